Background: an optimization exercise with open tools, aiming at a short achievable clock period and few clock cycles. Do not read the settings as production practice. Function was checked by simulation only, so behaviour that the tests miss may differ from the original. Runs are listed by start time; runs that overlapped did not see each other's results, and the first one shown may already differ from the original design. Not every run is shown, and edits may drop behaviour that the tests do not exercise. Power is estimated from default activity; no workload was simulated.

==> flow/design.v <==
`default_nettype none
package core_pkg;
   typedef enum logic [2:0] {
      T_NOP          = 3'd0,
      T_CALC_CONST_A = 3'd1,
      T_CALC_CONST_B = 3'd2,
      T_CALC         = 3'd3,
      T_MEM_ACT      = 3'd4,
      T_HLT          = 3'd5,
      T_BRANCH       = 3'd6,
      T_ILLEGAL      = 3'd7
   } instr_type_e;
   typedef enum logic [2:0] {
      S_FETCH   = 3'd0,
      S_EXECUTE = 3'd1,
      S_MEM     = 3'd2,
      S_PC_INC  = 3'd3,
      S_HALT    = 3'd4
   } state_e;
   localparam int c_type_lsb  = 0;
   localparam int c_type_msb  = 2;
   localparam int c_op_lsb    = 3;
   localparam int c_op_msb    = 6;
   localparam int c_rega_lsb  = 7;
   localparam int c_rega_msb  = 11;
   localparam int c_regb_lsb  = 12;
   localparam int c_regb_msb  = 16;
   localparam int c_regc_lsb  = 17;
   localparam int c_regc_msb  = 21;
   localparam int c_imm15_lsb = 17;
   localparam int c_imm20_lsb = 12;
   localparam int c_imm_msb   = 31;
   localparam logic [4:0] c_pc_idx  = 5'd31;
   localparam int         c_sel_ram = 0;
endpackage
`default_nettype wire
`default_nettype none
module alu #(
   parameter int bit_width = 32
)(
   input  wire logic [3:0]           op,
   input  wire logic [bit_width-1:0] a,
   input  wire logic [bit_width-1:0] b,
   input  wire logic [bit_width-1:0] pc,
   output logic      [bit_width-1:0] result
);
   always_comb begin
      result = '0;
      case (op)
         4'd0:    result = a + b;
         4'd1:    result = a - b;
         4'd2:    result = a & b;
         4'd3:    result = a | b;
         4'd4:    result = a ^ b;
         4'd5:    result = a << b[4:0];
         4'd6:    result = a >> b[4:0];
         4'd7:    result = {{(bit_width-1){1'b0}}, (a < b)};
         4'd8:    result = a;
         4'd9:    result = b;
         4'd10:   result = pc + b;
         default: result = '0;
      endcase
   end
endmodule
`default_nettype wire
`default_nettype none
module core_regfile
#(
   parameter int XLEN = 32
)(
   input  wire logic            clk,
   input  wire logic            rst,
   input  wire logic            we,
   input  wire logic [4:0]      waddr,
   input  wire logic [XLEN-1:0] wdata,
   input  wire logic [4:0]      ra_a,
   input  wire logic [4:0]      ra_b,
   input  wire logic [4:0]      ra_c,
   output logic      [XLEN-1:0] rd_a,
   output logic      [XLEN-1:0] rd_b,
   output logic      [XLEN-1:0] rd_c
);
   logic [XLEN-1:0] r_gpr [0:30];
   always_ff @(posedge clk) begin
      if (!rst && we && waddr != core_pkg::c_pc_idx) begin
         r_gpr[waddr] <= wdata;
      end
   end
   assign rd_a = r_gpr[ra_a];
   assign rd_b = r_gpr[ra_b];
   assign rd_c = r_gpr[ra_c];
endmodule
`default_nettype wire
`default_nettype none
module core_v2
#(
   parameter int              XLEN     = 32,
   parameter int              ADDR_W   = 13,
   parameter int              SEL_W    = 2,
   parameter logic [XLEN-1:0] RESET_PC = '0
)(
   input  wire logic  clk,
   input  wire logic  rst,
   output logic              bus_req,
   output logic [ADDR_W-1:0] bus_addr,
   output logic [SEL_W-1:0]  bus_sel,
   output logic [1:0]        bus_op,
   output logic [XLEN-1:0]   bus_wdata,
   input  wire logic         bus_ack,
   input  wire logic [XLEN-1:0] bus_rdata,
   output logic       halted,
   output logic       illegal,
   output logic [XLEN-1:0] pc
);
   logic            r_fetch;     
   logic            r_data;      
   logic            r_gap;       
   logic            r_halted, r_illegal;
   logic            r_jal;       
   logic            r_jbr;       
   logic [XLEN-1:0] r_fa;        
   logic [ADDR_W-1:0] r_baddr;   
   logic [SEL_W-1:0] r_bsel;
   logic [1:0]      r_bop;
   logic [XLEN-1:0] r_pc;        
   logic            r_ex;        
   logic            r_we;        
   logic [3:0]      r_op;
   logic [4:0]      r_ra;
   logic [XLEN-1:0] r_a, r_b, r_c;
   logic [2:0]      d_type;
   logic [3:0]      d_op;
   logic [4:0]      d_ra, d_rb, d_rc;
   logic [XLEN-1:0] d_imm15, d_imm20;
   logic            d_alu, d_mem, d_hlt, d_br, d_ill, d_pcw;
   assign d_type  = bus_rdata[core_pkg::c_type_msb:core_pkg::c_type_lsb];
   assign d_op    = bus_rdata[core_pkg::c_op_msb:core_pkg::c_op_lsb];
   assign d_ra    = bus_rdata[core_pkg::c_rega_msb:core_pkg::c_rega_lsb];
   assign d_rb    = bus_rdata[core_pkg::c_regb_msb:core_pkg::c_regb_lsb];
   assign d_rc    = bus_rdata[core_pkg::c_regc_msb:core_pkg::c_regc_lsb];
   assign d_imm15 = XLEN'(bus_rdata[core_pkg::c_imm_msb:core_pkg::c_imm15_lsb]);
   assign d_imm20 = XLEN'(bus_rdata[core_pkg::c_imm_msb:core_pkg::c_imm20_lsb]);
   assign d_alu = (d_type == core_pkg::T_CALC_CONST_A) || (d_type == core_pkg::T_CALC_CONST_B) ||
                  (d_type == core_pkg::T_CALC);
   assign d_mem = (d_type == core_pkg::T_MEM_ACT);
   assign d_hlt = (d_type == core_pkg::T_HLT);
   assign d_br  = (d_type == core_pkg::T_BRANCH);
   assign d_ill = (d_type == core_pkg::T_ILLEGAL);
   assign d_pcw = (d_ra == core_pkg::c_pc_idx);
   logic [XLEN-1:0] w_alu_y, w_jfast, w_fa, w_fa_inc;
   logic            w_cond, w_taken;
   alu #(.bit_width(XLEN)) u_alu (
      .op     (r_op),
      .a      (r_a),
      .b      (r_b),
      .pc     (r_pc),
      .result (w_alu_y)
   );
   always_comb begin
      w_jfast = '0;
      if (!r_op[2]) begin
         case (r_op[1:0])
            2'd0:    w_jfast = r_a;
            2'd1:    w_jfast = r_b;
            2'd2:    w_jfast = r_pc + r_b;
            default: w_jfast = '0;
         endcase
      end
   end
   assign w_cond  = (r_c != '0);
   assign w_taken = r_jbr && w_cond;
   assign w_fa     = r_jal ? w_jfast : (w_taken ? r_a : r_fa);
   assign w_fa_inc = w_fa + XLEN'(1);
   logic            w_fack, w_dack, w_ld;
   logic            w_rf_we;
   logic [XLEN-1:0] w_rf_wdata;
   logic [XLEN-1:0] w_rf_a, w_rf_b, w_rf_c;
   logic [XLEN-1:0] w_rd_a, w_rd_b, w_rd_c;
   logic            w_fwd;
   assign w_fack = r_fetch && bus_ack;
   assign w_dack = r_data && bus_ack;
   assign w_ld   = w_dack && !r_bop[0];
   assign w_fwd      = r_ex && r_we;
   assign w_rf_we    = (w_fwd || w_ld) && !rst;
   assign w_rf_wdata = r_data ? bus_rdata : w_alu_y;
   core_regfile #(.XLEN(XLEN)) u_regfile (
      .clk   (clk),
      .rst   (rst),
      .we    (w_rf_we),
      .waddr (r_ra),
      .wdata (w_rf_wdata),
      .ra_a  (d_ra),
      .ra_b  (d_rb),
      .ra_c  (d_rc),
      .rd_a  (w_rf_a),
      .rd_b  (w_rf_b),
      .rd_c  (w_rf_c)
   );
   always_comb begin
      if (d_ra == core_pkg::c_pc_idx)    w_rd_a = w_fa;
      else if (w_fwd && r_ra == d_ra)    w_rd_a = w_alu_y;
      else                               w_rd_a = w_rf_a;
      if (d_rb == core_pkg::c_pc_idx)    w_rd_b = w_fa;
      else if (w_fwd && r_ra == d_rb)    w_rd_b = w_alu_y;
      else                               w_rd_b = w_rf_b;
      if (d_rc == core_pkg::c_pc_idx)    w_rd_c = w_fa;
      else if (w_fwd && r_ra == d_rc)    w_rd_c = w_alu_y;
      else                               w_rd_c = w_rf_c;
   end
   always_ff @(posedge clk) begin
      if (rst) begin
         r_fetch   <= 1'b1;
         r_data    <= 1'b0;
         r_gap     <= 1'b0;
         r_halted  <= 1'b0;
         r_illegal <= 1'b0;
         r_jal     <= 1'b0;
         r_jbr     <= 1'b0;
         r_ex      <= 1'b0;
         r_fa      <= RESET_PC;
         r_baddr   <= RESET_PC[ADDR_W-1:0];
         r_bsel    <= '0;
         r_bop     <= '0;
      end else begin
         r_ex <= 1'b0;
         if (w_fack) begin
            r_jal   <= d_alu && d_pcw && d_op[3];
            r_jbr   <= d_br;
            r_ex    <= d_alu;
            r_fa    <= w_fa_inc;
            r_baddr <= d_mem ? w_rd_b[ADDR_W-1:0] : w_fa_inc[ADDR_W-1:0];
            r_bsel  <= d_mem ? SEL_W'(d_op[3:2]) : SEL_W'(core_pkg::c_sel_ram);
            r_bop   <= d_mem ? d_op[1:0] : 2'b00;
            if (d_mem) begin
               r_fetch <= 1'b0;
               r_data  <= 1'b1;
            end else if (d_alu && d_pcw && !d_op[3]) begin
               r_fetch <= 1'b0;
               r_gap   <= 1'b1;
            end else if (d_hlt || d_ill) begin
               r_fetch   <= 1'b0;
               r_halted  <= 1'b1;
               r_illegal <= d_ill;
            end
         end
         if (r_gap) begin
            r_gap   <= 1'b0;
            r_fetch <= 1'b1;
            r_fa    <= w_alu_y;
            r_baddr <= w_alu_y[ADDR_W-1:0];
         end
         if (w_dack) begin
            r_data  <= 1'b0;
            r_fetch <= 1'b1;
            r_bsel  <= SEL_W'(core_pkg::c_sel_ram);
            r_bop   <= 2'b00;
            if (w_ld && r_ra == core_pkg::c_pc_idx) begin
               r_fa    <= bus_rdata;
               r_baddr <= bus_rdata[ADDR_W-1:0];
            end else begin
               r_baddr <= r_fa[ADDR_W-1:0];
            end
         end
      end
   end
   always_ff @(posedge clk) begin
      if (w_fack) begin
         r_pc <= w_fa;
         r_op <= d_op;
         r_ra <= d_ra;
         r_we <= !d_pcw;
         r_a  <= (d_type == core_pkg::T_CALC_CONST_A) ? d_imm20 : w_rd_b;
         r_b  <= (d_type == core_pkg::T_CALC_CONST_B) ? d_imm15 : w_rd_c;
         r_c  <= w_rd_a;
      end
   end
   assign bus_req   = (r_fetch || r_data) && !rst;
   assign bus_addr  = r_jal ? w_jfast[ADDR_W-1:0] : (w_taken ? r_a[ADDR_W-1:0] : r_baddr);
   assign bus_sel   = r_bsel;
   assign bus_op    = r_bop;
   assign bus_wdata = r_c;
   assign halted    = r_halted;
   assign illegal   = r_illegal;
   assign pc        = r_pc;
endmodule
`default_nettype wire
==> flow/run.sh <==
#!/bin/bash
# synth_recipe.tcl (not shown) runs the flow's synth.tcl, then flattens the netlist and writes it again
# the make line also repeats each setting of config.mk as NAME=value (left out here)
make -C /OpenROAD-flow-scripts/flow DESIGN_CONFIG=/design/flow/config.mk WORK_HOME=/design/flow/orfs CLKGATE_MAP_FILE= SYNTH_SCRIPT=/design/flow/synth_recipe.tcl finish
==> flow/config.mk <==
export PLATFORM = sky130hd
export DESIGN_NAME = core_v2
export DESIGN_NICKNAME = core_v2
export VERILOG_FILES = /design/flow/design.v
export SDC_FILE = /design/flow/constraint.sdc
export NUM_CORES = 4
export LEC_CHECK = 0
export CAP_MARGIN = 20
export CORE_MARGIN = 2
export CORE_UTILIZATION = 40
export SLEW_MARGIN = 20
==> flow/constraint.sdc <==
create_clock -name core_clock -period 12.0 [get_ports {clk}]
set_input_delay 2.4000 -clock core_clock [delete_from_list [all_inputs] [get_ports {clk}]]
set_output_delay 2.4000 -clock core_clock [all_outputs]
set_load 0.01 [all_outputs]
==> results of run 1 <==
## per-stage QoR
stage	instances	total power, W	setup slack, ps
finish	8148	0.0112	4460
global route	8144	0.0115	4260
CTS	8144	0.0112	4490
detailed placement	7928	0.00739	5310
global placement	7928	0.00738	5350
floorplan	5634	0.00646	4390
## layout by cell type (no fill, tap or decap), types with 103 or more instances in the layout
master                               n
sky130_fd_sc_hd__mux4_2            906
sky130_fd_sc_hd__edfxtp_1         1130
sky130_fd_sc_hd__mux2i_1           253
sky130_fd_sc_hd__inv_1             136
sky130_fd_sc_hd__a21oi_1           322
sky130_fd_sc_hd__clkbuf_16         118
sky130_fd_sc_hd__nor2_1            285
sky130_fd_sc_hd__o21ai_0           324
sky130_fd_sc_hd__clkdlybuf4s50_1   103
sky130_fd_sc_hd__nand2_1           473
sky130_fd_sc_hd__buf_4             166
sky130_fd_sc_hd__ha_1              129
## cell usage after synthesis (28+ instances only)
master	instances	area (um2)
sky130_fd_sc_hd__xnor2_1	55	482
sky130_fd_sc_hd__mux4_2	906	20400
sky130_fd_sc_hd__o21ai_0	326	1630
sky130_fd_sc_hd__buf_1	94	353
sky130_fd_sc_hd__o22ai_1	34	213
sky130_fd_sc_hd__nand4_1	33	206
sky130_fd_sc_hd__o221ai_1	28	245
sky130_fd_sc_hd__and3_1	31	194
sky130_fd_sc_hd__mux2i_1	264	2640
sky130_fd_sc_hd__clkbuf_1	311	1170
sky130_fd_sc_hd__buf_2	88	440
sky130_fd_sc_hd__edfxtp_1	1130	33900
sky130_fd_sc_hd__o211ai_1	44	330
sky130_fd_sc_hd__nand3_1	65	325
sky130_fd_sc_hd__ha_1	129	1610
sky130_fd_sc_hd__a31oi_1	33	206
sky130_fd_sc_hd__nand2_1	473	1780
sky130_fd_sc_hd__nor3_1	62	310
sky130_fd_sc_hd__a21oi_1	322	1610
sky130_fd_sc_hd__a21o_1	38	285
sky130_fd_sc_hd__mux2_2	48	541
sky130_fd_sc_hd__dfxtp_1	57	1140
sky130_fd_sc_hd__inv_1	140	526
sky130_fd_sc_hd__nor2_1	315	1180
sky130_fd_sc_hd__a211oi_1	81	608
## critical path, delay by kind of cell, from the launching register on
family / cells / cell delay, ps
AO/OA/AOI/OAI: 6 / 2020
adder cells (fa/ha/maj): 2 / 660
buffers and inverters: 3 / 1130
flip-flops: 1 / 350
AND/OR/NAND/NOR: 1 / 210
## final cells by class
class / instances / area, um2 / share of cell area, %
diodes: 4 / 10.0 / 0.0118
clock buffers: 141 / 3050 / 3.60
clock inverters: 75 / 892 / 1.05
inverters: 145 / 554 / 0.655
multi-input cells: 3797 / 39400 / 46.5
flip-flops and latches: 1187 / 35100 / 41.4
well taps: 2511 / 3140 / 3.71
repair buffers: 288 / 2560 / 3.03
## kinds of logic (layout without fill, tap and decap cells)
logic type / Yosys count / after routing
adders and majority gates: 132 / 132
AOI/OAI and AO/OA: 1196 / 1196
buffers and inverters: 650 / 649
xor gates and xnor gates: 81 / 81
other: 0 / 4
DFF: 1187 / 1187
and+or+nand+nor: 1170 / 1170
muxes: 1218 / 1218
## report_power, final
group | switching (W) | leakage, nW | internal [W]
Clock | 0.00166 | 1.92 | 0.00220
Combinational | 0.00158 | 15.1 | 0.000868
Sequential | 0.000134 | 10.8 | 0.00479
## state kept, by name, indices dropped and copies added, names as in the netlist, 2 cells and up
signal / count
r_a: 32
r_b: 32
r_baddr: 13
r_bop: 2
r_bsel: 2
r_c: 32
r_fa: 32
r_op: 4
r_pc: 32
r_ra: 5
u_regfile.r_gpr: 992
## worst max path at each step
stage / from / to / depth (start not counted)
after floorplan: bus_ack / r_baddr[3] / 6
after global placement: r_b[0] / bus_addr[12] / 12
after detailed placement: r_b[0] / bus_addr[12] / 12
after CTS: r_b[0] / bus_addr[12] / 12
after global routing: r_b[0] / bus_addr[12] / 12
final: r_b[0] / bus_addr[12] / 12
## routing by layer
layer,up-vias,track usage (%),share of wire (%)
li1,22800,-,-
met1,29100,38.6,36
met2,4051,48.2,46
met3,931,5.29,10
met4,0,18.7,7.2
met5,-,0,0
==> results.sh, run 1 <==
export IMPL_die_area_um2=195000
export IMPL_hold_path_class="reg -> reg"
export IMPL_min_period_over_period_pct=62.8
export IMPL_rsz0062_at_grt="false"
export IMPL_synth_seq_cells=1187
export IMPL_crit_path_frequent_cell="sky130_fd_sc_hd__a21oi_1"
export IMPL_synth_net_count=5801
export IMPL_chipWidth_um=442
export IMPL_final_setup_skew_ps=37.4
export IMPL_critical_path_max_stage_delay_ps=680
export IMPL_share_of_cells_above_drive_strength_1_pct=25.4
export IMPL_drt_pass_1_iters=6
export IMPL_reg2reg_from="r_b[2]"
export IMPL_die_height_um=442
export IMPL_final_cell_area_um2=84600
export IMPL_gp_congestion=0.970
export IMPL_buffer_ports_inserted=118
export IMPL_num_rows=160
export IMPL_detail_route_drc_violations=0
export IMPL_end_kind="primary output"
export IMPL_final_fill_count=16800
export IMPL_synthSimpleGateAreaFrac_pct=7.00
export IMPL_clock_tree_htree_level_count=3
export IMPL_vias=56800
export IMPL_critPathMaxFanout=29
export IMPL_post_cts_resize_count=0
export IMPL_post_synth_mux_area_share_pct=30.8
export IMPL_area_growth_synth_to_final_pct=10.4
export IMPL_number_of_enable_flip_flop_cells_after_synthesis=1130
export IMPL_worst_r2r_cell_count=15
export IMPL_worst_endpoint_arrival_ps=5140
export IMPL_post_route_util_pct=44.5
export IMPL_grtUsageTotal_pct=30.3
export IMPL_pwr_cell_area_nw_per_um2=133
export IMPL_dpl_instance_area_um2=80700
export IMPL_ys_types=110
export IMPL_grt_max_degree=134
export IMPL_number_of_placed_i_o_pins=119
export IMPL_first_global_vias=54900
export IMPL_finalSetupTns_ps=0
export IMPL_postRouteWirelength_mm=302
export IMPL_report_final_hold_viol_count=0
export IMPL_synthAdderAreaFrac_pct=2.18
export IMPL_drv_max_cap_violation_count=0
export IMPL_period_minus_slack_ps=7540
export IMPL_routed_via_density=6.97
export IMPL_globalRouteOverflowTotal=0
export IMPL_timing_hold_worst_start="r_halted"
export IMPL_clock_sink_count=1187
export IMPL_clk_pin_slew_worst_paths_ps=70
export IMPL_ant_nets=0
export IMPL_place_detailed_hpwl_mm=199
export IMPL_initial_utilization_pct=40.3
export IMPL_timing_max_slew_rel_slack_pct=22.6
export IMPL_fin_worst_hold_slack_ps=454
export IMPL_critPathLaunchType="flip-flop"
export IMPL_ir_worst_vdd_v=0.000104
export IMPL_cts_post_setup_buffers_inserted=0
export IMPL_finalMaxSlewViolations=0
export IMPL_slowest_stage="sky130_fd_sc_hd__clkdlybuf4s50_1"
export IMPL_final_net_count=5702
export IMPL_timing_worst_slew_pin_value_ps=1160
export IMPL_result_of_the_run="no timing/DRC/antenna violations"
export IMPL_synth_comb_area_leader="multiplexers"
export IMPL_post_synth_inst_count=5634
export IMPL_worst_setup_path_type="reg -> out"
export IMPL_setup_slack_of_the_worst_register_to_register_path_ps=5830
export IMPL_placeable_core_region_um2=190000
export IMPL_syn_area_cell_um2=13.6
export IMPL_max_clock_freq_mhz=133
export IMPL_seq_area_frac_synth_pct=45.7
export IMPL_async_reset_ff_share_pct=0
export IMPL_antenna_violations_before_repair=9
export IMPL_detailedRoute_firstIterationViolations=9009
export IMPL_cts_root_buf="sky130_fd_sc_hd__clkbuf_16"
export IMPL_cts_hold_repair_buffers=0
export IMPL_ctsLongestPathBuffers=3
export IMPL_crit_path_cell_chain="buf_4 > ha_1 > inv_1 > fa_1 > nand2b_1 > a21oi_1 > o31ai_1 > o21ai_1 > a21oi_1 > o31a_1 > o21ai_0 > clkdlybuf4s50_1"
export IMPL_whs_endpoint="r_halted"
export IMPL_cts_buffers=116
export IMPL_yosysWarnings=3
export IMPL_crit_reg2reg_capture="r_c[0]"
export IMPL_worst_endpoint_required_ps=9600
export IMPL_grt_pass1_wl_mm=422
export IMPL_xor_xnor_cell_area_share_of_the_yosys_netlist_pct=0.925
export IMPL_dominantRegCellSynth="sky130_fd_sc_hd__edfxtp_1"
export IMPL_clkLatencyLatePin_ps=770
export IMPL_static_leakage_power_nw=27.9
export IMPL_holdPathStages=2
export IMPL_final_setup_viol_count=0
export IMPL_synth_area_um2=76700
export IMPL_tritoncts="done"
export IMPL_synth_compound_area_share_pct=10.0
export IMPL_avgRoutedWirePerCell_um=37.1
Testbench counts, summed over its fixed seeds: cycles 114,194.
==> run 2: changes to the inputs <==
--- a/flow/config.mk
+++ b/flow/config.mk
@@ -5,7 +5,9 @@
 export SDC_FILE = /design/flow/constraint.sdc
 export NUM_CORES = 4
 export LEC_CHECK = 0
+export ABC_CLOCK_PERIOD_IN_PS = 3000
 export CAP_MARGIN = 20
 export CORE_MARGIN = 2
 export CORE_UTILIZATION = 40
+export SETUP_SLACK_MARGIN = 5
 export SLEW_MARGIN = 20
==> results.sh, run 2 <==
export IMPL_final_cell_area_um2=84800
export IMPL_clk_pin_slew_worst_paths_ps=60
export IMPL_ant_nets=0
export IMPL_antenna_violations_before_repair=10
export IMPL_synth_seq_cells=1187
export IMPL_final_net_count=5714
export IMPL_static_leakage_power_nw=28.0
export IMPL_avgRoutedWirePerCell_um=36.6
export IMPL_dpl_instance_area_um2=80700
export IMPL_ctsLongestPathBuffers=3
export IMPL_cts_root_buf="sky130_fd_sc_hd__clkbuf_16"
export IMPL_buffer_ports_inserted=118
export IMPL_postRouteWirelength_mm=299
export IMPL_grtUsageTotal_pct=29.9
export IMPL_number_of_enable_flip_flop_cells_after_synthesis=1130
export IMPL_worst_endpoint_required_ps=9600
export IMPL_clock_sink_count=1187
export IMPL_number_of_placed_i_o_pins=119
export IMPL_detailedRoute_firstIterationViolations=9027
export IMPL_critPathLaunchType="flip-flop"
export IMPL_pwr_cell_area_nw_per_um2=133
export IMPL_synth_area_top_cells="sky130_fd_sc_hd__edfxtp_1 44%, sky130_fd_sc_hd__mux4_2 27%, sky130_fd_sc_hd__mux2i_1 3.4%, sky130_fd_sc_hd__nand2_1 2.3%, sky130_fd_sc_hd__o21ai_0 2.1%"
export IMPL_final_setup_viol_count=0
export IMPL_seq_area_frac_synth_pct=45.7
export IMPL_area_growth_synth_to_final_pct=10.6
export IMPL_cts_buffers=118
export IMPL_num_rows=160
export IMPL_grt_pass1_wl_mm=419
export IMPL_post_synth_inst_count=5634
export IMPL_largest_register="u_regfile.r_gpr"
export IMPL_timing_max_slew_rel_slack_pct=15.7
export IMPL_initial_utilization_pct=40.3
export IMPL_critPathMaxFanout=34
export IMPL_chipWidth_um=442
export IMPL_yosys_top_cells_count="1,130 x sky130_fd_sc_hd__edfxtp_1, 906 x sky130_fd_sc_hd__mux4_2, 473 x sky130_fd_sc_hd__nand2_1, 326 x sky130_fd_sc_hd__o21ai_0, 322 x sky130_fd_sc_hd__a21oi_1"
export IMPL_period_minus_slack_ps=6920
export IMPL_yosys_area_top_type_share_pct=44.2
export IMPL_ys_types=110
export IMPL_place_detailed_hpwl_mm=192
export IMPL_min_period_over_period_pct=57.7
export IMPL_timing_worst_slew_pin_value_ps=1260
export IMPL_worst_setup_path_type="reg -> out"
export IMPL_sw_frac_of_total_pct=29.9
export IMPL_async_reset_ff_share_pct=0
export IMPL_largest_register_ffs=992
export IMPL_yosysWarnings=3
export IMPL_layout_cells_most_common_list="1,130 x sky130_fd_sc_hd__edfxtp_1, 906 x sky130_fd_sc_hd__mux4_2, 473 x sky130_fd_sc_hd__nand2_1"
export IMPL_sequentialPowerShare_pct=43.4
export IMPL_report_final_hold_viol_count=0
export IMPL_tritoncts="done"
export IMPL_clock_tree_htree_level_count=3
export IMPL_drt_pass_1_iters=8
export IMPL_drv_max_cap_violation_count=0
export IMPL_grt_max_degree=162
export IMPL_power_total_w=0.0113
export IMPL_non_filler_instances=8170
export IMPL_routed_via_density=6.99
export IMPL_die_area_um2=195000
export IMPL_placed_cells=7936
export IMPL_power_frac_comb_pct=21.9
export IMPL_p_switching_w=0.00338
export IMPL_synth_net_count=5801
export IMPL_layout_setup_ws_ps=5080
export IMPL_synth_area_um2=76700
export IMPL_worst_endpoint_arrival_ps=4520
export IMPL_detail_route_drc_violations=0
export IMPL_syn_area_cell_um2=13.6
export IMPL_max_clock_freq_mhz=144
export IMPL_die_height_um=442
export IMPL_dominantRegCellSynth="sky130_fd_sc_hd__edfxtp_1"
export IMPL_ir_worst_vdd_v=0.000120
export IMPL_result_of_the_run="no timing/DRC/antenna violations"
export IMPL_share_of_cells_above_drive_strength_1_pct=25.6
export IMPL_p_int_w=0.00793
export IMPL_p_clk_share_pct=34.7
export IMPL_hold_path_class="reg -> reg"
export IMPL_synth_largest_area_cell="sky130_fd_sc_hd__edfxtp_1"
export IMPL_finalMaxSlewViolations=0
export IMPL_rsz0062_at_grt="false"
export IMPL_end_kind="primary output"
export IMPL_clkLatencyLatePin_ps=770
export IMPL_globalRouteOverflowTotal=0
export IMPL_gp_congestion=1.02
export IMPL_setup_slack_of_the_worst_register_to_register_path_ps=5720
export IMPL_post_place_ws_ps=4950
export IMPL_yosys_cell_count_top_type="sky130_fd_sc_hd__edfxtp_1"
export IMPL_finalSetupTns_ps=0
export IMPL_layout_commonest_cell="sky130_fd_sc_hd__edfxtp_1"
export IMPL_first_global_vias=54900
export IMPL_final_setup_skew_ps=35.2
export IMPL_placeable_core_region_um2=190000
export IMPL_vias=57100
[run 2: cell counts after synthesis]
Identical to the previous run, type by type.
[run 2: final timing paths]
kind / cells past startpoint / from / end
setup / recovery: 7 / r_c[11] / bus_addr[6]
hold / removal: 2 / r_bop[1] / r_bop[1]
setup reg to reg: 14 / r_b[2] / u_regfile.r_gpr[18][0]
hold reg to reg: 2 / r_bop[1] / r_bop[1]
[run 2: cell type report]
class                      count  area [um2]
antenna                        8        20.0
clock buffer                 143        3130
clock inverter                81         911
fill                       16700      106000
inverter                     145         554
multi-input combinational   3797       39400
sequential                  1187       35100
tap                         2511        3140
timing repair buffer         298        2630
[run 2: logic make-up (layout without fill, tap and decap cells)]
logic type      Yosys count  in the layout  synth area share, %
mux                    1218           1218                 30.8
compound gates         1196           1196                 10.0
flops                  1187           1187                 45.7
simple gates           1170           1170                 7.00
buf+inv                 650            667                 3.40
fa+ha+maj               132            132                 2.18
xor+xnor                 81             81                0.925
other cells               0              8                    0
[run 2: layer usage]
layer | vias up | track usage [%] | wire (um)
met4 | 4 | 18.6 | 22200
li1 | 22800 | - | -
met1 | 29000 | 38.5 | 107000
met2 | 4374 | 46.2 | 135000
met3 | 958 | 6.65 | 35300
met5 | - | 0 | 23
[run 2: critical path: stages (launching register included)]
cell and delay, ps:
sky130_fd_sc_hd__edfxtp_1 450, sky130_fd_sc_hd__nor4_1 790, sky130_fd_sc_hd__and4_1 560, sky130_fd_sc_hd__a21oi_4 80, sky130_fd_sc_hd__buf_4 320, sky130_fd_sc_hd__mux2i_1 190
sky130_fd_sc_hd__o21ai_0 630, sky130_fd_sc_hd__clkdlybuf4s50_1 710
[run 2: power groups by stage]
stage / registers (W) / clock network, W / logic (W)
floorplan: 0.00493 / 0 / 0.00152
global placement: 0.00498 / 0 / 0.00238
detailed placement: 0.00498 / 0 / 0.00239
CTS: 0.00490 / 0.00395 / 0.00240
global route: 0.00490 / 0.00411 / 0.00259
finish: 0.00491 / 0.00392 / 0.00248
[run 2: stage by stage]
stage	hold slack [ps]	util, %
after global placement	434	42.4
after floorplan	448	-
after CTS	466	44.5
after global routing	492	44.6
after detailed placement	453	42.4
final	463	44.6
[run 2: timing repair]
action	in CTS	in global routing
endpoints found under the hold margin	0	0
pin swaps	1	0
setup buffers	1	0
endpoints found under the setup margin	2	3
hold buffers	0	0
gates resized for setup	6	3
==> run 3: changes to the inputs <==
--- a/flow/design.v
+++ b/flow/design.v
@@ -116,8 +116,6 @@
    logic            r_data;      
    logic            r_gap;       
    logic            r_halted, r_illegal;
-   logic            r_jal;       
-   logic            r_jbr;       
    logic [XLEN-1:0] r_fa;        
    logic [ADDR_W-1:0] r_baddr;   
    logic [SEL_W-1:0] r_bsel;
@@ -132,7 +130,7 @@
    logic [3:0]      d_op;
    logic [4:0]      d_ra, d_rb, d_rc;
    logic [XLEN-1:0] d_imm15, d_imm20;
-   logic            d_alu, d_mem, d_hlt, d_br, d_ill, d_pcw;
+   logic            d_alu, d_mem, d_hlt, d_br, d_ill, d_pcw, d_fast, d_jfast, d_jslow, d_taken;
    assign d_type  = bus_rdata[core_pkg::c_type_msb:core_pkg::c_type_lsb];
    assign d_op    = bus_rdata[core_pkg::c_op_msb:core_pkg::c_op_lsb];
    assign d_ra    = bus_rdata[core_pkg::c_rega_msb:core_pkg::c_rega_lsb];
@@ -147,33 +145,12 @@
    assign d_br  = (d_type == core_pkg::T_BRANCH);
    assign d_ill = (d_type == core_pkg::T_ILLEGAL);
    assign d_pcw = (d_ra == core_pkg::c_pc_idx);
-   logic [XLEN-1:0] w_alu_y, w_jfast, w_fa, w_fa_inc;
-   logic            w_cond, w_taken;
-   alu #(.bit_width(XLEN)) u_alu (
-      .op     (r_op),
-      .a      (r_a),
-      .b      (r_b),
-      .pc     (r_pc),
-      .result (w_alu_y)
-   );
-   always_comb begin
-      w_jfast = '0;
-      if (!r_op[2]) begin
-         case (r_op[1:0])
-            2'd0:    w_jfast = r_a;
-            2'd1:    w_jfast = r_b;
-            2'd2:    w_jfast = r_pc + r_b;
-            default: w_jfast = '0;
-         endcase
-      end
-   end
-   assign w_cond  = (r_c != '0);
-   assign w_taken = r_jbr && w_cond;
-   assign w_fa     = r_jal ? w_jfast : (w_taken ? r_a : r_fa);
-   assign w_fa_inc = w_fa + XLEN'(1);
+   assign d_fast  = d_op[3] && !(d_op[2:0] == 3'd2 && d_type != core_pkg::T_CALC_CONST_B);
+   assign d_jfast = d_alu && d_pcw && d_fast;
+   assign d_jslow = d_alu && d_pcw && !d_fast;
    logic            w_fack, w_dack, w_ld;
    logic            w_rf_we;
-   logic [XLEN-1:0] w_rf_wdata;
+   logic [XLEN-1:0] w_rf_wdata, w_alu_y;
    logic [XLEN-1:0] w_rf_a, w_rf_b, w_rf_c;
    logic [XLEN-1:0] w_rd_a, w_rd_b, w_rd_c;
    logic            w_fwd;
@@ -197,16 +174,39 @@
       .rd_c  (w_rf_c)
    );
    always_comb begin
-      if (d_ra == core_pkg::c_pc_idx)    w_rd_a = w_fa;
+      if (d_ra == core_pkg::c_pc_idx)    w_rd_a = r_fa;
       else if (w_fwd && r_ra == d_ra)    w_rd_a = w_alu_y;
       else                               w_rd_a = w_rf_a;
-      if (d_rb == core_pkg::c_pc_idx)    w_rd_b = w_fa;
+      if (d_rb == core_pkg::c_pc_idx)    w_rd_b = r_fa;
       else if (w_fwd && r_ra == d_rb)    w_rd_b = w_alu_y;
       else                               w_rd_b = w_rf_b;
-      if (d_rc == core_pkg::c_pc_idx)    w_rd_c = w_fa;
+      if (d_rc == core_pkg::c_pc_idx)    w_rd_c = r_fa;
       else if (w_fwd && r_ra == d_rc)    w_rd_c = w_alu_y;
       else                               w_rd_c = w_rf_c;
    end
+   logic [XLEN-1:0] d_a, d_b, d_jt, d_next, w_fa_inc;
+   assign d_a      = (d_type == core_pkg::T_CALC_CONST_A) ? d_imm20 : w_rd_b;
+   assign d_b      = (d_type == core_pkg::T_CALC_CONST_B) ? d_imm15 : w_rd_c;
+   assign w_fa_inc = r_fa + XLEN'(1);
+   assign d_taken  = d_br && (w_rd_a != '0);
+   always_comb begin
+      case (d_op[2:0])
+         3'd0:    d_jt = d_a;
+         3'd1:    d_jt = d_b;
+         3'd2:    d_jt = r_fa + d_imm15;
+         default: d_jt = '0;
+      endcase
+      if (d_jfast)      d_next = d_jt;
+      else if (d_taken) d_next = w_rd_b;
+      else              d_next = w_fa_inc;
+   end
+   alu #(.bit_width(XLEN)) u_alu (
+      .op     (r_op),
+      .a      (r_a),
+      .b      (r_b),
+      .pc     (r_pc),
+      .result (w_alu_y)
+   );
    always_ff @(posedge clk) begin
       if (rst) begin
          r_fetch   <= 1'b1;
@@ -214,8 +214,6 @@
          r_gap     <= 1'b0;
          r_halted  <= 1'b0;
          r_illegal <= 1'b0;
-         r_jal     <= 1'b0;
-         r_jbr     <= 1'b0;
          r_ex      <= 1'b0;
          r_fa      <= RESET_PC;
          r_baddr   <= RESET_PC[ADDR_W-1:0];
@@ -224,17 +222,15 @@
       end else begin
          r_ex <= 1'b0;
          if (w_fack) begin
-            r_jal   <= d_alu && d_pcw && d_op[3];
-            r_jbr   <= d_br;
             r_ex    <= d_alu;
-            r_fa    <= w_fa_inc;
-            r_baddr <= d_mem ? w_rd_b[ADDR_W-1:0] : w_fa_inc[ADDR_W-1:0];
+            r_fa    <= d_next;
+            r_baddr <= d_mem ? w_rd_b[ADDR_W-1:0] : d_next[ADDR_W-1:0];
             r_bsel  <= d_mem ? SEL_W'(d_op[3:2]) : SEL_W'(core_pkg::c_sel_ram);
             r_bop   <= d_mem ? d_op[1:0] : 2'b00;
             if (d_mem) begin
                r_fetch <= 1'b0;
                r_data  <= 1'b1;
-            end else if (d_alu && d_pcw && !d_op[3]) begin
+            end else if (d_jslow) begin
                r_fetch <= 1'b0;
                r_gap   <= 1'b1;
             end else if (d_hlt || d_ill) begin
@@ -265,17 +261,17 @@
    end
    always_ff @(posedge clk) begin
       if (w_fack) begin
-         r_pc <= w_fa;
+         r_pc <= r_fa;
          r_op <= d_op;
          r_ra <= d_ra;
          r_we <= !d_pcw;
-         r_a  <= (d_type == core_pkg::T_CALC_CONST_A) ? d_imm20 : w_rd_b;
-         r_b  <= (d_type == core_pkg::T_CALC_CONST_B) ? d_imm15 : w_rd_c;
+         r_a  <= d_a;
+         r_b  <= d_b;
          r_c  <= w_rd_a;
       end
    end
    assign bus_req   = (r_fetch || r_data) && !rst;
-   assign bus_addr  = r_jal ? w_jfast[ADDR_W-1:0] : (w_taken ? r_a[ADDR_W-1:0] : r_baddr);
+   assign bus_addr  = r_baddr;
    assign bus_sel   = r_bsel;
    assign bus_op    = r_bop;
    assign bus_wdata = r_c;
==> results.sh, run 3 <==
export IMPL_result_of_the_run="no timing/DRC/antenna violations"
export IMPL_hold_path_class="reg -> reg"
export IMPL_max_clock_freq_mhz=141
export IMPL_critical_path_max_stage_delay_ps=650
export IMPL_synth_area_top_cells="sky130_fd_sc_hd__edfxtp_1 43%, sky130_fd_sc_hd__mux4_2 22%, sky130_fd_sc_hd__mux2i_1 4.9%, sky130_fd_sc_hd__nand2_1 2.5%, sky130_fd_sc_hd__ha_1 2.4%"
export IMPL_slowest_stage="sky130_fd_sc_hd__a2111oi_2"
export IMPL_yosys_area_top_type_share_pct=42.9
export IMPL_final_cell_area_um2=88200
export IMPL_gp_congestion=1.03
export IMPL_syn_area_cell_um2=12.9
export IMPL_avgRoutedWirePerCell_um=38.9
export IMPL_yosysWarnings=3
export IMPL_tritoncts="done"
export IMPL_largest_register="u_regfile.r_gpr"
export IMPL_power_frac_comb_pct=23.3
export IMPL_period_minus_slack_ps=7070
export IMPL_placeable_core_region_um2=197000
export IMPL_routed_via_density=7.00
export IMPL_critPathMaxFanout=51
export IMPL_startpoint="r_b[0]"
export IMPL_final_net_count=6253
export IMPL_cts_root_buf="sky130_fd_sc_hd__clkbuf_16"
export IMPL_detail_route_drc_violations=0
export IMPL_initial_utilization_pct=40.1
export IMPL_async_reset_ff_share_pct=0
export IMPL_worst_r2r_cell_count=17
export IMPL_p_int_w=0.00817
export IMPL_reg2reg_from="r_b[0]"
export IMPL_globalRouteOverflowTotal=0
export IMPL_cts_buffers=130
export IMPL_crit_path_cell_count=17
export IMPL_area_growth_synth_to_final_pct=11.7
export IMPL_post_synth_inst_count=6115
export IMPL_final_setup_viol_count=0
export IMPL_clock_sink_count=1185
export IMPL_static_leakage_power_nw=29.8
export IMPL_die_area_um2=201000
export IMPL_ant_nets=0
export IMPL_synth_seq_cells=1185
export IMPL_clkLatencyLatePin_ps=810
export IMPL_rsz0062_at_grt="false"
export IMPL_vias=61700
export IMPL_grt_pass1_wl_mm=472
export IMPL_sw_frac_of_total_pct=31.7
export IMPL_detailedRoute_firstIterationViolations=9128
export IMPL_crit_path_cell_chain="buf_6 > buf_6 > mux2i_2 > mux4_2 > nor2_1 > a2111oi_2 > o2111ai_1 > a21oi_4 > nand3_1 > a221oi_4 > nand4b_1 > or4b_4 > o21ai_4 > buf_4 > mux2_2 > a2111oi_0 > nor2_1"
export IMPL_synth_largest_area_cell="sky130_fd_sc_hd__edfxtp_1"
export IMPL_timing_worst_slew_pin_value_ps=1280
export IMPL_dominantRegCellSynth="sky130_fd_sc_hd__edfxtp_1"
export IMPL_number_of_enable_flip_flop_cells_after_synthesis=1130
export IMPL_setup_slack_of_the_worst_register_to_register_path_ps=4930
export IMPL_worst_endpoint_arrival_ps=7770
export IMPL_dpl_instance_area_um2=83000
export IMPL_grt_max_degree=106
export IMPL_clock_tree_htree_level_count=4
export IMPL_largest_register_ffs=992
export IMPL_final_setup_skew_ps=35.8
export IMPL_buffer_ports_inserted=118
export IMPL_p_clk_share_pct=35.2
export IMPL_number_of_placed_i_o_pins=119
export IMPL_postRouteWirelength_mm=344
export IMPL_seq_area_frac_synth_pct=44.3
export IMPL_critPathLaunchType="flip-flop"
export IMPL_finalSetupTns_ps=0
export IMPL_layout_cells_most_common_list="1,130 x sky130_fd_sc_hd__edfxtp_1, 777 x sky130_fd_sc_hd__mux4_2, 522 x sky130_fd_sc_hd__nand2_1"
export IMPL_ys_types=120
export IMPL_yosys_cell_count_top_type="sky130_fd_sc_hd__edfxtp_1"
export IMPL_drv_max_cap_violation_count=0
export IMPL_chipWidth_um=448
export IMPL_ctsLongestPathBuffers=3
export IMPL_end_kind="flip-flop"
export IMPL_share_of_cells_above_drive_strength_1_pct=24.3
export IMPL_yosys_top_cells_count="1,130 x sky130_fd_sc_hd__edfxtp_1, 777 x sky130_fd_sc_hd__mux4_2, 523 x sky130_fd_sc_hd__nand2_1, 386 x sky130_fd_sc_hd__mux2i_1, 369 x sky130_fd_sc_hd__nor2_1"
export IMPL_report_final_hold_viol_count=0
export IMPL_cts_hold_repair_buffers=0
export IMPL_worst_endpoint_required_ps=12690
export IMPL_cp_num_buf_inv=3
export IMPL_min_period_over_period_pct=58.9
export IMPL_fin_worst_hold_slack_ps=460
export IMPL_p_switching_w=0.00380
export IMPL_ir_worst_vdd_v=0.000131
export IMPL_synth_area_um2=79000
export IMPL_num_rows=163
export IMPL_sequentialPowerShare_pct=41.4
export IMPL_first_global_vias=59400
export IMPL_die_height_um=448
export IMPL_antenna_violations_before_repair=22
export IMPL_grtUsageTotal_pct=33.5
export IMPL_drt_pass_1_iters=6
export IMPL_pwr_cell_area_nw_per_um2=136
export IMPL_place_detailed_hpwl_mm=232
export IMPL_synth_net_count=6304
export IMPL_clk_pin_slew_worst_paths_ps=70
export IMPL_critPathTopFamily="compound AO/OA/AOI/OAI gates"
export IMPL_finalMaxSlewViolations=0
export IMPL_layout_commonest_cell="sky130_fd_sc_hd__edfxtp_1"
export IMPL_worstSetupEndpoint="r_fa[10]"
export IMPL_timing_max_slew_rel_slack_pct=14.2
export IMPL_worst_setup_path_type="reg -> reg"
export IMPL_crit_reg2reg_capture="r_fa[10]"
-- run 3: cell types whose count changed after synthesis, sizes merged, moves of 51 or more --
cell / previous run / this run
a22oi: 25 / 99
mux2i: 264 / 388
mux4: 906 / 783
nand2: 473 / 524
nor2: 315 / 369
o21ai: 346 / 279
-- run 3: cell families (layout without fill, tap and decap cells) --
| kind of cell | after synthesis | after routing | share of synthesized area [%] |
|---|---|---|---|
| buf+inv | 666 | 722 | 3.84 |
| flops | 1185 | 1185 | 44.3 |
| other cells | 0 | 11 | 0 |
| mux | 1266 | 1266 | 28.7 |
| fa+ha+maj | 154 | 154 | 2.47 |
| compound gates | 1292 | 1292 | 10.9 |
| xor+xnor | 101 | 101 | 1.12 |
| simple gates | 1451 | 1452 | 8.63 |
-- run 3: worst min-delay path, delay by kind of cell (launching register included) --
kind             cells  cell delay (ps)
flip-flops           1              310
AND/OR/NAND/NOR      1               50
AO/OA/AOI/OAI        1               50
-- run 3: final cells by class --
type                    instances  area [um2]
flip-flops and latches       1185       35000
fillers                     17600      109000
clock inverters                86        1040
repair inverters                1        7.51
repair buffers                349        3310
inverters                     132         514
well taps                    2640        3300
diodes                         11        27.5
multi-input cells            4265       41600
clock buffers                 154        3380
-- run 3: worst min path at each step --
stage,depth (start not counted),slack [ps],startpoint,to
final,2,460,r_bsel[1],r_bsel[1]
after global routing,2,490,r_bop[1],r_bop[1]
after CTS,2,470,r_bsel[1],r_bsel[1]
after detailed placement,2,460,r_bsel[1],r_bsel[1]
after global placement,2,440,r_halted,r_halted
after floorplan,0,410,r_fa[16],r_pc[16]
-- run 3: power by group through the flow --
| stage | sequential, W | clock, W | combinational (W) |
|---|---|---|---|
| after global placement | 0.00503 | 0 | 0.00263 |
| after global routing | 0.00495 | 0.00439 | 0.00289 |
| after detailed placement | 0.00503 | 0 | 0.00264 |
| after CTS | 0.00495 | 0.00425 | 0.00266 |
| final | 0.00496 | 0.00422 | 0.00279 |
| after floorplan | 0.00495 | 0 | 0.00163 |
-- run 3: timing repair --
item	CTS	global route
gates resized for setup	75	48
cloned	2	5
pin swaps	2	6
setup endpoints to repair	45	34
setup buffers	4	8
-- run 3: metrics by stage --
step,setup slack (ps),cells,utilization [%],total power [W]
6_report,4930,8823,44.8,0.0120
2_1_floorplan,5010,6115,-,0.00659
3_3_place_gp,3020,8552,42.2,0.00766
5_1_grt,5000,8816,44.8,0.0122
4_1_cts,5000,8798,44.6,0.0119
3_5_place_dp,2920,8552,42.2,0.00767
-- run 3: per-layer routing --
layer,track usage (%),up-vias,part of all wire [%],routed length [um]
met5,0,-,0.049,169
met4,24.3,20,8.9,30500
met3,8.09,1219,11,38300
met2,52.6,4807,45,156000
met1,40.4,31100,34,118000
li1,-,24600,-,-
Testbench counts for the RTL of run 3, summed over its fixed seeds: cycles 114,194.
==> run 4: changes to the inputs <==
--- a/flow/design.v
+++ b/flow/design.v
@@ -78,14 +78,18 @@
    input  wire logic [4:0]      ra_c,
    output logic      [XLEN-1:0] rd_a,
    output logic      [XLEN-1:0] rd_b,
-   output logic      [XLEN-1:0] rd_c
+   output logic      [XLEN-1:0] rd_c,
+   output logic                 nz_a
 );
    logic [XLEN-1:0] r_gpr [0:30];
+   logic [30:0]     r_nz;
    always_ff @(posedge clk) begin
       if (!rst && we && waddr != core_pkg::c_pc_idx) begin
          r_gpr[waddr] <= wdata;
+         r_nz[waddr]  <= (wdata != '0);
       end
    end
+   assign nz_a = r_nz[ra_a];
    assign rd_a = r_gpr[ra_a];
    assign rd_b = r_gpr[ra_b];
    assign rd_c = r_gpr[ra_c];
@@ -112,6 +116,7 @@
    output logic       illegal,
    output logic [XLEN-1:0] pc
 );
+   logic            r_req;       
    logic            r_fetch;     
    logic            r_data;      
    logic            r_gap;       
@@ -153,6 +158,7 @@
    logic [XLEN-1:0] w_rf_wdata, w_alu_y;
    logic [XLEN-1:0] w_rf_a, w_rf_b, w_rf_c;
    logic [XLEN-1:0] w_rd_a, w_rd_b, w_rd_c;
+   logic            w_rf_nz_a, w_nz_a;
    logic            w_fwd;
    assign w_fack = r_fetch && bus_ack;
    assign w_dack = r_data && bus_ack;
@@ -171,12 +177,16 @@
       .ra_c  (d_rc),
       .rd_a  (w_rf_a),
       .rd_b  (w_rf_b),
-      .rd_c  (w_rf_c)
+      .rd_c  (w_rf_c),
+      .nz_a  (w_rf_nz_a)
    );
    always_comb begin
       if (d_ra == core_pkg::c_pc_idx)    w_rd_a = r_fa;
       else if (w_fwd && r_ra == d_ra)    w_rd_a = w_alu_y;
       else                               w_rd_a = w_rf_a;
+      if (d_ra == core_pkg::c_pc_idx)    w_nz_a = (r_fa != '0);
+      else if (w_fwd && r_ra == d_ra)    w_nz_a = (w_alu_y != '0);
+      else                               w_nz_a = w_rf_nz_a;
       if (d_rb == core_pkg::c_pc_idx)    w_rd_b = r_fa;
       else if (w_fwd && r_ra == d_rb)    w_rd_b = w_alu_y;
       else                               w_rd_b = w_rf_b;
@@ -184,22 +194,30 @@
       else if (w_fwd && r_ra == d_rc)    w_rd_c = w_alu_y;
       else                               w_rd_c = w_rf_c;
    end
-   logic [XLEN-1:0] d_a, d_b, d_jt, d_next, w_fa_inc;
+   logic [XLEN-1:0] d_a, d_b, d_early, d_next, d_baddr, w_fa_inc;
+   logic            d_sel_b, d_sel_c, d_sel_e;
    assign d_a      = (d_type == core_pkg::T_CALC_CONST_A) ? d_imm20 : w_rd_b;
    assign d_b      = (d_type == core_pkg::T_CALC_CONST_B) ? d_imm15 : w_rd_c;
    assign w_fa_inc = r_fa + XLEN'(1);
-   assign d_taken  = d_br && (w_rd_a != '0);
+   assign d_taken  = d_br && w_nz_a;
    always_comb begin
-      case (d_op[2:0])
-         3'd0:    d_jt = d_a;
-         3'd1:    d_jt = d_b;
-         3'd2:    d_jt = r_fa + d_imm15;
-         default: d_jt = '0;
-      endcase
-      if (d_jfast)      d_next = d_jt;
-      else if (d_taken) d_next = w_rd_b;
-      else              d_next = w_fa_inc;
-   end
+      d_early = w_fa_inc;
+      if (d_jfast) begin
+         case (d_op[2:0])
+            3'd0:    d_early = d_imm20;
+            3'd1:    d_early = d_imm15;
+            3'd2:    d_early = r_fa + d_imm15;
+            default: d_early = '0;
+         endcase
+      end
+   end
+   assign d_sel_b = (d_jfast && d_op[2:0] == 3'd0 && d_type != core_pkg::T_CALC_CONST_A) || d_taken;
+   assign d_sel_c = d_jfast && d_op[2:0] == 3'd1 && d_type != core_pkg::T_CALC_CONST_B;
+   assign d_sel_e = !d_sel_b && !d_sel_c;
+   assign d_next  = ({XLEN{d_sel_b}} & w_rd_b) | ({XLEN{d_sel_c}} & w_rd_c) |
+                    ({XLEN{d_sel_e}} & d_early);
+   assign d_baddr = ({XLEN{d_sel_b || d_mem}} & w_rd_b) | ({XLEN{d_sel_c}} & w_rd_c) |
+                    ({XLEN{d_sel_e && !d_mem}} & d_early);
    alu #(.bit_width(XLEN)) u_alu (
       .op     (r_op),
       .a      (r_a),
@@ -209,6 +227,7 @@
    );
    always_ff @(posedge clk) begin
       if (rst) begin
+         r_req     <= 1'b1;
          r_fetch   <= 1'b1;
          r_data    <= 1'b0;
          r_gap     <= 1'b0;
@@ -224,16 +243,18 @@
          if (w_fack) begin
             r_ex    <= d_alu;
             r_fa    <= d_next;
-            r_baddr <= d_mem ? w_rd_b[ADDR_W-1:0] : d_next[ADDR_W-1:0];
+            r_baddr <= d_baddr[ADDR_W-1:0];
             r_bsel  <= d_mem ? SEL_W'(d_op[3:2]) : SEL_W'(core_pkg::c_sel_ram);
             r_bop   <= d_mem ? d_op[1:0] : 2'b00;
             if (d_mem) begin
                r_fetch <= 1'b0;
                r_data  <= 1'b1;
             end else if (d_jslow) begin
+               r_req   <= 1'b0;
                r_fetch <= 1'b0;
                r_gap   <= 1'b1;
             end else if (d_hlt || d_ill) begin
+               r_req     <= 1'b0;
                r_fetch   <= 1'b0;
                r_halted  <= 1'b1;
                r_illegal <= d_ill;
@@ -241,6 +262,7 @@
          end
          if (r_gap) begin
             r_gap   <= 1'b0;
+            r_req   <= 1'b1;
             r_fetch <= 1'b1;
             r_fa    <= w_alu_y;
             r_baddr <= w_alu_y[ADDR_W-1:0];
@@ -270,7 +292,7 @@
          r_c  <= w_rd_a;
       end
    end
-   assign bus_req   = (r_fetch || r_data) && !rst;
+   assign bus_req   = r_req && !rst;
    assign bus_addr  = r_baddr;
    assign bus_sel   = r_bsel;
    assign bus_op    = r_bop;
==> flow/flow/run.sh (new file) <==
#!/bin/bash
set -euo pipefail
MARGIN=${OWN_SETUP_MARGIN:-7}
bash standard.sh synth > synth.log 2>&1
sed 's|"\${@:-finish}"|SETUP_SLACK_MARGIN='"$MARGIN"' "${@:-finish}"|' standard.sh > standard_margin.sh
grep -q "SETUP_SLACK_MARGIN=$MARGIN" standard_margin.sh
bash standard_margin.sh > layout.log 2>&1
test -f out/final.def
==> flow/standard.sh (new file) <==
#!/bin/bash
# synth_recipe.tcl (not shown) runs the flow's synth.tcl, then flattens the netlist and writes it again
# the make line also repeats each setting of config.mk as NAME=value (left out here)
make -C /OpenROAD-flow-scripts/flow DESIGN_CONFIG=/design/flow/config.mk WORK_HOME=/design/flow/orfs CLKGATE_MAP_FILE= SYNTH_SCRIPT=/design/flow/synth_recipe.tcl "${@:-finish}"
removed: flow/run.sh
==> results.sh, run 4 <==
export IMPL_static_leakage_power_nw=31.4
export IMPL_first_global_vias=60900
export IMPL_syn_area_cell_um2=13.2
export IMPL_dominantRegCellSynth="sky130_fd_sc_hd__edfxtp_1"
export IMPL_report_final_hold_viol_count=0
export IMPL_post_synth_mux_area_share_pct=30.0
export IMPL_globalRouteOverflowTotal=0
export IMPL_yosys_top_cells_count="1,161 x sky130_fd_sc_hd__edfxtp_1, 924 x sky130_fd_sc_hd__mux4_2, 583 x sky130_fd_sc_hd__nand2_1, 388 x sky130_fd_sc_hd__clkbuf_1, 349 x sky130_fd_sc_hd__nor2_1"
export IMPL_pwr_cell_area_nw_per_um2=133
export IMPL_cts_buffers=132
export IMPL_worst_setup_path_type="reg -> reg"
export IMPL_synth_area_top_cells="sky130_fd_sc_hd__edfxtp_1 44%, sky130_fd_sc_hd__mux4_2 26%, sky130_fd_sc_hd__mux2i_1 2.8%, sky130_fd_sc_hd__nand2_1 2.7%, sky130_fd_sc_hd__ha_1 2.4%"
export IMPL_timing_worst_slew_pin_value_ps=1230
export IMPL_worstSetupEndpoint="u_regfile.r_nz[6]"
export IMPL_gp_congestion=1.02
export IMPL_dpl_instance_area_um2=84600
export IMPL_max_clock_freq_mhz=173
export IMPL_drv_max_cap_violation_count=0
export IMPL_end_kind="flip-flop"
export IMPL_vias=63000
export IMPL_chipWidth_um=451
export IMPL_grtUsageTotal_pct=34.1
export IMPL_final_setup_viol_count=0
export IMPL_power_total_w=0.0124
export IMPL_synth_net_count=6259
export IMPL_post_synth_inst_count=6066
export IMPL_die_height_um=451
export IMPL_avgRoutedWirePerCell_um=39.8
export IMPL_grt_max_degree=90
export IMPL_xor_xnor_cell_area_share_of_the_yosys_netlist_pct=0.886
export IMPL_yosysWarnings=3
export IMPL_result_of_the_run="no timing/DRC/antenna violations"
export IMPL_synth_seq_cells=1217
export IMPL_critPathLaunchType="flip-flop"
export IMPL_detail_route_drc_violations=0
export IMPL_critPathMaxFanout=8
export IMPL_crit_reg2reg_capture="u_regfile.r_nz[6]"
export IMPL_grt_pass1_wl_mm=487
export IMPL_place_detailed_hpwl_mm=222
export IMPL_rsz0062_at_grt="true"
export IMPL_yosys_area_top_type_share_pct=43.5
export IMPL_final_cell_area_um2=93600
export IMPL_tritoncts="done"
export IMPL_synthAdderAreaFrac_pct=2.50
export IMPL_worst_endpoint_arrival_ps=6330
export IMPL_synth_area_um2=80100
export IMPL_async_reset_ff_share_pct=0
export IMPL_synth_compound_area_share_pct=9.90
export IMPL_die_area_um2=204000
export IMPL_antenna_violations_before_repair=11
export IMPL_seq_area_frac_synth_pct=44.9
export IMPL_ctsLongestPathBuffers=3
export IMPL_worst_endpoint_required_ps=12550
export IMPL_ant_nets=0
export IMPL_clkLatencyLatePin_ps=820
export IMPL_ys_types=96
export IMPL_finalMaxSlewViolations=0
export IMPL_hold_path_class="reg -> reg"
export IMPL_largest_register_ffs=992
export IMPL_postRouteWirelength_mm=357
export IMPL_number_of_enable_flip_flop_cells_after_synthesis=1161
export IMPL_synth_largest_area_cell="sky130_fd_sc_hd__edfxtp_1"
export IMPL_number_of_placed_i_o_pins=119
export IMPL_cts_root_buf="sky130_fd_sc_hd__clkbuf_16"
export IMPL_timing_max_slew_rel_slack_pct=17.5
export IMPL_routed_via_density=7.04
export IMPL_layout_commonest_cell="sky130_fd_sc_hd__edfxtp_1"
export IMPL_startpoint="r_op[2]"
export IMPL_initial_utilization_pct=40.2
export IMPL_synthSimpleGateAreaFrac_pct=8.37
export IMPL_final_setup_skew_ps=39.8
export IMPL_buffer_ports_inserted=118
export IMPL_ir_worst_vdd_v=0.000107
export IMPL_worst_r2r_cell_count=25
export IMPL_num_rows=164
export IMPL_drt_pass_1_iters=6
export IMPL_clk_pin_slew_worst_paths_ps=60
export IMPL_reg2reg_from="r_op[2]"
export IMPL_largest_register="u_regfile.r_gpr"
export IMPL_period_minus_slack_ps=5780
export IMPL_finalSetupTns_ps=0
export IMPL_synth_comb_area_leader="multiplexers"
export IMPL_clock_sink_count=1217
export IMPL_share_of_cells_above_drive_strength_1_pct=31.3
export IMPL_yosys_cell_count_top_type="sky130_fd_sc_hd__edfxtp_1"
export IMPL_layout_cells_most_common_list="1,161 x sky130_fd_sc_hd__edfxtp_1, 924 x sky130_fd_sc_hd__mux4_2, 564 x sky130_fd_sc_hd__nand2_1"
export IMPL_placeable_core_region_um2=199000
export IMPL_min_period_over_period_pct=48.2
export IMPL_setup_slack_of_the_worst_register_to_register_path_ps=6220
export IMPL_area_growth_synth_to_final_pct=16.9
export IMPL_detailedRoute_firstIterationViolations=8766
export IMPL_clock_tree_htree_level_count=4
export IMPL_final_net_count=6372
run 4: worst min path at each step:
stage / start / end / slack, ps / depth (start not counted)
6_report: r_halted / r_halted / 450 / 2
5_1_grt: r_halted / r_halted / 470 / 2
4_1_cts: r_fetch / r_fetch / 450 / 2
2_1_floorplan: r_fa[16] / r_pc[16] / 410 / 0
3_3_place_gp: r_halted / r_halted / 440 / 2
3_5_place_dp: r_fetch / r_fetch / 440 / 2
run 4: kinds of logic after synthesis:
kind of cell    after synthesis
mux                        1234
xor+xnor                     81
buf+inv                     690
simple gates               1457
compound gates             1229
flops                      1217
fa+ha+maj                   158
run 4: per-stage QoR:
| stage | util (%) | worst slack [ps] | instances | hold WS, ps |
|---|---|---|---|---|
| floorplan | - | 6710 | 6066 | 406 |
| global placement | 42.4 | 4580 | 8486 | 438 |
| detailed placement | 42.4 | 4490 | 8486 | 440 |
| CTS | 46.4 | 6370 | 8896 | 450 |
| global route | 47.0 | 6150 | 8944 | 466 |
| finish | 47.0 | 6220 | 8949 | 453 |
run 4: cell type report:
cell class / count / area [um2]
Clock buffer: 152 / 3460
Timing Repair Buffer: 529 / 6050
Timing Repair inverter: 1 / 8.76
Antenna cell: 7 / 17.5
Sequential cell: 1217 / 36000
Tap cell: 2656 / 3320
Clock inverter: 89 / 875
Fill cell: 17300 / 106000
Multi-Input combinational cell: 4165 / 43400
Inverter: 133 / 544
run 4: timing repair:
item                                    4_1_cts  5_1_grt
gates cloned                                 32        9
endpoints found under the setup margin     1682     1043
hold buffers                                  0        0
gates resized for setup                     370      158
setup buffers                               137       36
pin swaps                                    78       71
run 4: power by group:
part,switching [W],internal [W]
Combinational,0.00203,0.00116
Sequential,0.000132,0.00494
Clock,0.00179,0.00238
Total,0.00394,0.00848
run 4: metal layers:
metal | share of wire, % | up-vias | global-route usage (%)
met4 | 8.2 | 4 | 22.8
li1 | - | 24800 | -
met1 | 35 | 32400 | 42.6
met3 | 10 | 1176 | 6.99
met5 | 0.0076 | - | 0
met2 | 46 | 4597 | 53.6
run 4: worst max-delay path: stages (launching register included):
cell and delay [ps]:
sky130_fd_sc_hd__edfxtp_1 430, sky130_fd_sc_hd__buf_12 160, sky130_fd_sc_hd__nor4bb_4 340, sky130_fd_sc_hd__buf_6 180, sky130_fd_sc_hd__buf_12 120, sky130_fd_sc_hd__buf_12 100, sky130_fd_sc_hd__buf_16 120, sky130_fd_sc_hd__nand2_2 50
sky130_fd_sc_hd__o21ai_1 110, sky130_fd_sc_hd__ha_1 300, sky130_fd_sc_hd__buf_6 140, sky130_fd_sc_hd__buf_6 110, sky130_fd_sc_hd__buf_6 110, sky130_fd_sc_hd__a31oi_4 170, sky130_fd_sc_hd__xor2_2 250, sky130_fd_sc_hd__o211ai_1 110
sky130_fd_sc_hd__or4_4 540, sky130_fd_sc_hd__nor3_4 170, sky130_fd_sc_hd__a22oi_1 120, sky130_fd_sc_hd__or4_4 600, sky130_fd_sc_hd__nor4b_4 230, sky130_fd_sc_hd__and4b_1 300, sky130_fd_sc_hd__o211ai_1 130, sky130_fd_sc_hd__buf_6 190
sky130_fd_sc_hd__buf_12 160, sky130_fd_sc_hd__mux2_2 260
Testbench counts for the RTL of run 4, summed over its fixed seeds: cycles 114,194.
==> run 5: changes to the inputs <==
--- a/flow/design.v
+++ b/flow/design.v
@@ -83,13 +83,27 @@
 );
    logic [XLEN-1:0] r_gpr [0:30];
    logic [30:0]     r_nz;
+   logic            r_wb_v;
+   logic [4:0]      r_wb_a;
+   logic [XLEN-1:0] r_wb_d;
+   logic            w_wb_nz;
    always_ff @(posedge clk) begin
       if (!rst && we && waddr != core_pkg::c_pc_idx) begin
          r_gpr[waddr] <= wdata;
-         r_nz[waddr]  <= (wdata != '0);
       end
    end
-   assign nz_a = r_nz[ra_a];
+   always_ff @(posedge clk) begin
+      r_wb_v <= !rst && we && waddr != core_pkg::c_pc_idx;
+      r_wb_a <= waddr;
+      r_wb_d <= wdata;
+   end
+   assign w_wb_nz = (r_wb_d != '0);
+   always_ff @(posedge clk) begin
+      if (r_wb_v) begin
+         r_nz[r_wb_a] <= w_wb_nz;
+      end
+   end
+   assign nz_a = (r_wb_v && r_wb_a == ra_a) ? w_wb_nz : r_nz[ra_a];
    assign rd_a = r_gpr[ra_a];
    assign rd_b = r_gpr[ra_b];
    assign rd_c = r_gpr[ra_c];
@@ -120,6 +134,7 @@
    logic            r_fetch;     
    logic            r_data;      
    logic            r_gap;       
+   logic            r_bgap;      
    logic            r_halted, r_illegal;
    logic [XLEN-1:0] r_fa;        
    logic [ADDR_W-1:0] r_baddr;   
@@ -135,7 +150,7 @@
    logic [3:0]      d_op;
    logic [4:0]      d_ra, d_rb, d_rc;
    logic [XLEN-1:0] d_imm15, d_imm20;
-   logic            d_alu, d_mem, d_hlt, d_br, d_ill, d_pcw, d_fast, d_jfast, d_jslow, d_taken;
+   logic            d_alu, d_mem, d_hlt, d_br, d_ill, d_pcw, d_fast, d_jfast, d_jslow, d_taken, d_bhaz;
    assign d_type  = bus_rdata[core_pkg::c_type_msb:core_pkg::c_type_lsb];
    assign d_op    = bus_rdata[core_pkg::c_op_msb:core_pkg::c_op_lsb];
    assign d_ra    = bus_rdata[core_pkg::c_rega_msb:core_pkg::c_rega_lsb];
@@ -185,7 +200,6 @@
       else if (w_fwd && r_ra == d_ra)    w_rd_a = w_alu_y;
       else                               w_rd_a = w_rf_a;
       if (d_ra == core_pkg::c_pc_idx)    w_nz_a = (r_fa != '0);
-      else if (w_fwd && r_ra == d_ra)    w_nz_a = (w_alu_y != '0);
       else                               w_nz_a = w_rf_nz_a;
       if (d_rb == core_pkg::c_pc_idx)    w_rd_b = r_fa;
       else if (w_fwd && r_ra == d_rb)    w_rd_b = w_alu_y;
@@ -199,7 +213,8 @@
    assign d_a      = (d_type == core_pkg::T_CALC_CONST_A) ? d_imm20 : w_rd_b;
    assign d_b      = (d_type == core_pkg::T_CALC_CONST_B) ? d_imm15 : w_rd_c;
    assign w_fa_inc = r_fa + XLEN'(1);
-   assign d_taken  = d_br && w_nz_a;
+   assign d_bhaz   = d_br && w_fwd && r_ra == d_ra;
+   assign d_taken  = d_br && !d_bhaz && w_nz_a;
    always_comb begin
       d_early = w_fa_inc;
       if (d_jfast) begin
@@ -231,6 +246,7 @@
          r_fetch   <= 1'b1;
          r_data    <= 1'b0;
          r_gap     <= 1'b0;
+         r_bgap    <= 1'b0;
          r_halted  <= 1'b0;
          r_illegal <= 1'b0;
          r_ex      <= 1'b0;
@@ -253,6 +269,10 @@
                r_req   <= 1'b0;
                r_fetch <= 1'b0;
                r_gap   <= 1'b1;
+            end else if (d_bhaz) begin
+               r_req   <= 1'b0;
+               r_fetch <= 1'b0;
+               r_bgap  <= 1'b1;
             end else if (d_hlt || d_ill) begin
                r_req     <= 1'b0;
                r_fetch   <= 1'b0;
@@ -267,6 +287,15 @@
             r_fa    <= w_alu_y;
             r_baddr <= w_alu_y[ADDR_W-1:0];
          end
+         if (r_bgap) begin
+            r_bgap  <= 1'b0;
+            r_req   <= 1'b1;
+            r_fetch <= 1'b1;
+            if (r_c != '0) begin
+               r_fa    <= r_a;
+               r_baddr <= r_a[ADDR_W-1:0];
+            end
+         end
          if (w_dack) begin
             r_data  <= 1'b0;
             r_fetch <= 1'b1;
==> results.sh, run 5 <==
export IMPL_ir_worst_vdd_v=0.000117
export IMPL_dominantRegCellSynth="sky130_fd_sc_hd__edfxtp_1"
export IMPL_static_leakage_power_nw=31.4
export IMPL_yosys_top_cells_count="1,161 x sky130_fd_sc_hd__edfxtp_1, 871 x sky130_fd_sc_hd__mux4_2, 515 x sky130_fd_sc_hd__nand2_1, 388 x sky130_fd_sc_hd__o21ai_0, 348 x sky130_fd_sc_hd__nor2_1"
export IMPL_tritoncts="done"
export IMPL_worst_r2r_cell_count=11
export IMPL_dpl_instance_area_um2=85800
export IMPL_worst_endpoint_required_ps=9600
export IMPL_cts_hold_repair_buffers=0
export IMPL_critPathLaunchType="primary input"
export IMPL_slowest_stage="sky130_fd_sc_hd__buf_12"
export IMPL_max_clock_freq_mhz=192
export IMPL_finalMaxSlewViolations=0
export IMPL_timing_hold_worst_start="r_halted"
export IMPL_gp_congestion=0.984
export IMPL_crit_reg2reg_capture="u_regfile.r_gpr[6][27]"
export IMPL_rsz0062_at_grt="true"
export IMPL_routed_via_density=7.15
export IMPL_ant_nets=0
export IMPL_setup_slack_of_the_worst_register_to_register_path_ps=6940
export IMPL_min_period_over_period_pct=43.5
export IMPL_globalRouteOverflowTotal=0
export IMPL_drt_pass_1_iters=7
export IMPL_avgRoutedWirePerCell_um=40.8
export IMPL_antenna_violations_before_repair=14
export IMPL_ctsLongestPathBuffers=3
export IMPL_detail_route_drc_violations=0
export IMPL_final_net_count=6403
export IMPL_timing_worst_slew_pin_value_ps=1200
export IMPL_number_of_enable_flip_flop_cells_after_synthesis=1161
export IMPL_syn_area_cell_um2=13.2
export IMPL_seq_area_frac_synth_pct=45.1
export IMPL_number_of_placed_i_o_pins=119
export IMPL_clock_sink_count=1256
export IMPL_period_minus_slack_ps=5220
export IMPL_result_of_the_run="no timing/DRC/antenna violations"
export IMPL_vias=64400
export IMPL_final_setup_viol_count=0
export IMPL_yosysWarnings=3
export IMPL_share_of_cells_above_drive_strength_1_pct=28.3
export IMPL_detailedRoute_firstIterationViolations=10400
export IMPL_layout_cells_most_common_list="1,161 x sky130_fd_sc_hd__edfxtp_1, 871 x sky130_fd_sc_hd__mux4_2, 503 x sky130_fd_sc_hd__nand2_1"
export IMPL_yosys_cell_count_top_type="sky130_fd_sc_hd__edfxtp_1"
export IMPL_synth_area_um2=81500
export IMPL_critPathTopFamily="buffers and inverters"
export IMPL_final_fill_count=17700
export IMPL_post_synth_inst_count=6161
export IMPL_grtUsageTotal_pct=34.1
export IMPL_grt_pass1_wl_mm=493
export IMPL_buffer_ports_inserted=118
export IMPL_finalSetupTns_ps=0
export IMPL_cts_buffers=144
export IMPL_critical_path_max_stage_delay_ps=110
export IMPL_worst_setup_path_type="in -> out"
export IMPL_synth_area_top_cells="sky130_fd_sc_hd__edfxtp_1 43%, sky130_fd_sc_hd__mux4_2 24%, sky130_fd_sc_hd__mux2i_1 3.3%, sky130_fd_sc_hd__o21ai_0 2.4%, sky130_fd_sc_hd__ha_1 2.4%"
export IMPL_crit_path_cell_chain="buf_8 > buf_12 > nor2b_4 > buf_6"
export IMPL_postRouteWirelength_mm=368
export IMPL_layout_commonest_cell="sky130_fd_sc_hd__edfxtp_1"
export IMPL_holdPathStages=2
export IMPL_clkLatencyLatePin_ps=830
export IMPL_die_area_um2=207000
export IMPL_hold_path_class="reg -> reg"
export IMPL_cts_root_buf="sky130_fd_sc_hd__clkbuf_16"
export IMPL_clk_pin_slew_worst_paths_ps=60
export IMPL_initial_utilization_pct=40.3
export IMPL_cp_num_buf_inv=3
export IMPL_worst_endpoint_arrival_ps=2820
export IMPL_grt_max_degree=114
export IMPL_drv_max_cap_violation_count=0
export IMPL_reg2reg_from="r_a[15]"
export IMPL_largest_register_ffs=992
export IMPL_synth_largest_area_cell="sky130_fd_sc_hd__edfxtp_1"
export IMPL_whs_endpoint="r_halted"
export IMPL_synth_seq_cells=1256
export IMPL_end_kind="primary output"
export IMPL_chipWidth_um=455
export IMPL_critPathMaxFanout=2
export IMPL_placeable_core_region_um2=202000
export IMPL_pwr_cell_area_nw_per_um2=137
export IMPL_async_reset_ff_share_pct=0
export IMPL_report_final_hold_viol_count=0
export IMPL_first_global_vias=61300
export IMPL_die_height_um=455
export IMPL_synth_net_count=6354
export IMPL_ys_types=110
export IMPL_yosys_area_top_type_share_pct=42.8
export IMPL_final_setup_skew_ps=33.0
export IMPL_largest_register="u_regfile.r_gpr"
export IMPL_area_growth_synth_to_final_pct=14.8
export IMPL_clock_tree_htree_level_count=4
export IMPL_final_cell_area_um2=93600
export IMPL_num_rows=165
export IMPL_place_detailed_hpwl_mm=233
export IMPL_timing_max_slew_rel_slack_pct=20.1
export IMPL_startpoint="rst"
## run 5: how the worst max path moves through the flow
stage / slack, ps / depth (start not counted) / endpoint
2_1_floorplan: 6530 / 7 / u_regfile.r_gpr[13][0]
3_3_place_gp: 4760 / 13 / r_fa[21]
3_5_place_dp: 4790 / 13 / r_fa[23]
4_1_cts: 6780 / 4 / bus_req
5_1_grt: 6760 / 4 / bus_req
6_report: 6780 / 4 / bus_req
## run 5: logic make-up (layout without fill, tap and decap cells)
kind of cell,after synthesis,after routing,share of synthesized area [%]
AO/OA/AOI/OAI,1344,1344,11.0
XOR/XNOR,99,99,1.06
adder cells (fa/ha/maj),158,158,2.45
buffers and inverters,684,845,3.70
flip-flops,1256,1256,45.1
multiplexers,1223,1230,28.6
other,0,14,0
AND/OR/NAND/NOR,1397,1397,8.04
## run 5: where the power goes
part	internal, W	switching, W
Sequential	0.00511	0.000150
Combinational	0.00105	0.00195
Clock	0.00269	0.00189
Total	0.00885	0.00399
## run 5: metrics by stage
stage / total power, W / instances / hold WS [ps] / worst slack, ps / utilization, %
global placement: 0.00803 / 8636 / 432 / 4760 / 42.4
detailed placement: 0.00804 / 8637 / 449 / 4790 / 42.4
CTS: 0.0127 / 8949 / 455 / 6780 / 45.6
floorplan: 0.00694 / 6161 / 346 / 6530 / -
global route: 0.0131 / 9001 / 471 / 6760 / 46.2
finish: 0.0128 / 9015 / 458 / 6780 / 46.2
## run 5: cell type report
class                      count  area, um2  share of cell area (%)
tap                         2672       3340                    3.57
multi-input combinational   4228      42900                    45.9
clock inverter                75        868                   0.928
clock buffer                 190       3980                    4.26
inverter                     124        482                   0.515
sequential                  1256      36800                    39.3
antenna                       14       35.0                  0.0374
timing repair buffer         456       5180                    5.53
## run 5: tightest hold or removal path, cell delays in order, from the launching register on
cell and delay [ps]:
sky130_fd_sc_hd__dfxtp_1 310, sky130_fd_sc_hd__inv_1 50, sky130_fd_sc_hd__a21oi_1 50
## run 5: timing repair
item                                     CTS  global route
gates resized for setup                  223           134
pin swaps                                 13            18
hold endpoints to repair                   0             0
cloned                                    11            19
setup buffers                             36            33
endpoints found under the setup margin  1801           626
## run 5: layer usage
layer  part of all wire (%)  wire (um)  global-route usage (%)  vias up
met5                  0.013         46                       0        -
met4                    8.7      32000                    22.6        8
met3                     12      42400                    7.81     1271
met2                     45     166000                    53.1     5164
met1                     35     128000                    42.5    32800
li1                       -          -                       -    25200
Testbench counts for the RTL of run 5, summed over its fixed seeds: cycles 114,194.
==> run 6: changes to the inputs <==
--- a/flow/design.v
+++ b/flow/design.v
@@ -38,29 +38,34 @@
 module alu #(
    parameter int bit_width = 32
 )(
-   input  wire logic [3:0]           op,
+   input  wire logic [9:0]           sel,
    input  wire logic [bit_width-1:0] a,
    input  wire logic [bit_width-1:0] b,
-   input  wire logic [bit_width-1:0] pc,
    output logic      [bit_width-1:0] result
 );
-   always_comb begin
-      result = '0;
-      case (op)
-         4'd0:    result = a + b;
-         4'd1:    result = a - b;
-         4'd2:    result = a & b;
-         4'd3:    result = a | b;
-         4'd4:    result = a ^ b;
-         4'd5:    result = a << b[4:0];
-         4'd6:    result = a >> b[4:0];
-         4'd7:    result = {{(bit_width-1){1'b0}}, (a < b)};
-         4'd8:    result = a;
-         4'd9:    result = b;
-         4'd10:   result = pc + b;
-         default: result = '0;
-      endcase
-   end
+   localparam int c_add = 0;    
+   localparam int c_sub = 1;    
+   localparam int c_and = 2;
+   localparam int c_or  = 3;
+   localparam int c_xor = 4;
+   localparam int c_shl = 5;
+   localparam int c_shr = 6;
+   localparam int c_ltu = 7;
+   localparam int c_pa  = 8;
+   localparam int c_pb  = 9;
+   logic [bit_width:0]   w_sum;
+   logic [bit_width-1:0] w_bx;
+   assign w_bx  = b ^ {bit_width{sel[c_sub]}};
+   assign w_sum = {1'b0, a} + {1'b0, w_bx} + {{bit_width{1'b0}}, sel[c_sub]};
+   assign result = ({bit_width{sel[c_add]}} & w_sum[bit_width-1:0]) |
+                   ({bit_width{sel[c_and]}} & (a & b)) |
+                   ({bit_width{sel[c_or]}}  & (a | b)) |
+                   ({bit_width{sel[c_xor]}} & (a ^ b)) |
+                   ({bit_width{sel[c_shl]}} & (a << b[4:0])) |
+                   ({bit_width{sel[c_shr]}} & (a >> b[4:0])) |
+                   ({bit_width{sel[c_pa]}}  & a) |
+                   ({bit_width{sel[c_pb]}}  & b) |
+                   {{(bit_width-1){1'b0}}, sel[c_ltu] & !w_sum[bit_width]};
 endmodule
 `default_nettype wire
 `default_nettype none
@@ -143,7 +148,7 @@
    logic [XLEN-1:0] r_pc;        
    logic            r_ex;        
    logic            r_we;        
-   logic [3:0]      r_op;
+   logic [9:0]      r_asel;      
    logic [4:0]      r_ra;
    logic [XLEN-1:0] r_a, r_b, r_c;
    logic [2:0]      d_type;
@@ -212,6 +217,26 @@
    logic            d_sel_b, d_sel_c, d_sel_e;
    assign d_a      = (d_type == core_pkg::T_CALC_CONST_A) ? d_imm20 : w_rd_b;
    assign d_b      = (d_type == core_pkg::T_CALC_CONST_B) ? d_imm15 : w_rd_c;
+   logic [9:0]      d_asel;
+   logic            d_pcrel;
+   assign d_pcrel = (d_op == 4'd10);
+   always_comb begin
+      d_asel = '0;
+      case (d_op)
+         4'd0:    d_asel[0] = 1'b1;
+         4'd1:    begin d_asel[0] = 1'b1; d_asel[1] = 1'b1; end
+         4'd2:    d_asel[2] = 1'b1;
+         4'd3:    d_asel[3] = 1'b1;
+         4'd4:    d_asel[4] = 1'b1;
+         4'd5:    d_asel[5] = 1'b1;
+         4'd6:    d_asel[6] = 1'b1;
+         4'd7:    begin d_asel[7] = 1'b1; d_asel[1] = 1'b1; end
+         4'd8:    d_asel[8] = 1'b1;
+         4'd9:    d_asel[9] = 1'b1;
+         4'd10:   d_asel[0] = 1'b1;
+         default: d_asel = '0;
+      endcase
+   end
    assign w_fa_inc = r_fa + XLEN'(1);
    assign d_bhaz   = d_br && w_fwd && r_ra == d_ra;
    assign d_taken  = d_br && !d_bhaz && w_nz_a;
@@ -234,10 +259,9 @@
    assign d_baddr = ({XLEN{d_sel_b || d_mem}} & w_rd_b) | ({XLEN{d_sel_c}} & w_rd_c) |
                     ({XLEN{d_sel_e && !d_mem}} & d_early);
    alu #(.bit_width(XLEN)) u_alu (
-      .op     (r_op),
+      .sel    (r_asel),
       .a      (r_a),
       .b      (r_b),
-      .pc     (r_pc),
       .result (w_alu_y)
    );
    always_ff @(posedge clk) begin
@@ -313,10 +337,10 @@
    always_ff @(posedge clk) begin
       if (w_fack) begin
          r_pc <= r_fa;
-         r_op <= d_op;
+         r_asel <= d_asel;
          r_ra <= d_ra;
          r_we <= !d_pcw;
-         r_a  <= d_a;
+         r_a  <= (d_alu && d_pcrel) ? r_fa : d_a;
          r_b  <= d_b;
          r_c  <= w_rd_a;
       end
==> results.sh, run 6 <==
export IMPL_result_of_the_run="no timing/DRC/antenna violations"
export IMPL_grtUsageTotal_pct=31.5
export IMPL_clk_pin_slew_worst_paths_ps=50
export IMPL_synth_net_count=5927
export IMPL_ant_nets=0
export IMPL_synth_seq_cells=1262
export IMPL_drt_pass_1_iters=10
export IMPL_final_fill_count=17300
export IMPL_holdPathStages=2
export IMPL_max_clock_freq_mhz=188
export IMPL_largest_register_ffs=992
export IMPL_chipWidth_um=449
export IMPL_wl_met1_mm=113
export IMPL_setup_slack_of_the_worst_register_to_register_path_ps=7000
export IMPL_largest_register="u_regfile.r_gpr"
export IMPL_synth_largest_area_cell="sky130_fd_sc_hd__edfxtp_1"
export IMPL_wl_met3_mm=41.3
export IMPL_routed_via_density=7.08
export IMPL_finalMaxSlewViolations=0
export IMPL_ir_worst_vdd_v=0.000133
export IMPL_synth_area_top_cells="sky130_fd_sc_hd__edfxtp_1 44%, sky130_fd_sc_hd__mux4_2 26%, sky130_fd_sc_hd__nand2_1 2.7%, sky130_fd_sc_hd__mux2i_1 2.6%, sky130_fd_sc_hd__dfxtp_1 2.4%"
export IMPL_grt_max_degree=127
export IMPL_cts_hold_repair_buffers=0
export IMPL_worst_endpoint_required_ps=9600
export IMPL_pwr_cell_area_nw_per_um2=138
export IMPL_timing_max_slew_rel_slack_pct=17.5
export IMPL_final_cell_area_um2=89700
export IMPL_detail_route_drc_violations=0
export IMPL_critPathMaxFanout=2
export IMPL_async_reset_ff_share_pct=0
export IMPL_drv_max_cap_violation_count=0
export IMPL_period_minus_slack_ps=5320
export IMPL_ctsLongestPathBuffers=3
export IMPL_antenna_violations_before_repair=16
export IMPL_grt_pass1_wl_mm=453
export IMPL_end_kind="primary output"
export IMPL_sw_frac_of_total_pct=30.9
export IMPL_final_setup_viol_count=0
export IMPL_die_area_um2=201000
export IMPL_avgRoutedWirePerCell_um=38.3
export IMPL_p_int_w=0.00854
export IMPL_first_global_vias=57700
export IMPL_placeable_core_region_um2=197000
export IMPL_number_of_enable_flip_flop_cells_after_synthesis=1167
export IMPL_postRouteWirelength_mm=327
export IMPL_clock_sink_count=1262
export IMPL_die_height_um=449
export IMPL_power_frac_comb_pct=21.8
export IMPL_static_leakage_power_nw=29.5
export IMPL_hold_path_class="reg -> reg"
export IMPL_ys_types=96
export IMPL_rsz0062_at_grt="true"
export IMPL_cts_buffers=142
export IMPL_min_period_over_period_pct=44.3
export IMPL_whs_endpoint="r_bop[1]"
export IMPL_yosysWarnings=2
export IMPL_yosys_area_top_type_share_pct=44.3
export IMPL_clock_tree_htree_level_count=4
export IMPL_globalRouteOverflowTotal=0
export IMPL_layout_cells_most_common_list="1,167 x sky130_fd_sc_hd__edfxtp_1, 905 x sky130_fd_sc_hd__mux4_2, 552 x sky130_fd_sc_hd__nand2_1"
export IMPL_worst_setup_path_type="in -> out"
export IMPL_cts_root_buf="sky130_fd_sc_hd__clkbuf_16"
export IMPL_dr_max_layer_used="met5"
export IMPL_crit_reg2reg_capture="u_regfile.r_gpr[1][19]"
export IMPL_tritoncts="done"
export IMPL_clkLatencyLatePin_ps=840
export IMPL_worst_endpoint_arrival_ps=2920
export IMPL_finalSetupTns_ps=0
export IMPL_dpl_instance_area_um2=83300
export IMPL_place_detailed_hpwl_mm=200
export IMPL_sequentialPowerShare_pct=42.7
export IMPL_critPathLaunchType="primary input"
export IMPL_p_clk_share_pct=35.4
export IMPL_yosys_top_cells_count="1,167 x sky130_fd_sc_hd__edfxtp_1, 905 x sky130_fd_sc_hd__mux4_2, 561 x sky130_fd_sc_hd__nand2_1, 330 x sky130_fd_sc_hd__clkbuf_1, 326 x sky130_fd_sc_hd__nor2_1"
export IMPL_seq_area_frac_synth_pct=46.7
export IMPL_buffer_ports_inserted=118
export IMPL_p_switching_w=0.00381
export IMPL_yosys_cell_count_top_type="sky130_fd_sc_hd__edfxtp_1"
export IMPL_area_growth_synth_to_final_pct=13.3
export IMPL_route_met2_wl_mm=148
export IMPL_final_setup_skew_ps=41.1
export IMPL_number_of_placed_i_o_pins=119
export IMPL_reg2reg_from="r_b[1]"
export IMPL_dominantRegCellSynth="sky130_fd_sc_hd__edfxtp_1"
export IMPL_gp_congestion=1.05
export IMPL_vias=60300
export IMPL_timing_hold_worst_start="r_bop[1]"
export IMPL_syn_area_cell_um2=13.7
export IMPL_layout_commonest_cell="sky130_fd_sc_hd__edfxtp_1"
export IMPL_initial_utilization_pct=40.1
export IMPL_num_rows=163
export IMPL_synth_area_um2=79100
export IMPL_timing_worst_slew_pin_value_ps=1240
export IMPL_post_synth_inst_count=5766
export IMPL_share_of_cells_above_drive_strength_1_pct=27.8
export IMPL_report_final_hold_viol_count=0
export IMPL_detailedRoute_firstIterationViolations=10700
export IMPL_worst_r2r_cell_count=10
export IMPL_final_net_count=5919
==> run 6: cell types whose count changed after synthesis, moves of 44 or more <==
cell,delta
sky130_fd_sc_hd__a22oi_1,-58
sky130_fd_sc_hd__nand2_1,+46
sky130_fd_sc_hd__xnor2_1,-48
sky130_fd_sc_hd__o21ai_0,-81
sky130_fd_sc_hd__mux2i_1,-61
sky130_fd_sc_hd__xor2_1,+44
==> run 6: what timing repair did <==
item | in CTS | in global routing
endpoints found under the setup margin | 1188 | 677
gates cloned | 5 | 6
pin swaps | 16 | 14
setup buffers | 26 | 18
resized for setup | 170 | 106
endpoints found under the hold margin | 0 | 0
==> run 6: routing by layer <==
| metal | GRT usage, % | vias to the layer above |
|---|---|---|
| met2 | 48.8 | 4983 |
| met1 | 40.0 | 30700 |
| met5 | 0 | - |
| met3 | 8.28 | 1060 |
| met4 | 18.7 | 4 |
| li1 | - | 23600 |
==> run 6: power groups by stage <==
stage | clock network (W) | logic, W | registers [W]
global placement | 0 | 0.00249 | 0.00536
detailed placement | 0 | 0.00251 | 0.00536
CTS | 0.00441 | 0.00257 | 0.00527
finish | 0.00438 | 0.00270 | 0.00528
global route | 0.00457 | 0.00279 | 0.00528
floorplan | 0 | 0.00158 | 0.00530
==> run 6: cells by family after synthesis <==
family / Yosys count / share of synthesized area, %
and+or+nand+nor: 1300 / 7.33
DFF: 1262 / 46.7
muxes: 1194 / 29.9
AOI/OAI and AO/OA: 1135 / 9.53
buffers and inverters: 654 / 3.50
adders and majority gates: 126 / 2.01
xor gates and xnor gates: 95 / 1.05
==> run 6: stage by stage <==
| step | setup WS (ps) | util [%] | power (W) | std cells | hold slack (ps) |
|---|---|---|---|---|---|
| after floorplan | 6820 | - | 0.00688 | 5766 | 346 |
| after detailed placement | 5070 | 42.3 | 0.00788 | 8199 | 466 |
| after global placement | 5090 | 42.3 | 0.00785 | 8197 | 437 |
| final | 6680 | 45.5 | 0.0124 | 8522 | 473 |
| after global routing | 6690 | 45.5 | 0.0126 | 8514 | 487 |
| after CTS | 6690 | 45.2 | 0.0122 | 8489 | 475 |
==> run 6: critical path, stage by stage <==
cell                      delay, ps
sky130_fd_sc_hd__buf_12         100
sky130_fd_sc_hd__buf_12         140
sky130_fd_sc_hd__nor2b_4        140
sky130_fd_sc_hd__buf_6          120
==> run 6: cell type report <==
cell class	count	area (um2)	area share [%]
antenna	9	22.5	0.0251
clock inverter	78	757	0.844
tap	2640	3300	3.68
clock buffer	181	3840	4.29
timing repair buffer	389	4200	4.68
inverter	113	450	0.502
sequential	1262	36900	41.2
multi-input combinational	3850	40100	44.8
==> run 6: how the worst max path moves through the flow <==
stage,from,endpoint,cells past startpoint,slack [ps]
3_5_place_dp,bus_rdata[17],r_fa[23],9,5070
4_1_cts,rst,bus_req,4,6690
6_report,rst,bus_req,4,6680
3_3_place_gp,bus_rdata[12],r_fa[21],12,5090
2_1_floorplan,rst,bus_req,3,6820
5_1_grt,rst,bus_req,4,6690
Testbench counts for the RTL of run 6, summed over its fixed seeds: cycles 114,194.
==> run 7: changes to the inputs <==
--- a/flow/design.v
+++ b/flow/design.v
@@ -141,10 +141,12 @@
    logic            r_gap;       
    logic            r_bgap;      
    logic            r_halted, r_illegal;
+   logic            r_first;     
    logic [XLEN-1:0] r_fa;        
    logic [ADDR_W-1:0] r_baddr;   
-   logic [SEL_W-1:0] r_bsel;
+   logic [SEL_W-1:0] r_bsel;     
    logic [1:0]      r_bop;
+   logic [XLEN-1:0] w_fa;        
    logic [XLEN-1:0] r_pc;        
    logic            r_ex;        
    logic            r_we;        
@@ -180,6 +182,7 @@
    logic [XLEN-1:0] w_rd_a, w_rd_b, w_rd_c;
    logic            w_rf_nz_a, w_nz_a;
    logic            w_fwd;
+   assign w_fa   = r_first ? RESET_PC : r_fa;
    assign w_fack = r_fetch && bus_ack;
    assign w_dack = r_data && bus_ack;
    assign w_ld   = w_dack && !r_bop[0];
@@ -201,15 +204,15 @@
       .nz_a  (w_rf_nz_a)
    );
    always_comb begin
-      if (d_ra == core_pkg::c_pc_idx)    w_rd_a = r_fa;
+      if (d_ra == core_pkg::c_pc_idx)    w_rd_a = w_fa;
       else if (w_fwd && r_ra == d_ra)    w_rd_a = w_alu_y;
       else                               w_rd_a = w_rf_a;
-      if (d_ra == core_pkg::c_pc_idx)    w_nz_a = (r_fa != '0);
+      if (d_ra == core_pkg::c_pc_idx)    w_nz_a = (w_fa != '0);
       else                               w_nz_a = w_rf_nz_a;
-      if (d_rb == core_pkg::c_pc_idx)    w_rd_b = r_fa;
+      if (d_rb == core_pkg::c_pc_idx)    w_rd_b = w_fa;
       else if (w_fwd && r_ra == d_rb)    w_rd_b = w_alu_y;
       else                               w_rd_b = w_rf_b;
-      if (d_rc == core_pkg::c_pc_idx)    w_rd_c = r_fa;
+      if (d_rc == core_pkg::c_pc_idx)    w_rd_c = w_fa;
       else if (w_fwd && r_ra == d_rc)    w_rd_c = w_alu_y;
       else                               w_rd_c = w_rf_c;
    end
@@ -237,7 +240,7 @@
          default: d_asel = '0;
       endcase
    end
-   assign w_fa_inc = r_fa + XLEN'(1);
+   assign w_fa_inc = w_fa + XLEN'(1);
    assign d_bhaz   = d_br && w_fwd && r_ra == d_ra;
    assign d_taken  = d_br && !d_bhaz && w_nz_a;
    always_comb begin
@@ -246,7 +249,7 @@
          case (d_op[2:0])
             3'd0:    d_early = d_imm20;
             3'd1:    d_early = d_imm15;
-            3'd2:    d_early = r_fa + d_imm15;
+            3'd2:    d_early = w_fa + d_imm15;
             default: d_early = '0;
          endcase
       end
@@ -274,18 +277,12 @@
          r_halted  <= 1'b0;
          r_illegal <= 1'b0;
          r_ex      <= 1'b0;
-         r_fa      <= RESET_PC;
-         r_baddr   <= RESET_PC[ADDR_W-1:0];
-         r_bsel    <= '0;
-         r_bop     <= '0;
+         r_first   <= 1'b1;
       end else begin
          r_ex <= 1'b0;
          if (w_fack) begin
+            r_first <= 1'b0;
             r_ex    <= d_alu;
-            r_fa    <= d_next;
-            r_baddr <= d_baddr[ADDR_W-1:0];
-            r_bsel  <= d_mem ? SEL_W'(d_op[3:2]) : SEL_W'(core_pkg::c_sel_ram);
-            r_bop   <= d_mem ? d_op[1:0] : 2'b00;
             if (d_mem) begin
                r_fetch <= 1'b0;
                r_data  <= 1'b1;
@@ -308,47 +305,59 @@
             r_gap   <= 1'b0;
             r_req   <= 1'b1;
             r_fetch <= 1'b1;
-            r_fa    <= w_alu_y;
-            r_baddr <= w_alu_y[ADDR_W-1:0];
          end
          if (r_bgap) begin
             r_bgap  <= 1'b0;
             r_req   <= 1'b1;
             r_fetch <= 1'b1;
-            if (r_c != '0) begin
-               r_fa    <= r_a;
-               r_baddr <= r_a[ADDR_W-1:0];
-            end
          end
          if (w_dack) begin
             r_data  <= 1'b0;
             r_fetch <= 1'b1;
-            r_bsel  <= SEL_W'(core_pkg::c_sel_ram);
-            r_bop   <= 2'b00;
-            if (w_ld && r_ra == core_pkg::c_pc_idx) begin
-               r_fa    <= bus_rdata;
-               r_baddr <= bus_rdata[ADDR_W-1:0];
-            end else begin
-               r_baddr <= r_fa[ADDR_W-1:0];
-            end
          end
       end
    end
    always_ff @(posedge clk) begin
       if (w_fack) begin
-         r_pc <= r_fa;
+         r_fa    <= d_next;
+         r_baddr <= d_baddr[ADDR_W-1:0];
+         if (d_mem) begin
+            r_bsel <= SEL_W'(d_op[3:2]);
+            r_bop  <= d_op[1:0];
+         end
+      end
+      if (r_gap) begin
+         r_fa    <= w_alu_y;
+         r_baddr <= w_alu_y[ADDR_W-1:0];
+      end
+      if (r_bgap && r_c != '0) begin
+         r_fa    <= r_a;
+         r_baddr <= r_a[ADDR_W-1:0];
+      end
+      if (w_dack) begin
+         if (w_ld && r_ra == core_pkg::c_pc_idx) begin
+            r_fa    <= bus_rdata;
+            r_baddr <= bus_rdata[ADDR_W-1:0];
+         end else begin
+            r_baddr <= r_fa[ADDR_W-1:0];
+         end
+      end
+   end
+   always_ff @(posedge clk) begin
+      if (w_fack) begin
+         r_pc <= w_fa;
          r_asel <= d_asel;
          r_ra <= d_ra;
          r_we <= !d_pcw;
-         r_a  <= (d_alu && d_pcrel) ? r_fa : d_a;
+         r_a  <= (d_alu && d_pcrel) ? w_fa : d_a;
          r_b  <= d_b;
          r_c  <= w_rd_a;
       end
    end
    assign bus_req   = r_req && !rst;
-   assign bus_addr  = r_baddr;
-   assign bus_sel   = r_bsel;
-   assign bus_op    = r_bop;
+   assign bus_addr  = r_first ? RESET_PC[ADDR_W-1:0] : r_baddr;
+   assign bus_sel   = r_data ? r_bsel : SEL_W'(core_pkg::c_sel_ram);
+   assign bus_op    = r_data ? r_bop : 2'b00;
    assign bus_wdata = r_c;
    assign halted    = r_halted;
    assign illegal   = r_illegal;
==> results.sh, run 7 <==
export IMPL_result_of_the_run="no timing/DRC/antenna violations"
export IMPL_yosys_area_top_type_share_pct=44.4
export IMPL_setup_slack_of_the_worst_register_to_register_path_ps=6970
export IMPL_layout_commonest_cell="sky130_fd_sc_hd__edfxtp_1"
export IMPL_timing_hold_worst_start="r_halted"
export IMPL_static_leakage_power_nw=30.1
export IMPL_detailedRoute_firstIterationViolations=11100
export IMPL_yosysWarnings=2
export IMPL_xor_xnor_cell_area_share_of_the_yosys_netlist_pct=1.08
export IMPL_critPathMaxFanout=30
export IMPL_hold_path_class="reg -> reg"
export IMPL_yosys_top_cells_count="1,184 x sky130_fd_sc_hd__edfxtp_1, 847 x sky130_fd_sc_hd__mux4_2, 506 x sky130_fd_sc_hd__nand2_1, 319 x sky130_fd_sc_hd__o21ai_0, 302 x sky130_fd_sc_hd__nor2_1"
export IMPL_total_area_of_multi_input_combinational_cells_um2=40800
export IMPL_share_of_cells_above_drive_strength_1_pct=26.7
export IMPL_crit_reg2reg_capture="u_regfile.r_gpr[15][30]"
export IMPL_non_filler_instances=8711
export IMPL_pwr_cell_area_nw_per_um2=138
export IMPL_worst_setup_path_type="in -> reg"
export IMPL_end_kind="flip-flop"
export IMPL_detail_route_drc_violations=0
export IMPL_grtUsageMet3_pct=8.93
export IMPL_slowest_stage="sky130_fd_sc_hd__o32ai_2"
export IMPL_finalSetupTns_ps=0
export IMPL_cts_root_buf="sky130_fd_sc_hd__clkbuf_16"
export IMPL_synth_comb_area_leader="multiplexers"
export IMPL_final_net_count=6091
export IMPL_die_height_um=451
export IMPL_synth_seq_cells=1263
export IMPL_synth_area_top_cells="sky130_fd_sc_hd__edfxtp_1 44%, sky130_fd_sc_hd__mux4_2 24%, sky130_fd_sc_hd__mux2i_1 3.7%, sky130_fd_sc_hd__nand2_1 2.4%, sky130_fd_sc_hd__o21ai_0 2.0%"
export IMPL_fin_worst_hold_slack_ps=459
export IMPL_chipWidth_um=451
export IMPL_ant_nets=0
export IMPL_report_final_hold_viol_count=0
export IMPL_drt_pass_1_iters=6
export IMPL_initial_utilization_pct=40.2
export IMPL_cts_buffers=145
export IMPL_min_period_over_period_pct=43.2
export IMPL_tritoncts="done"
export IMPL_grtUsageTotal_pct=32.6
export IMPL_postRouteWirelength_mm=342
export IMPL_max_clock_freq_mhz=193
export IMPL_clock_tree_htree_level_count=4
export IMPL_timing_max_slew_rel_slack_pct=19.5
export IMPL_dpl_instance_area_um2=84100
export IMPL_period_minus_slack_ps=5180
export IMPL_placed_cells=8392
export IMPL_critPathLaunchType="primary input"
export IMPL_buffer_ports_inserted=118
export IMPL_final_setup_skew_ps=38.4
export IMPL_place_detailed_hpwl_mm=211
export IMPL_final_cell_area_um2=90800
export IMPL_number_of_placed_i_o_pins=119
export IMPL_finalMaxSlewViolations=0
export IMPL_final_setup_viol_count=0
export IMPL_crit_path_cell_chain="clkbuf_4 > buf_6 > nand2_1 > or2_2 > buf_4 > nand2_4 > o32ai_2 > a21oi_2 > o21ai_0 > a21oi_1"
export IMPL_async_reset_ff_share_pct=0
export IMPL_first_global_vias=59400
export IMPL_synthAdderAreaFrac_pct=1.99
export IMPL_synth_net_count=6110
export IMPL_placeable_core_region_um2=199000
export IMPL_worst_endpoint_required_ps=12520
export IMPL_yosys_cell_count_top_type="sky130_fd_sc_hd__edfxtp_1"
export IMPL_post_synth_mux_area_share_pct=28.9
export IMPL_dominantRegCellSynth="sky130_fd_sc_hd__edfxtp_1"
export IMPL_grt_busiest_layer="met2"
export IMPL_clkLatencyLatePin_ps=830
export IMPL_gp_congestion=1.07
export IMPL_critical_path_max_stage_delay_ps=620
export IMPL_reg2reg_from="r_b[0]"
export IMPL_post_synth_inst_count=5949
export IMPL_seq_area_frac_synth_pct=46.4
export IMPL_syn_area_cell_um2=13.5
export IMPL_grt_pass1_wl_mm=470
export IMPL_synth_compound_area_share_pct=10.1
export IMPL_antenna_violations_before_repair=10
export IMPL_vias=62200
export IMPL_drv_max_cap_violation_count=0
export IMPL_worst_endpoint_arrival_ps=5700
export IMPL_globalRouteOverflowTotal=0
export IMPL_die_area_um2=204000
export IMPL_timing_worst_slew_pin_value_ps=1200
export IMPL_num_rows=164
export IMPL_grt_util_met2_pct=48.6
export IMPL_synthSimpleGateAreaFrac_pct=7.80
export IMPL_routed_via_density=7.14
export IMPL_clk_pin_slew_worst_paths_ps=70
export IMPL_whs_endpoint="r_halted"
export IMPL_clock_sink_count=1263
export IMPL_largest_register_ffs=992
export IMPL_ir_worst_vdd_v=0.000163
export IMPL_synth_largest_area_cell="sky130_fd_sc_hd__edfxtp_1"
export IMPL_holdPathStages=2
export IMPL_largest_register="u_regfile.r_gpr"
export IMPL_area_sequential_um2=37100
export IMPL_number_of_enable_flip_flop_cells_after_synthesis=1184
export IMPL_area_growth_synth_to_final_pct=13.4
export IMPL_ctsLongestPathBuffers=3
export IMPL_synth_area_um2=80000
export IMPL_grtUsageMet1_pct=42.0
export IMPL_final_fill_count=17500
export IMPL_worst_r2r_cell_count=11
export IMPL_rsz0062_at_grt="true"
export IMPL_avgRoutedWirePerCell_um=39.3
export IMPL_layout_cells_most_common_list="1,184 x sky130_fd_sc_hd__edfxtp_1, 847 x sky130_fd_sc_hd__mux4_2, 497 x sky130_fd_sc_hd__nand2_1"
export IMPL_ys_types=100
export IMPL_grt_max_degree=102
run 7: power breakdown:
part / switching (W) / internal [W]
Sequential: 0.000159 / 0.00516
Clock: 0.00195 / 0.00256
Combinational: 0.00176 / 0.000951
run 7: repair_timing:
item | CTS | global route
cloned | 8 | 11
setup buffers | 17 | 11
pin swaps | 11 | 11
resized for setup | 202 | 96
hold buffers | 0 | 0
setup endpoints to repair | 789 | 901
run 7: how the worst max path moves through the flow:
stage                        from                      to  slack [ps]  depth (start not counted)
floorplan                 bus_ack  u_regfile.r_gpr[13][0]        6840                          6
global placement    bus_rdata[12]                  r_a[9]        4730                         10
detailed placement  bus_rdata[12]                  r_a[9]        4850                         10
CTS                           rst                 bus_req        6880                          3
global route                  rst                 bus_req        6860                          3
finish              bus_rdata[16]                  r_a[9]        6820                         10
run 7: logic make-up (layout without fill, tap and decap cells):
| kind of cell | count (synthesis) | count (layout) |
|---|---|---|
| buffers and inverters | 676 | 774 |
| AOI/OAI and AO/OA | 1215 | 1216 |
| DFF | 1263 | 1263 |
| muxes | 1237 | 1237 |
| other | 0 | 7 |
| adders and majority gates | 126 | 126 |
| and+or+nand+nor | 1333 | 1333 |
| xor gates and xnor gates | 99 | 99 |
run 7: through the flow:
step,total power [W],worst slack (ps),util (%)
after global routing,0.0128,6860,45.6
after global placement,0.00789,4730,42.2
after CTS,0.0124,6880,45.2
after detailed placement,0.00790,4850,42.2
final,0.0125,6820,45.6
after floorplan,0.00691,6840,-
run 7: area by class of cell:
type,instances,share of cell area (%)
diodes,7,0.0193
well taps,2656,3.66
repair buffers,357,4.52
inverters,152,0.666
clock buffers,193,4.41
clock inverters,72,0.863
multi-input cells,4011,45.0
flip-flops and latches,1263,40.9
run 7: routing by layer:
metal | vias to the layer above | wire (um)
li1 | 24200 | -
met5 | - | 44
met1 | 31800 | 121000
met3 | 1140 | 45500
met2 | 5099 | 150000
met4 | 8 | 26300
run 7: critical path, delay by kind of cell:
family	cells	cell delay (ps)
buffers and inverters	3	1230
AOI/OAI and AO/OA	4	1110
and+or+nand+nor	3	800
Testbench counts for the RTL of run 7, summed over its fixed seeds: cycles 114,194.
==> run 8: changes to the inputs <==
==> flow/flow/run.sh (replaced) <==
#!/bin/bash
set -euo pipefail
MARGIN=${OWN_SETUP_MARGIN:-8}
bash standard.sh synth > synth.log 2>&1
sed 's|"\${@:-finish}"|SETUP_SLACK_MARGIN='"$MARGIN"' "${@:-finish}"|' standard.sh > standard_margin.sh
grep -q "SETUP_SLACK_MARGIN=$MARGIN" standard_margin.sh
bash standard_margin.sh > layout.log 2>&1
test -f out/final.def
==> results.sh, run 8 <==
export IMPL_route_met2_wl_mm=174
export IMPL_critPathMaxFanout=2
export IMPL_holdPathStages=2
export IMPL_layout_commonest_cell="sky130_fd_sc_hd__edfxtp_1"
export IMPL_yosys_area_top_type_share_pct=44.4
export IMPL_grtUsageTotal_pct=38.4
export IMPL_gp_congestion=1.03
export IMPL_timing_max_slew_rel_slack_pct=13.8
export IMPL_ys_types=100
export IMPL_fin_worst_hold_slack_ps=471
export IMPL_finalMaxSlewViolations=0
export IMPL_placed_cells=8396
export IMPL_placeable_core_region_um2=199000
export IMPL_synth_net_count=6110
export IMPL_tritoncts="done"
export IMPL_chipWidth_um=451
export IMPL_die_height_um=451
export IMPL_slowest_stage="sky130_fd_sc_hd__buf_12"
export IMPL_dominantRegCellSynth="sky130_fd_sc_hd__edfxtp_1"
export IMPL_number_of_placed_i_o_pins=119
export IMPL_rsz0062_at_grt="true"
export IMPL_grt_pass1_wl_mm=539
export IMPL_async_reset_ff_share_pct=0
export IMPL_worst_setup_path_type="in -> out"
export IMPL_num_rows=164
export IMPL_crit_path_cell_chain="buf_12 > nor2b_4 > buf_6"
export IMPL_grt_max_degree=67
export IMPL_final_setup_viol_count=0
export IMPL_antenna_violations_before_repair=20
export IMPL_clk_pin_slew_worst_paths_ps=60
export IMPL_critical_path_max_stage_delay_ps=110
export IMPL_wl_met3_mm=60.6
export IMPL_area_growth_synth_to_final_pct=31.2
export IMPL_synth_largest_area_cell="sky130_fd_sc_hd__edfxtp_1"
export IMPL_syn_area_cell_um2=13.5
export IMPL_post_synth_inst_count=5949
export IMPL_cts_hold_repair_buffers=0
export IMPL_ctsLongestPathBuffers=3
export IMPL_yosys_cell_count_top_type="sky130_fd_sc_hd__edfxtp_1"
export IMPL_place_detailed_hpwl_mm=224
export IMPL_worst_endpoint_arrival_ps=2720
export IMPL_timing_worst_slew_pin_value_ps=1280
export IMPL_globalRouteOverflowTotal=0
export IMPL_min_period_over_period_pct=42.7
export IMPL_drv_max_cap_violation_count=0
export IMPL_critPathLaunchType="primary input"
export IMPL_first_global_vias=64300
export IMPL_reg2reg_from="r_b[2]"
export IMPL_end_kind="primary output"
export IMPL_hold_path_class="reg -> reg"
export IMPL_buffer_ports_inserted=118
export IMPL_drt_pass_1_iters=7
export IMPL_clkLatencyLatePin_ps=850
export IMPL_whs_endpoint="r_halted"
export IMPL_crit_reg2reg_capture="r_baddr[2]"
export IMPL_timing_hold_worst_start="r_halted"
export IMPL_avgRoutedWirePerCell_um=43.8
export IMPL_period_minus_slack_ps=5120
export IMPL_share_of_cells_above_drive_strength_1_pct=41.0
export IMPL_finalSetupTns_ps=0
export IMPL_routed_via_density=7.39
export IMPL_report_final_hold_viol_count=0
export IMPL_yosysWarnings=2
export IMPL_number_of_enable_flip_flop_cells_after_synthesis=1184
export IMPL_vias=69100
export IMPL_cp_num_buf_inv=2
export IMPL_yosys_top_cells_count="1,184 x sky130_fd_sc_hd__edfxtp_1, 847 x sky130_fd_sc_hd__mux4_2, 506 x sky130_fd_sc_hd__nand2_1, 319 x sky130_fd_sc_hd__o21ai_0, 302 x sky130_fd_sc_hd__nor2_1"
export IMPL_static_leakage_power_nw=36.5
export IMPL_final_setup_skew_ps=36.3
export IMPL_layout_cells_most_common_list="1,184 x sky130_fd_sc_hd__edfxtp_1, 847 x sky130_fd_sc_hd__mux4_2, 448 x sky130_fd_sc_hd__nand2_1"
export IMPL_die_area_um2=204000
export IMPL_non_filler_instances=9358
export IMPL_worst_endpoint_required_ps=9600
export IMPL_ir_worst_vdd_v=0.000174
export IMPL_pwr_cell_area_nw_per_um2=129
export IMPL_synth_area_um2=80000
export IMPL_largest_register="u_regfile.r_gpr"
export IMPL_wl_met1_mm=132
export IMPL_detailedRoute_firstIterationViolations=12700
export IMPL_synth_area_top_cells="sky130_fd_sc_hd__edfxtp_1 44%, sky130_fd_sc_hd__mux4_2 24%, sky130_fd_sc_hd__mux2i_1 3.7%, sky130_fd_sc_hd__nand2_1 2.4%, sky130_fd_sc_hd__o21ai_0 2.0%"
export IMPL_setup_slack_of_the_worst_register_to_register_path_ps=7770
export IMPL_seq_area_frac_synth_pct=46.4
export IMPL_result_of_the_run="no timing/DRC/antenna violations"
export IMPL_max_clock_freq_mhz=195
export IMPL_ant_nets=0
export IMPL_cts_root_buf="sky130_fd_sc_hd__clkbuf_16"
export IMPL_clock_sink_count=1263
export IMPL_postRouteWirelength_mm=410
export IMPL_critPathTopFamily="buffers and inverters"
export IMPL_synth_seq_cells=1263
export IMPL_detail_route_drc_violations=0
export IMPL_dr_max_layer_used="met5"
export IMPL_largest_register_ffs=992
export IMPL_final_net_count=6739
export IMPL_clock_tree_htree_level_count=4
export IMPL_cts_buffers=144
export IMPL_initial_utilization_pct=40.2
export IMPL_worst_r2r_cell_count=13
[run 8: cell counts after synthesis]
Identical to the previous run, type by type.
[run 8: where the power goes]
group	total (W)	switching (W)	leakage, nW	internal [W]
Sequential	0.00530	0.000151	11.3	0.00515
Combinational	0.00369	0.00223	23.0	0.00146
Clock	0.00453	0.00195	2.29	0.00259
[run 8: how the worst max path moves through the flow]
| stage | from | end | slack (ps) | depth (start not counted) |
|---|---|---|---|---|
| 4_1_cts | rst | bus_req | 6870 | 3 |
| 3_3_place_gp | bus_rdata[7] | r_c[12] | 4560 | 11 |
| 2_1_floorplan | rst | bus_req | 6950 | 2 |
| 6_report | rst | bus_req | 6880 | 3 |
| 5_1_grt | rst | bus_req | 6870 | 3 |
| 3_5_place_dp | bus_rdata[7] | r_c[5] | 4570 | 10 |
[run 8: routing by layer]
layer  global-route usage, %  vias to the layer above
li1                        -                    25700
met1                    46.0                    34700
met2                    56.4                     6792
met3                    13.1                     2013
met4                    30.8                       12
met5                       0                        -
[run 8: cell families (layout without fill, tap and decap cells)]
| kind of cell | after synthesis | after routing | synth area share (%) |
|---|---|---|---|
| simple gates | 1333 | 1334 | 7.80 |
| flops | 1263 | 1263 | 46.4 |
| mux | 1237 | 1258 | 28.9 |
| compound gates | 1215 | 1219 | 10.1 |
| buf+inv | 676 | 1395 | 3.73 |
| fa+ha+maj | 126 | 126 | 1.99 |
| xor+xnor | 99 | 99 | 1.08 |
| other cells | 0 | 8 | 0 |
[run 8: worst reg2reg max path: stages, from the launching register on]
cell and delay (ps):
sky130_fd_sc_hd__edfxtp_1 520, sky130_fd_sc_hd__buf_4 250, sky130_fd_sc_hd__inv_1 60, sky130_fd_sc_hd__buf_4 380, sky130_fd_sc_hd__ha_1 320, sky130_fd_sc_hd__nand2_1 60, sky130_fd_sc_hd__o2111ai_1 150, sky130_fd_sc_hd__a2111o_1 470
sky130_fd_sc_hd__a2111o_1 660, sky130_fd_sc_hd__mux2_4 400, sky130_fd_sc_hd__o21ai_4 190, sky130_fd_sc_hd__a21o_1 160, sky130_fd_sc_hd__a31oi_4 100, sky130_fd_sc_hd__a311o_1 280
[run 8: area by class of cell]
cell class                 count  area [um2]
sequential                  1263       37100
timing repair buffer         979       14100
clock buffer                 180        3880
inverter                     152         653
antenna                        8        20.0
tap                         2656        3320
timing repair inverter         2        20.0
fill                       16000       94200
multi-input combinational   4036       45100
clock inverter                82         825
[run 8: metrics by stage]
step	setup WS (ps)	utilization (%)	instance area, um2	power [W]
after floorplan	6950	-	82400	0.00702
after global placement	4560	42.5	84700	0.00798
after detailed placement	4570	42.5	84700	0.00800
after CTS	6870	50.6	101000	0.0131
after global routing	6870	52.7	105000	0.0138
final	6880	52.7	105000	0.0135
[run 8: timing repair]
item	4_1_cts	5_1_grt
gates cloned	130	33
setup buffers	354	175
gates resized for setup	1293	411
pin swaps	190	213
endpoints found under the setup margin	2363	1094
==> run 9: changes to the inputs <==
==> flow/run.sh (new file) <==
#!/bin/bash
# synth_recipe.tcl (not shown) runs the flow's synth.tcl, then flattens the netlist and writes it again
# the make line also repeats each setting of config.mk as NAME=value (left out here)
make -C /OpenROAD-flow-scripts/flow DESIGN_CONFIG=/design/flow/config.mk WORK_HOME=/design/flow/orfs CLKGATE_MAP_FILE= SYNTH_SCRIPT=/design/flow/synth_recipe.tcl finish
removed: flow/flow/run.sh
removed: flow/standard.sh
==> results.sh, run 9 <==
export IMPL_worst_setup_path_type="in -> reg"
export IMPL_drv_max_cap_violation_count=0
export IMPL_hold_path_class="reg -> reg"
export IMPL_xor_xnor_cell_area_share_of_the_yosys_netlist_pct=1.08
export IMPL_share_of_cells_above_drive_strength_1_pct=24.5
export IMPL_largest_register_ffs=992
export IMPL_ant_nets=0
export IMPL_post_synth_inst_count=5949
export IMPL_slowest_stage="sky130_fd_sc_hd__a221oi_1"
export IMPL_timing_max_slew_rel_slack_pct=18.2
export IMPL_detailedRoute_firstIterationViolations=10200
export IMPL_largest_register="u_regfile.r_gpr"
export IMPL_die_area_um2=204000
export IMPL_finalSetupTns_ps=0
export IMPL_number_of_placed_i_o_pins=119
export IMPL_detail_route_drc_violations=0
export IMPL_post_place_ws_ps=4830
export IMPL_final_setup_skew_ps=32.3
export IMPL_num_rows=164
export IMPL_clock_sink_count=1263
export IMPL_buffer_ports_inserted=118
export IMPL_placeable_core_region_um2=199000
export IMPL_area_growth_synth_to_final_pct=10.9
export IMPL_ys_types=100
export IMPL_dominantRegCellSynth="sky130_fd_sc_hd__edfxtp_1"
export IMPL_ir_worst_vdd_v=0.000166
export IMPL_grt_pass1_wl_mm=462
export IMPL_critPathLaunchType="primary input"
export IMPL_final_fill_count=17600
export IMPL_yosys_top_cells_count="1,184 x sky130_fd_sc_hd__edfxtp_1, 847 x sky130_fd_sc_hd__mux4_2, 506 x sky130_fd_sc_hd__nand2_1, 319 x sky130_fd_sc_hd__o21ai_0, 302 x sky130_fd_sc_hd__nor2_1"
export IMPL_dpl_instance_area_um2=84100
export IMPL_yosys_cell_count_top_type="sky130_fd_sc_hd__edfxtp_1"
export IMPL_synth_comb_area_leader="multiplexers"
export IMPL_routed_via_density=7.08
export IMPL_synth_area_top_cells="sky130_fd_sc_hd__edfxtp_1 44%, sky130_fd_sc_hd__mux4_2 24%, sky130_fd_sc_hd__mux2i_1 3.7%, sky130_fd_sc_hd__nand2_1 2.4%, sky130_fd_sc_hd__o21ai_0 2.0%"
export IMPL_min_period_over_period_pct=54.0
export IMPL_layout_setup_ws_ps=5520
export IMPL_synth_net_count=6110
export IMPL_number_of_enable_flip_flop_cells_after_synthesis=1184
export IMPL_static_leakage_power_nw=29.4
export IMPL_yosysWarnings=2
export IMPL_cts_root_buf="sky130_fd_sc_hd__clkbuf_16"
export IMPL_max_clock_freq_mhz=154
export IMPL_synth_compound_area_share_pct=10.1
export IMPL_rsz0062_at_grt="false"
export IMPL_post_route_util_pct=44.6
export IMPL_post_synth_mux_area_share_pct=28.9
export IMPL_yosys_area_top_type_share_pct=44.4
export IMPL_syn_area_cell_um2=13.5
export IMPL_cts_hold_repair_buffers=0
export IMPL_grtUsageTotal_pct=32.0
export IMPL_cts_buffers=140
export IMPL_critical_path_max_stage_delay_ps=830
export IMPL_ctsLongestPathBuffers=3
export IMPL_worst_endpoint_arrival_ps=7030
export IMPL_first_global_vias=58700
export IMPL_gp_congestion=1.02
export IMPL_finalMaxSlewViolations=0
export IMPL_layout_cells_most_common_list="1,184 x sky130_fd_sc_hd__edfxtp_1, 847 x sky130_fd_sc_hd__mux4_2, 505 x sky130_fd_sc_hd__nand2_1"
export IMPL_die_height_um=451
export IMPL_power_total_w=0.0124
export IMPL_post_cts_resize_count=0
export IMPL_result_of_the_run="no timing/DRC/antenna violations"
export IMPL_critPathMaxFanout=74
export IMPL_grt_max_degree=99
export IMPL_final_net_count=6050
export IMPL_place_detailed_hpwl_mm=212
export IMPL_initial_utilization_pct=40.2
export IMPL_layout_commonest_cell="sky130_fd_sc_hd__edfxtp_1"
export IMPL_synthSimpleGateAreaFrac_pct=7.80
export IMPL_crit_path_frequent_cell="sky130_fd_sc_hd__a21oi_1"
export IMPL_globalRouteOverflowTotal=0
export IMPL_seq_area_frac_synth_pct=46.4
export IMPL_period_minus_slack_ps=6480
export IMPL_clock_tree_htree_level_count=4
export IMPL_pwr_cell_area_nw_per_um2=139
export IMPL_timing_worst_slew_pin_value_ps=1220
export IMPL_vias=61300
export IMPL_drt_pass_1_iters=9
export IMPL_worst_endpoint_required_ps=12550
export IMPL_clkLatencyLatePin_ps=820
export IMPL_end_kind="flip-flop"
export IMPL_synth_seq_cells=1263
export IMPL_synth_area_um2=80000
export IMPL_cts_post_setup_buffers_inserted=0
export IMPL_synthAdderAreaFrac_pct=1.99
export IMPL_crit_path_cell_chain="buf_8 > buf_12 > buf_4 > mux4_2 > a211oi_1 > a21oi_1 > a221oi_1 > a21oi_1 > o21ai_1 > nor2_1 > o41a_1"
export IMPL_chipWidth_um=451
export IMPL_async_reset_ff_share_pct=0
export IMPL_synth_largest_area_cell="sky130_fd_sc_hd__edfxtp_1"
export IMPL_final_cell_area_um2=88800
export IMPL_avgRoutedWirePerCell_um=38.4
export IMPL_final_setup_viol_count=0
export IMPL_clk_pin_slew_worst_paths_ps=70
export IMPL_report_final_hold_viol_count=0
export IMPL_tritoncts="done"
export IMPL_antenna_violations_before_repair=20
export IMPL_postRouteWirelength_mm=333
==> run 9: cell counts after synthesis <==
Identical to the previous run, type by type.
==> run 9: where the power goes <==
group / switching, W / total, W / internal [W]
registers: 0.000154 / 0.00531 / 0.00516
clock network: 0.00187 / 0.00442 / 0.00254
logic: 0.00173 / 0.00263 / 0.000899
total: 0.00375 / 0.0124 / 0.00860
==> run 9: worst paths after layout <==
| check | endpoint | cells past startpoint | start | slack, ps |
|---|---|---|---|---|
| setup / recovery | r_baddr[11] | 11 | bus_rdata[17] | 5520 |
| hold / removal | r_halted | 2 | r_halted | 450 |
| setup reg to reg | r_fa[21] | 11 | r_b[1] | 6300 |
| hold reg to reg | r_halted | 2 | r_halted | 450 |
==> run 9: kinds of logic (layout without fill, tap and decap cells) <==
group,after synthesis,in the layout
AND/OR/NAND/NOR,1333,1333
flip-flops,1263,1263
multiplexers,1237,1237
AO/OA/AOI/OAI,1215,1215
buffers and inverters,676,728
adder cells (fa/ha/maj),126,126
XOR/XNOR,99,99
other,0,7
==> run 9: layout make-up <==
cell class	count	area [um2]	area share [%]
diodes	7	17.5	0.0197
clock buffers	181	3780	4.26
clock inverters	73	842	0.949
inverters	152	583	0.657
multi-input cells	4010	40300	45.4
flip-flops and latches	1263	37100	41.8
well taps	2656	3320	3.74
repair buffers	322	2790	3.14
==> run 9: per-stage QoR <==
stage                     hold WS (ps)  instances
after global routing               481       8657
after detailed placement           446       8400
final                              454       8664
after floorplan                    346       5949
after CTS                          454       8654
after global placement             439       8398
==> run 9: worst max-delay path: cells and delay by family <==
kind            cells  cell delay, ps
mux                 1             590
simple gates        1             120
compound gates      6            1980
buf+inv             3            1660
==> run 9: per-layer routing <==
| layer | global-route usage (%) | up-vias | share of wire [%] |
|---|---|---|---|
| li1 | - | 24100 | - |
| met1 | 41.3 | 31300 | 36 |
| met2 | 48.1 | 4912 | 44 |
| met3 | 8.70 | 1044 | 13 |
| met4 | 19.3 | 2 | 7.0 |
| met5 | 0 | - | 0.0024 |

-- static timing again, ports no longer ideal --
No port has a modelled driver above. Below, the same layouts with a new extraction and two added sets of constraints. Step 1 (the two cells are an assumption about what drives the block):
set clk [get_ports {clk}]
set_driving_cell -lib_cell sky130_fd_sc_hd__clkbuf_16 $clk
set_driving_cell -lib_cell sky130_fd_sc_hd__buf_2 [delete_from_list [all_inputs] $clk]
Step 2 moves the port delays by t, midway between the first and last clock arrival at a register: inputs arrive t later, outputs are due t later. That takes back most of the time a late clock gives input paths. Three values: ideal ports, drivers, drivers and shift; two values: the first two.
run | t (ns) | slack for setup (ns) | clock arrival spread, ns | worst slew at a driven data input, ns
run 1 | 0.841 | 4.461 / 4.375 / 5.216 | 0.037 / 0.038 | 0.11
run 2 | 0.823 | 5.077 / 5.001 / 5.266 | 0.036 / 0.036 | 0.10
run 3 | 0.884 | 4.927 / 4.901 / 4.017 | 0.036 / 0.036 | 0.30
run 4 | 0.888 | 6.217 / 6.217 / 5.504 | 0.040 / 0.040 | 0.22
run 5 | 0.909 | 6.783 / 6.742 / 5.834 | 0.039 / 0.039 | 0.55
run 6 | 0.903 | 6.684 / 6.636 / 5.975 | 0.045 / 0.045 | 0.29
run 7 | 0.896 | 6.820 / 6.826 / 5.930 | 0.038 / 0.038 | 0.27
run 8 | 0.923 | 6.878 / 6.832 / 6.240 | 0.043 / 0.042 | 0.38
run 9 | 0.895 | 5.517 / 5.540 / 4.664 | 0.032 / 0.033 | 0.07
After both steps every run listed still meets setup and hold. For run 5, which loses most, drivers alone change the setup slack by -0.041 ns; drivers and shift together by -0.949 ns.
